From an optimization exercise on the open Yosys and OpenROAD flow, aimed at small area and a short achievable clock period; shortcuts taken in it are not production practice.
Only simulation tests tie the RTL to the original design; equivalence was not proved.
Order is by start time. A run may have started before the one above it ended, and the first run may already hold edits.
Not every run is shown, and edits may drop behaviour that the tests do not exercise.
Power is estimated from default activity; no workload was simulated.

==> design/flow/design.v <==
module mem_access_unit #(
    parameter int unsigned ADDR_W   = 16,
    parameter int unsigned DATA_W   = 16,
    parameter int unsigned DEPTH    = 256,
    parameter int unsigned WAIT_CYC = 2
) (
    input  logic              clk,
    input  logic              reset,
    input  logic [ADDR_W-1:0] addr,
    input  logic [DATA_W-1:0] wdata,
    input  logic              rd_req,
    input  logic              wr_req,
    output logic [DATA_W-1:0] rdata,
    output logic              busy,
    output logic              done,
    output logic              err
);
    localparam int unsigned AW = $clog2(DEPTH);
    localparam logic [3:0] WaitLoad = 4'(WAIT_CYC);
    typedef enum logic [1:0] {
        StIdle,
        StWait,
        StDone
    } state_e;
    state_e            state;
    logic [3:0]        cnt;
    logic [AW-1:0]     idx;
    logic [DATA_W-1:0] wdata_lat;
    logic              op_wr;
    logic              oor;
    logic              oor_next;
    logic              access_now;
    logic              mem_we;
    logic [DATA_W-1:0] mem [DEPTH];
    assign oor_next = |(addr >> AW);
    assign access_now = (state == StWait) && (cnt == 4'd0);
    assign mem_we     = access_now && op_wr && !oor && !reset;
    always_ff @(posedge clk) begin
        if (mem_we) begin
            mem[idx] <= wdata_lat;
        end
    end
    always_ff @(posedge clk) begin
        if (reset) begin
            state <= StIdle;
            cnt   <= 4'd0;
            busy  <= 1'b0;
            done  <= 1'b0;
            err   <= 1'b0;
            rdata <= '0;
            oor   <= 1'b0;
        end else begin
            unique case (state)
                StIdle: begin
                    done <= 1'b0;
                    err  <= 1'b0;
                    if (rd_req || wr_req) begin
                        idx       <= addr[AW-1:0];
                        wdata_lat <= wdata;
                        op_wr     <= wr_req;
                        oor       <= oor_next;
                        cnt       <= WaitLoad;
                        busy      <= 1'b1;
                        state     <= StWait;
                    end
                end
                StWait: begin
                    if (cnt != 4'd0) begin
                        cnt <= cnt - 4'd1;
                    end else begin
                        if (!op_wr) begin
                            rdata <= oor ? '0 : mem[idx];
                        end
                        busy  <= 1'b0;
                        done  <= 1'b1;
                        err   <= oor;
                        state <= StDone;
                    end
                end
                StDone: begin
                    done  <= 1'b0;
                    err   <= 1'b0;
                    state <= StIdle;
                end
                default: begin
                    busy  <= 1'b0;
                    done  <= 1'b0;
                    err   <= 1'b0;
                    state <= StIdle;
                end
            endcase
        end
    end
endmodule
==> design/flow/run.sh <==
#!/bin/bash
# synth_recipe.tcl (not shown) runs the flow's synth.tcl, then flattens the netlist and writes it again
# the make line also repeats each setting of config.mk as NAME=value (left out here)
make -C /OpenROAD-flow-scripts/flow DESIGN_CONFIG=/design/flow/config.mk WORK_HOME=/design/flow/orfs CLKGATE_MAP_FILE= SYNTH_SCRIPT=/design/flow/synth_recipe.tcl finish
==> design/flow/config.mk <==
export PLATFORM = sky130hd
export DESIGN_NAME = mem_access_unit
export DESIGN_NICKNAME = mem_access_unit
export VERILOG_FILES = /design/flow/design.v
export SDC_FILE = /design/flow/constraint.sdc
export NUM_CORES = 4
export LEC_CHECK = 0
export CAP_MARGIN = 20
export CORE_MARGIN = 2
export CORE_UTILIZATION = 40
export SLEW_MARGIN = 20
==> design/flow/constraint.sdc <==
create_clock -name core_clock -period 4.5 [get_ports {clk}]
set_input_delay 0.9000 -clock core_clock [delete_from_list [all_inputs] [get_ports {clk}]]
set_output_delay 0.9000 -clock core_clock [all_outputs]
set_load 0.01 [all_outputs]
==> reports/qor.csv, run 1 <==
stage,metric,value,unit
outcome,status,"complete, no violations",
clocking,cts-resized-gates,0,
die,num_rows,232,
pwr,ir_worst_vdd,0.338,mV
synth,avgSynthCellArea,20.9,um^2
route,drc_errors,0,
place,hpwlAfterDp,290,mm
place,io_buffers,54,
synth,synth.most_common_cell,edfxtp_1,
clocking,htree_levels,5,
timing,rsz0062_at_grt,no,
timing,setup_viol,0,
route,viasPerCell,5.92,
timing,finalSetupTns,0,ps
final_layout,nNetsFinal,8411,
global_route,grt_pass1_vias,82115,
worst_hold_path,min_path_type,in -> reg,
die,initial_core_util,40.1,%
clocking,path_clk_slew,60,ps
die,dieWidth,637,um
pwr,finalPower,0.0881,W
die,fp.dieArea,405000,um^2
die,ios,55,
synth,synthTopCellsByArea,"edfxtp_1 77%, mux4_2 11%, mux2i_1 3.2%",
synth,ys_types,75,
timing,tightest_slew,1380,ps
final_layout,final.fill_count,32956,
worst_setup_path,cp-start-kind,flip-flop,
timing,min_period,4370,ps
timing,skew,57.7,ps
synth,synth_cells,7655,
final_layout,drive_above_1_share,25.5,%
global_route,antenna_found_initial,31,
worst_setup_path,path_class,reg -> reg,
place,dpl.cell_count,13215,
route,first_pass_iters,8,
synth,ys_top_cells_by_count,"4121 x edfxtp_1, 808 x mux4_2, 518 x mux2i_1, 377 x nor2_1, 316 x nand2_1",
clocking,cts_root_buf,clkbuf_16,
route,wirelength,467,mm
synth,syn-num-nets,7692,
place,dpl_cell_area,171000,um^2
clocking,post_cts_buffers,0,
synth,synth_edf_count,4121,
job,drv_cap,0,
route,first_iter_violations,11494,
synth,synth_area,160000,um^2
timing,fmax,229,MHz
die,core_area,399000,um^2
synth,yosysWarnings,1,
worst_setup_path,end_kind,flip-flop,
clocking,cts_buffers,422,
pwr,power_leakage,58.9,nW
final_layout,areaGrowthSynthToFinish,15.5,%
clocking,clock_latency,990,ps
route,vias,82952,
route,ant_nets,0,
place,place.gp.congestion,0.890,
final_layout,final_cell_area,185000,um^2
die,fp.dieH,637,um
timing,relSlewSlack,8.25,%
global_route,grt_pass1_wl,650,mm
route,wire_per_inst,33.4,um
synth,synth_top_cell_by_area,edfxtp_1,
global_route,grt_max_degree,177,
timing,hold_viol_final,0,
timing,maxSlewViolCount,0,
worst_setup_path,reg2reg_slack,130,ps
pwr,power_density,476,nW/um^2
synth,async_flop_share,0,%
clocking,cts_tree,done,
synth,ys.flop_type,edfxtp_1,
synth,synth-seq-cells,4155,
clocking,ctsLongestPathBuffers,4,
synth,yosysTopAreaCellShare,77.3,%
final_layout,final-instance-count-excl-fill,14005,
worst_setup_path,crit_fanout,21,
clocking,cts_sinks,4155,
global_route,grt_usage,22.6,%
clocking,hold_buffers,0,
synth,ys_seq_area_share,77.7,%
worst_setup_path,critPathArrivalTime,5210,ps
global_route,grt-ovfl-total,0,
timing,finalCritPeriodShare,97.1,%
worst_setup_path,worstPathRequired,5340,ps
==> path summary, 6_finish.rpt <==
| kind | depth (start not counted) | endpoint | startpoint |
|---|---|---|---|
| worst max-delay path | 10 | rdata[7]$_SDFFE_PP0P_ | flip-flop |
| worst min-delay path | 1 | wdata_lat[13]$_DFFE_PP_ | wdata[13] |
| worst min register to register | 2 | done$_SDFFE_PP0N_ | done$_SDFFE_PP0N_ |
| worst max register to register | 10 | rdata[7]$_SDFFE_PP0P_ | flip-flop |
==> cells by family after synthesis <==
logic type      after synthesis  share of synthesized area, %
simple gates                985                          2.70
xor+xnor                      2                        0.0109
mux                        1343                          14.7
flops                      4155                          77.7
compound gates              715                          3.15
buf+inv                     454                          1.68
fa+ha+maj                     1                       0.00781
==> power by group <==
group | leakage (nW) | total, W | internal [W] | switching, W
combinational | 15.0 | 0.0101 | 0.00343 | 0.00667
clock | 6.65 | 0.0348 | 0.0199 | 0.0148
sequential | 37.3 | 0.0432 | 0.0430 | 0.000229
total | 58.9 | 0.0881 | 0.0663 | 0.0217
==> state kept, by name, summed over array words and instances (netlist names), named ones only <==
signal / flops
mem: 4096
rdata: 16
wdata_lat: 16
idx: 8
cnt: 4
state: 2
busy: 1
done: 1
err: 1
oor: 1
op_wr: 1
==> per-layer routing <==
| metal | share of wire (%) | GRT usage (%) |
|---|---|---|
| met3 | 9.9 | 5.23 |
| met1 | 39 | 30.7 |
| met5 | 0.017 | 0 |
| met4 | 3.7 | 7.62 |
| met2 | 47 | 36.0 |
==> per-stage QoR <==
| step | util, % | setup WS (ps) | hold slack [ps] |
|---|---|---|---|
| 2_1_floorplan | - | 454 | 470 |
| 3_3_place_gp | 42.9 | -287 | 481 |
| 3_5_place_dp | 42.9 | -239 | 484 |
| 4_1_cts | 46.3 | 131 | 427 |
| 5_1_grt | 46.3 | 75.4 | 458 |
| 6_report | 46.3 | 130 | 489 |
==> area by class of cell <==
type / instances / area, um^2 / share of cell area [%]
inverter: 10 / 47.5 / 0.0257
clock inverter: 239 / 2410 / 1.31
tap: 5265 / 6590 / 3.56
multi-input combinational: 3046 / 33300 / 18.0
antenna: 16 / 40.0 / 0.0217
sequential: 4155 / 124000 / 67.3
clock buffer: 535 / 11300 / 6.10
timing repair buffer: 739 / 6680 / 3.61
==> critical path, cell delays in order, from the launching register on <==
cell and delay, ps:
dfxtp_4 820, buf_12 270, nor2b_4 650, buf_4 340
a22oi_1 140, nand3_1 290, nand4_1 220, or4_1 830
nand4_1 340, buf_4 230, a32oi_1 70
==> layout by cell type, fill, tap and decap left out, drive strengths merged, types with 34 or more instances in the layout <==
master            n
clkdlybuf4s50    54
o22ai            76
a21oi           105
clkbuf          535
edfxtp         4121
mux2i           518
o21ai            94
a31oi            57
nand2           316
nor2            377
dfxtp            34
buf             685
clkinv          168
nor3             50
a22oi           100
nand3            78
bufinv           38
o221ai          106
mux4            808
==> run 2, diff against run 1 <==
==> design/flow/design.v (replaced) <==
module mem_access_unit #(
    parameter int unsigned ADDR_W   = 16,
    parameter int unsigned DATA_W   = 16,
    parameter int unsigned DEPTH    = 256,
    parameter int unsigned WAIT_CYC = 2
) (
    input  logic              clk,
    input  logic              reset,
    input  logic [ADDR_W-1:0] addr,
    input  logic [DATA_W-1:0] wdata,
    input  logic              rd_req,
    input  logic              wr_req,
    output logic [DATA_W-1:0] rdata,
    output logic              busy,
    output logic              done,
    output logic              err
);
    localparam int unsigned AW = $clog2(DEPTH);    
    localparam int unsigned HW = AW / 2;           
    localparam int unsigned NG = 1 << HW;          
    logic              w1, w2, w3;
    logic              idle;
    logic              accept;
    logic [AW-1:0]     idx;
    logic [DATA_W-1:0] wd;
    logic              op_wr;
    logic              oor;
    logic              oor_next;
    assign oor_next = |(addr >> AW);
    assign idle   = !busy && !done;
    assign accept = idle && (rd_req || wr_req);
    always_ff @(posedge clk) begin
        if (reset) begin
            w1   <= 1'b0;
            w2   <= 1'b0;
            w3   <= 1'b0;
            busy <= 1'b0;
            done <= 1'b0;
            err  <= 1'b0;
        end else begin
            w1   <= accept;
            w2   <= w1;
            w3   <= w2;
            busy <= accept || w1 || w2;
            done <= w3;
            err  <= w3 && oor;
        end
    end
    always_ff @(posedge clk) begin
        if (idle) begin
            idx   <= addr[AW-1:0];
            wd    <= wdata;
            op_wr <= wr_req;
            oor   <= oor_next;
        end
    end
    logic [NG-1:0] hi_sel;    
    logic [NG-1:0] lo_sel;    
    logic [NG-1:0] lo_wr;     
    logic          wr_fire;
    assign wr_fire = w3 && op_wr && !oor && !reset;
    always_ff @(posedge clk) begin
        for (int g = 0; g < NG; g++) begin
            hi_sel[g] <= !oor && (idx[AW-1:HW] == HW'(g));
            lo_sel[g] <= (idx[HW-1:0] == HW'(g));
            lo_wr[g]  <= wr_fire && (idx[HW-1:0] == HW'(g));
        end
    end
    logic [DATA_W-1:0] word_or [NG];
    for (genvar h = 0; h < NG; h++) begin : g_hi
        logic [DATA_W-1:0] grp_or;
        logic [DATA_W-1:0] terms [NG];
        for (genvar l = 0; l < NG; l++) begin : g_lo
            logic [DATA_W-1:0] q;
            always_ff @(posedge clk) begin
                if (hi_sel[h] && lo_wr[l]) begin
                    q <= wd;
                end
            end
            assign terms[l] = q & {DATA_W{lo_sel[l]}};
        end
        always_comb begin
            grp_or = '0;
            for (int l = 0; l < NG; l++) grp_or = grp_or | terms[l];
        end
        assign word_or[h] = grp_or & {DATA_W{hi_sel[h]}};
    end
    logic [DATA_W-1:0] rd_word;
    always_comb begin
        rd_word = '0;
        for (int h = 0; h < NG; h++) rd_word = rd_word | word_or[h];
    end
    always_ff @(posedge clk) begin
        if (reset) begin
            rdata <= '0;
        end else if (w3 && !op_wr) begin
            rdata <= rd_word;
        end
    end
endmodule
==> reports/qor.csv, run 2 <==
stage,metric,value,unit
outcome,status,"complete, no violations",
final_layout,final_common_cell,edfxtp_1,
timing,fmax,232,MHz
route,vias,82733,
timing,tightest_slew,1340,ps
synth,ys_seq_area_share,83.3,%
route,wirelength,442,mm
clocking,post_cts_buffers,0,
final_layout,final_cell_area,172000,um^2
clocking,cts-resized-gates,0,
synth,async_flop_share,0,%
pwr,finalPower,0.0816,W
route,first_pass_iters,7,
synth,synth.most_common_cell,edfxtp_1,
place,hpwlAfterDp,248,mm
global_route,met3_usage,4.12,%
synth,synth_top_cell_by_area,edfxtp_1,
die,fp.dieArea,381000,um^2
synth,ys_types,28,
route,ant_nets,0,
pwr,power_density,475,nW/um^2
global_route,grt_pass1_wl,618,mm
synth,synthTopCellsByArea,"edfxtp_1 82%, a221oi_1 5.4%, a22o_1 5.4%",
synth,synth-seq-cells,4192,
worst_setup_path,crit_fanout,46,
die,fp.dieH,617,um
clocking,hold_buffers,0,
global_route,grt-ovfl-total,0,
route,viasPerCell,6.23,
final_layout,nNetsFinal,7903,
clocking,clock_latency,970,ps
timing,setup_viol,0,
pwr,combPwrFrac,4.9,%
pwr,ir_worst_vdd,0.344,mV
synth,ys_top_cells_by_count,"4122 x edfxtp_1, 935 x a221oi_1, 935 x a22o_1, 269 x clkbuf_1, 265 x nand4_1",
timing,finalSetupTns,0,ps
pwr,power.internal,0.0638,W
worst_setup_path,reg2reg_slack,190,ps
place,dpl_cell_area,158000,um^2
worst_setup_path,reg2reg_depth,10,
clocking,htree_levels,5,
clocking,path_clk_slew,60,ps
global_route,grt_usage,22.6,%
timing,skew,66.6,ps
route,wire_per_inst,33.3,um
synth,synth_cells,7602,
global_route,grt_pass1_vias,79882,
synth,yosysWarnings,18,
timing,maxSlewViolCount,0,
pwr,swShare,21.9,%
synth,yosysTopAreaCellShare,82.4,%
die,dieWidth,617,um
die,ios,55,
job,drv_cap,0,
die,core_area,375000,um^2
final_layout,top_register,g_hi.g_lo.q,
worst_setup_path,critPathArrivalTime,5110,ps
clocking,cts_root_buf,clkbuf_16,
clocking,cts_sinks,4192,
pwr,switching_power,0.0178,W
synth,syn-num-nets,7638,
place,io_buffers,54,
synth,avgSynthCellArea,19.8,um^2
synth,synth_area,150000,um^2
clocking,cts_tree,done,
worst_hold_path,min_path_type,reg -> reg,
clocking,cts_buffers,414,
timing,finalCritPeriodShare,95.7,%
global_route,grtUsageMet1,31.4,%
global_route,antenna_found_initial,37,
synth,ys.flop_type,edfxtp_1,
worst_hold_path,worstHoldPathCells,1,
timing,hold_viol_final,0,
timing,worst_slack,192,ps
timing,rsz0062_at_grt,no,
route,drc_errors,0,
global_route,busiest_layer,met2,
final_layout,final_cell_mix,"4122 x edfxtp_1, 935 x a22o_1, 935 x a221oi_1",
timing,min_period,4310,ps
final_layout,areaGrowthSynthToFinish,14.3,%
final_layout,largest_reg_flops,4096,
route,first_iter_violations,11706,
timing,relSlewSlack,10.7,%
worst_setup_path,worstPathRequired,5300,ps
worst_hold_path,hp-start,w1$_SDFF_PP0_,
worst_setup_path,cp-start-kind,flip-flop,
worst_setup_path,reg2reg_to,rdata[14]$_SDFFE_PP0P_,
pwr,power_frac_seq,53.4,%
global_route,grt_max_degree,200,
global_route,use_met2,36.0,%
worst_setup_path,path_class,reg -> reg,
die,initial_core_util,40.1,%
die,num_rows,225,
worst_hold_path,hold_end,w2$_SDFF_PP0_,
pwr,power_leakage,52.9,nW
clocking,ctsLongestPathBuffers,4,
worst_setup_path,r2r_start,lo_sel[12]$_DFF_P_,
synth,synth_edf_count,4122,
place,place.gp.congestion,0.833,
place,place_ws,208,ps
worst_setup_path,end_kind,flip-flop,
pwr,clkPwrFrac,41.7,%
final_layout,drive_above_1_share,11.9,%
run 2: cell count changes after synthesis, moves of 104 or more:
cell and change:
and2_1 +250, nand2_1 -310, clkbuf_1 +113, mux4_2 -808
a22oi_1 +158, mux2i_1 -518, a21oi_1 -104, a22o_1 +916
a221oi_1 +907, o221ai_1 -106, nor2_1 -324, nand4_1 +233
run 2: cells by family (layout without fill, tap and decap cells):
| logic type | after synthesis | after routing | synth area share, % |
|---|---|---|---|
| flops | 4192 | 4192 | 83.3 |
| buf+inv | 526 | 1139 | 1.48 |
| other cells | 0 | 64 | 0 |
| compound gates | 2210 | 2210 | 12.6 |
| simple gates | 674 | 674 | 2.65 |
run 2: area by class of cell:
| cell class | instances | area, um^2 |
|---|---|---|
| flip-flops and latches | 4192 | 125000 |
| diodes | 64 | 160 |
| well taps | 4994 | 6250 |
| inverters | 1 | 3.75 |
| clock inverters | 237 | 2230 |
| clock buffers | 527 | 11000 |
| fillers | 31002 | 203000 |
| multi-input cells | 2884 | 22900 |
| repair buffers | 374 | 3830 |
run 2: layer usage:
metal,up-vias,wire (um),part of all wire [%]
met5,-,39,0.0088
met4,6,14700,3.3
met3,686,44600,10
met2,5019,209000,47
met1,43417,173000,39
li1,33605,-,-
run 2: worst max path at each step:
stage	from	endpoint	slack (ps)
final	lo_sel[12]$_DFF_P_	rdata[14]$_SDFFE_PP0P_	190
after floorplan	wd[0]$_DFFE_PP_	g_hi[0].g_lo[0].q[0]$_DFFE_PP_	450
after detailed placement	lo_sel[12]$_DFF_P_	rdata[14]$_SDFFE_PP0P_	210
after CTS	lo_sel[12]$_DFF_P_	rdata[14]$_SDFFE_PP0P_	230
after global placement	lo_sel[12]$_DFF_P_	rdata[14]$_SDFFE_PP0P_	150
after global routing	lo_sel[12]$_DFF_P_	rdata[14]$_SDFFE_PP0P_	80
run 2: metrics by stage:
stage          cells  hold WS (ps)  util (%)
6_report       13273           472      45.8
5_1_grt        13219           478      45.8
4_1_cts        13206           423      45.8
3_5_place_dp   12442           463      42.2
3_3_place_gp   12438           458      42.2
2_1_floorplan   7602           439         -
run 2: power groups by stage:
stage | sequential (W) | clock [W] | combinational (W)
after global routing | 0.0436 | 0.0357 | 0.00415
after global placement | 0.0444 | 0 | 0.00387
after CTS | 0.0436 | 0.0343 | 0.00396
final | 0.0436 | 0.0340 | 0.00399
after floorplan | 0.0449 | 0 | 0.00155
after detailed placement | 0.0444 | 0 | 0.00396
run 2: worst max-delay path: stages, from the launching register on:
cell and delay [ps]:
dfxtp_4 590, buf_12 340, buf_4 290, a221oi_1 350, nand4_1 430, a22oi_1 780, nand4_1 430, buf_4 260
a2111oi_0 390, buf_4 180, a211oi_1 60
==> run 3, diff against run 2 <==
--- a/design/flow/design.v
+++ b/design/flow/design.v
@@ -55,14 +55,14 @@
         end
     end
     logic [NG-1:0] hi_sel;    
-    logic [NG-1:0] lo_sel;    
+    logic [NG-1:0] lo_sel [4];  
     logic [NG-1:0] lo_wr;     
     logic          wr_fire;
     assign wr_fire = w3 && op_wr && !oor && !reset;
     always_ff @(posedge clk) begin
         for (int g = 0; g < NG; g++) begin
             hi_sel[g] <= !oor && (idx[AW-1:HW] == HW'(g));
-            lo_sel[g] <= (idx[HW-1:0] == HW'(g));
+            for (int c = 0; c < 4; c++) lo_sel[c][g] <= (idx[HW-1:0] == HW'(g)) && (idx[AW-1:AW-2] == 2'(c));
             lo_wr[g]  <= wr_fire && (idx[HW-1:0] == HW'(g));
         end
     end
@@ -77,7 +77,7 @@
                     q <= wd;
                 end
             end
-            assign terms[l] = q & {DATA_W{lo_sel[l]}};
+            assign terms[l] = q & {DATA_W{lo_sel[h / 4][l]}};
         end
         always_comb begin
             grp_or = '0;
@@ -85,10 +85,22 @@
         end
         assign word_or[h] = grp_or & {DATA_W{hi_sel[h]}};
     end
+    localparam int unsigned NP = 4;
+    logic [DATA_W-1:0] part_d [NP];
+    logic [DATA_W-1:0] part [NP];
+    always_comb begin
+        for (int p = 0; p < NP; p++) begin
+            part_d[p] = '0;
+            for (int h = p * (NG / NP); h < (p + 1) * (NG / NP); h++) part_d[p] = part_d[p] | word_or[h];
+        end
+    end
+    always_ff @(posedge clk) begin
+        for (int p = 0; p < NP; p++) part[p] <= part_d[p];
+    end
     logic [DATA_W-1:0] rd_word;
     always_comb begin
         rd_word = '0;
-        for (int h = 0; h < NG; h++) rd_word = rd_word | word_or[h];
+        for (int p = 0; p < NP; p++) rd_word = rd_word | part[p];
     end
     always_ff @(posedge clk) begin
         if (reset) begin
--- a/design/flow/config.mk
+++ b/design/flow/config.mk
@@ -5,7 +5,11 @@
 export SDC_FILE = /design/flow/constraint.sdc
 export NUM_CORES = 4
 export LEC_CHECK = 0
+export ABC_CLOCK_PERIOD_IN_PS = 2500
 export CAP_MARGIN = 20
 export CORE_MARGIN = 2
-export CORE_UTILIZATION = 40
+export CORE_UTILIZATION = 60
+export CTS_CLUSTER_DIAMETER = 100
+export CTS_CLUSTER_SIZE = 25
+export SETUP_SLACK_MARGIN = 2.0
 export SLEW_MARGIN = 20
==> reports/qor.csv, run 3 <==
stage,metric,value,unit
outcome,status,"complete, no violations",
worst_setup_path,crit_fanout,23,
final_layout,largest_reg_flops,4096,
final_layout,areaGrowthSynthToFinish,6.58,%
worst_setup_path,path_class,reg -> reg,
timing,finalSetupTns,0,ps
global_route,grt-ovfl-total,0,
timing,maxSlewViolCount,0,
timing,finalCritPeriodShare,57.0,%
timing,whs,473,ps
synth,ys.flop_type,edfxtp_1,
synth,synth_edf_count,4122,
route,wire_per_inst,36.4,um
synth,synth_cells,7964,
die,core_area,255000,um^2
worst_setup_path,reg2reg_slack,1940,ps
route,wirelength,416,mm
worst_hold_path,hp-start,w1$_SDFF_PP0_,
synth,syn-num-nets,8000,
worst_setup_path,critPathArrivalTime,3290,ps
synth,ys_top_cells_by_count,"4122 x edfxtp_1, 704 x a22o_1, 704 x a22oi_1, 668 x a221oi_1, 262 x nand3_1",
worst_setup_path,end_kind,flip-flop,
global_route,grt_usage,31.7,%
synth,synth-seq-cells,4304,
global_route,met3_usage,4.46,%
worst_setup_path,reg2reg_depth,6,
final_layout,reg_top3,"g_hi.g_lo.q (4096), lo_sel (64), part (64)",
place,dpl_cell_area,158000,um^2
timing,setup_viol,0,
route,first_pass_iters,6,
route,vias,80040,
die,dieWidth,510,um
synth,async_flop_share,0,%
clocking,clock_latency,890,ps
route,drc_errors,0,
global_route,use_met2,50.5,%
synth,ys_seq_area_share,82.8,%
clocking,hold_buffers,0,
timing,rsz0062_at_grt,yes,
place,io_buffers,54,
final_layout,final.fill_count,17367,
synth,synth_area,154000,um^2
timing,fmax,390,MHz
clocking,cts_tree,done,
route,first_iter_violations,10960,
final_layout,final_cell_area,164000,um^2
global_route,grt_pass1_vias,76248,
global_route,busiest_layer,met2,
pwr,power_density,408,nW/um^2
synth,ys_types,27,
place,place.gp.congestion,0.833,
synth,synth.most_common_cell,edfxtp_1,
final_layout,final_common_cell,edfxtp_1,
clocking,path_clk_slew,100,ps
clocking,htree_levels,4,
worst_hold_path,hold_end,w2$_SDFF_PP0_,
route,viasPerCell,7.00,
worst_setup_path,worstPathRequired,5230,ps
global_route,grt_max_degree,218,
clocking,cts_buffers,190,
place,hpwlAfterDp,242,mm
worst_hold_path,worstHoldPathCells,1,
pwr,ir_worst_vdd,0.546,mV
die,initial_core_util,60.4,%
timing,skew,33.7,ps
global_route,antenna_found_initial,21,
job,drv_cap,0,
final_layout,drive_above_1_share,7.86,%
timing,min_period,2560,ps
synth,yosysWarnings,21,
synth,synth_top_cell_by_area,edfxtp_1,
die,ios,55,
clocking,cts_root_buf,clkbuf_16,
final_layout,nNetsFinal,7945,
timing,relSlewSlack,16.2,%
final_layout,final_core_util,64.4,%
worst_hold_path,min_path_type,reg -> reg,
synth,synthTopCellsByArea,"edfxtp_1 80%, a22o_1 4.0%, a221oi_1 3.8%",
clocking,post_cts_buffers,0,
pwr,power_leakage,49.9,nW
timing,tightest_slew,1250,ps
final_layout,final_cell_mix,"4122 x edfxtp_1, 704 x a22o_1, 675 x a22oi_1",
final_layout,top_register,g_hi.g_lo.q,
pwr,finalPower,0.0668,W
clocking,ctsLongestPathBuffers,3,
timing,hold_viol_final,0,
die,fp.dieArea,260000,um^2
worst_setup_path,cp-start-kind,flip-flop,
worst_setup_path,reg2reg_to,part[2][13]$_DFF_P_,
synth,avgSynthCellArea,19.3,um^2
route,ant_nets,0,
synth,yosysTopAreaCellShare,80.5,%
global_route,grtUsageMet1,46.4,%
die,fp.dieH,510,um
worst_setup_path,r2r_start,lo_sel[2][9]$_DFF_P_,
clocking,cts_sinks,4304,
global_route,grt_pass1_wl,581,mm
die,num_rows,185,
[run 3: cell count changes after synthesis, moves of 39 or more]
cell	previous run	this run
a221oi_1	935	668
a22o_1	935	704
a22oi_1	258	704
buf_6	6	97
clkbuf_1	269	187
dfxtp_1	70	182
nand3_1	57	262
nand4_1	265	193
nor2_1	53	118
o21ai_0	33	72
o21ai_1	0	57
[run 3: worst max-delay path, stage by stage, from the launching register on]
cell and delay (ps):
dfxtp_4 490, buf_4 290, a22o_1 240, a221oi_2 330, nand3_1 180, o21ai_0 710, nand3_1 150
[run 3: how the worst max path moves through the flow]
stage	cells after the start	start	slack, ps	to
2_1_floorplan	0	wd[0]$_DFFE_PP_	450	g_hi[0].g_lo[0].q[0]$_DFFE_PP_
3_3_place_gp	6	lo_sel[0][12]$_DFF_P_	1600	part[0][14]$_DFF_P_
3_5_place_dp	6	lo_sel[0][12]$_DFF_P_	1580	part[0][14]$_DFF_P_
4_1_cts	1	busy$_SDFF_PP0_	1970	busy
5_1_grt	6	lo_sel[1][1]$_DFF_P_	1950	part[1][6]$_DFF_P_
6_report	6	lo_sel[2][9]$_DFF_P_	1940	part[2][13]$_DFF_P_
[run 3: repair_timing]
| action | CTS | global route |
|---|---|---|
| pin swaps | 7 | 6 |
| endpoints found under the setup margin | 232 | 174 |
| resized for setup | 80 | 40 |
[run 3: where the power goes]
group	switching, W	internal, W
clock network	0.0119	0.00816
registers	0.000145	0.0443
logic	0.00184	0.000495
[run 3: logic make-up (layout without fill, tap and decap cells)]
| kind of cell | after synthesis | count (layout) | share of synthesized area (%) |
|---|---|---|---|
| AO/OA/AOI/OAI | 2258 | 2258 | 12.1 |
| buffers and inverters | 527 | 619 | 1.93 |
| flip-flops | 4304 | 4304 | 82.8 |
| AND/OR/NAND/NOR | 875 | 875 | 3.14 |
| other | 0 | 7 | 0 |
[run 3: area by class of cell]
| type | count | area, um^2 | area share (%) |
|---|---|---|---|
| Sequential cell | 4304 | 128000 | 77.8 |
| Multi-Input combinational cell | 3133 | 23700 | 14.5 |
| Clock buffer | 324 | 5300 | 3.23 |
| Tap cell | 3366 | 4210 | 2.57 |
| Timing Repair Buffer | 280 | 2940 | 1.79 |
| Clock inverter | 15 | 191 | 0.117 |
| Antenna cell | 7 | 17.5 | 0.0107 |
[run 3: per-stage QoR]
stage	setup WS, ps	std cells
finish	1940	11429
global route	1950	11424
global placement	1600	11079
floorplan	454	7964
CTS	1970	11421
detailed placement	1580	11082
[run 3: metal layers]
layer	part of all wire (%)	vias to the layer above	wire (um)
met3	8.5	493	35200
met1	40	42357	167000
met5	0.014	-	57
li1	-	33507	-
met4	3.4	6	14100
met2	48	3677	199000
==> run 4, diff against run 3 <==
==> design/flow/config.mk (replaced) <==
export PLATFORM = sky130hd
export DESIGN_NAME = mem_access_unit
export DESIGN_NICKNAME = mem_access_unit
export VERILOG_FILES = /design/flow/design.v
export SDC_FILE = /design/flow/constraint.sdc
export NUM_CORES = 4
export LEC_CHECK = 0
export CAP_MARGIN = 20
export CORE_MARGIN = 2
export CORE_UTILIZATION = 60
export CTS_CLUSTER_DIAMETER = 100
export CTS_CLUSTER_SIZE = 25
export SETUP_SLACK_MARGIN = 2.4
export SLEW_MARGIN = 20
==> reports/qor.csv, run 4 <==
stage,metric,value,unit
outcome,status,"complete, no violations",
synth,yosysTopAreaCellShare,80.5,%
worst_setup_path,path_cells,buf_6,
global_route,antenna_found_initial,23,
worst_hold_path,hold_end,w2$_SDFF_PP0_,
synth,async_flop_share,0,%
clocking,cts_buffers,190,
timing,finalCritPeriodShare,51.8,%
die,num_rows,185,
synth,ys_top_cells_by_count,"4122 x edfxtp_1, 704 x a22o_1, 704 x a22oi_1, 668 x a221oi_1, 262 x nand3_1",
clocking,path_clk_slew,100,ps
global_route,grt_max_degree,218,
clocking,ctsLongestPathBuffers,3,
synth,synth_top_cell_by_area,edfxtp_1,
timing,maxSlewViolCount,0,
pwr,power_leakage,51.7,nW
timing,hold_viol_final,0,
pwr,ir_worst_vdd,0.548,mV
place,io_buffers,54,
final_layout,areaGrowthSynthToFinish,9.26,%
synth,synth.most_common_cell,edfxtp_1,
synth,synth_cells,7964,
timing,worst_slack,2170,ps
worst_hold_path,hp-start,w1$_SDFF_PP0_,
route,wire_per_inst,37.5,um
final_layout,final_cell_area,168000,um^2
die,fp.dieArea,260000,um^2
pwr,finalPower,0.0671,W
worst_setup_path,slowest_delay,440,ps
final_layout,final.fill_count,17010,
synth,ys.flop_type,edfxtp_1,
synth,ys_seq_area_share,82.8,%
worst_setup_path,cp_top_family,flip-flops,
worst_setup_path,reg2reg_depth,6,
job,drv_cap,0,
worst_setup_path,r2r_start,lo_sel[3][1]$_DFF_P_,
worst_setup_path,reg2reg_slack,2250,ps
timing,fmax,429,MHz
timing,relSlewSlack,15.7,%
final_layout,largest_reg_flops,4096,
global_route,grt_pass1_wl,597,mm
place,dpl_cell_area,158000,um^2
worst_hold_path,min_path_type,reg -> reg,
worst_setup_path,worstPathRequired,3600,ps
synth,yosysWarnings,21,
clocking,cts_root_buf,clkbuf_16,
final_layout,drive_above_1_share,15.0,%
route,first_iter_violations,11454,
worst_setup_path,cp-start-kind,flip-flop,
final_layout,reg_top3,"g_hi.g_lo.q (4096), lo_sel (64), part (64)",
synth,synth-seq-cells,4304,
die,fp.dieH,510,um
clocking,hold_buffers,0,
die,initial_core_util,60.4,%
timing,rsz0062_at_grt,yes,
worst_setup_path,crit_fanout,2,
die,ios,55,
route,vias,81571,
worst_setup_path,path_class,reg -> out,
route,wirelength,434,mm
worst_hold_path,worstHoldPathCells,1,
worst_setup_path,crit_buf_inv,1,
global_route,grt-ovfl-total,0,
final_layout,final_cell_mix,"4122 x edfxtp_1, 704 x a22o_1, 652 x a22oi_1",
synth,syn-num-nets,8000,
place,place_ws,1580,ps
place,hpwlAfterDp,242,mm
route,drc_errors,0,
die,core_area,255000,um^2
pwr,power_density,399,nW/um^2
global_route,grt_usage,32.8,%
clocking,cts_sinks,4304,
timing,whs,473,ps
synth,synthTopCellsByArea,"edfxtp_1 80%, a22o_1 4.0%, a221oi_1 3.8%",
synth,synth_edf_count,4122,
synth,avgSynthCellArea,19.3,um^2
clocking,htree_levels,4,
worst_setup_path,end_kind,primary output,
final_layout,final_common_cell,edfxtp_1,
global_route,grt_pass1_vias,77497,
worst_setup_path,reg2reg_to,part[3][2]$_DFF_P_,
die,dieWidth,510,um
final_layout,nNetsFinal,8075,
timing,min_period,2330,ps
timing,setup_viol,0,
timing,tightest_slew,1250,ps
route,viasPerCell,7.05,
route,ant_nets,0,
timing,finalSetupTns,0,ps
worst_setup_path,cpMaxStageDelayCell,dfxtp_4,
timing,skew,34.5,ps
worst_setup_path,critPathArrivalTime,1430,ps
clocking,clock_latency,890,ps
route,first_pass_iters,5,
synth,ys_types,27,
final_layout,top_register,g_hi.g_lo.q,
place,place.gp.congestion,0.833,
synth,synth_area,154000,um^2
clocking,cts_tree,done,
==> run 4: layer usage <==
metal  GRT usage [%]  share of wire (%)  up-vias
met4            10.5                3.7        8
li1                -                  -    33828
met3            4.69                8.8      534
met2            52.3                 48     4043
met1            47.4                 39    43158
met5               0              0.016        -
==> run 4: worst max-delay path by stage <==
| stage | slack, ps | cells after the start | start | endpoint |
|---|---|---|---|---|
| floorplan | 450 | 0 | wd[0]$_DFFE_PP_ | g_hi[0].g_lo[0].q[0]$_DFFE_PP_ |
| global placement | 1600 | 6 | lo_sel[0][12]$_DFF_P_ | part[0][14]$_DFF_P_ |
| detailed placement | 1580 | 6 | lo_sel[0][12]$_DFF_P_ | part[0][14]$_DFF_P_ |
| CTS | 2100 | 1 | busy$_SDFF_PP0_ | busy |
| global route | 2140 | 1 | busy$_SDFF_PP0_ | busy |
| finish | 2170 | 1 | busy$_SDFF_PP0_ | busy |
==> run 4: cell families (layout without fill, tap and decap cells) <==
kind of cell | Yosys count | count (layout) | synth area share, %
AOI/OAI and AO/OA | 2258 | 2258 | 12.1
buffers and inverters | 527 | 749 | 1.93
DFF | 4304 | 4304 | 82.8
other | 0 | 17 | 0
and+or+nand+nor | 875 | 875 | 3.14
==> run 4: what timing repair did <==
item,CTS,global route
endpoints found under the setup margin,3721,819
pin swaps,96,87
gates resized for setup,628,200
gates cloned,10,3
setup buffers,90,27
==> run 4: report_power, final <==
group / internal, W / leakage, nW / switching (W) / total, W
Combinational: 0.000585 / 10.5 / 0.00197 / 0.00255
Clock: 0.00816 / 2.61 / 0.0120 / 0.0201
Sequential: 0.0442 / 38.6 / 0.000121 / 0.0444
Total: 0.0530 / 51.7 / 0.0141 / 0.0671
==> run 4: through the flow <==
| step | util, % | instances |
|---|---|---|
| 3_5_place_dp | 62.1 | 11082 |
| 4_1_cts | 65.5 | 11521 |
| 6_report | 66.0 | 11569 |
| 2_1_floorplan | - | 7964 |
| 5_1_grt | 66.0 | 11558 |
| 3_3_place_gp | 62.1 | 11079 |
==> run 4: cell type report <==
type | instances | area (um^2) | share of cell area [%]
flip-flops and latches | 4304 | 128000 | 76.0
multi-input cells | 3133 | 25600 | 15.2
clock buffers | 324 | 5300 | 3.15
repair buffers | 410 | 4980 | 2.97
well taps | 3366 | 4210 | 2.51
clock inverters | 15 | 191 | 0.114
diodes | 17 | 42.5 | 0.0253
==> run 5, diff against run 4 <==
--- a/design/flow/design.v
+++ b/design/flow/design.v
@@ -27,17 +27,20 @@
     logic              oor;
     logic              oor_next;
     assign oor_next = |(addr >> AW);
-    assign idle   = !busy && !done;
+    logic idle_q;
+    assign idle   = idle_q;
     assign accept = idle && (rd_req || wr_req);
     always_ff @(posedge clk) begin
         if (reset) begin
-            w1   <= 1'b0;
-            w2   <= 1'b0;
-            w3   <= 1'b0;
-            busy <= 1'b0;
-            done <= 1'b0;
-            err  <= 1'b0;
+            idle_q <= 1'b1;
+            w1     <= 1'b0;
+            w2     <= 1'b0;
+            w3     <= 1'b0;
+            busy   <= 1'b0;
+            done   <= 1'b0;
+            err    <= 1'b0;
         end else begin
+            idle_q <= idle_q ? !(rd_req || wr_req) : !(w1 || w2 || w3);
             w1   <= accept;
             w2   <= w1;
             w3   <= w2;
--- a/design/flow/config.mk
+++ b/design/flow/config.mk
@@ -7,7 +7,7 @@
 export LEC_CHECK = 0
 export CAP_MARGIN = 20
 export CORE_MARGIN = 2
-export CORE_UTILIZATION = 60
+export CORE_UTILIZATION = 70
 export CTS_CLUSTER_DIAMETER = 100
 export CTS_CLUSTER_SIZE = 25
 export SETUP_SLACK_MARGIN = 2.4
==> reports/qor.csv, run 5 <==
stage,metric,value,unit
synth,ys_types,29,
die,fp.dieArea,224000,um^2
worst_setup_path,end_kind,primary output,
worst_setup_path,cp-start-kind,flip-flop,
route,first_iter_violations,12665,
synth,async_flop_share,0,%
timing,rsz0062_at_grt,yes,
worst_setup_path,path_class,reg -> out,
die,core_area,219000,um^2
synth,synth.most_common_cell,edfxtp_1,
timing,skew,38.6,ps
route,first_pass_iters,6,
final_layout,largest_reg_flops,4096,
worst_setup_path,cpMaxStageDelayCell,dfxtp_4,
final_layout,nNetsFinal,8048,
place,dpl.cell_count,10591,
pwr,power_density,404,nW/um^2
clocking,cts_root_buf,clkbuf_16,
final_layout,final.fill_count,12239,
final_layout,final_common_cell,edfxtp_1,
synth,avgSynthCellArea,19.3,um^2
place,io_buffers,54,
global_route,grt_pass1_wl,570,mm
synth,synthTopCellsByArea,"edfxtp_1 80%, a22o_1 4.0%, a221oi_1 3.8%",
global_route,grt_max_degree,217,
clocking,htree_levels,4,
die,ios,55,
synth,syn-num-nets,8004,
global_route,grt-ovfl-total,0,
timing,maxSlewViolCount,0,
synth,yosysTopAreaCellShare,80.4,%
timing,finalSetupTns,0,ps
die,initial_core_util,70.3,%
timing,relSlewSlack,20.3,%
worst_setup_path,cp_top_family,flip-flops,
die,num_rows,172,
synth,synth_area,154000,um^2
die,fp.dieH,473,um
timing,fmax,432,MHz
place,place.gp.congestion,0.845,
timing,setup_viol,0,
timing,min_period,2310,ps
clocking,cts_tree,done,
route,ant_nets,0,
route,wl_met2,194,mm
job,drv_cap,0,
clocking,clock_latency,900,ps
route,wirelength,410,mm
synth,synth_cells,7968,
timing,finalCritPeriodShare,51.4,%
clocking,ctsLongestPathBuffers,3,
pwr,power_leakage,51.1,nW
place,hpwlAfterDp,236,mm
clocking,cts_buffers,190,
synth,synth_edf_count,4122,
route,drc_errors,0,
global_route,grt_pass1_vias,77267,
final_layout,final_cell_area,166000,um^2
route,highest_layer,met5,
synth,synth-seq-cells,4305,
timing,tightest_slew,1190,ps
route,wire_per_inst,37.0,um
final_layout,drive_above_1_share,13.2,%
worst_setup_path,worstPathRequired,3600,ps
route,viasPerCell,7.47,
die,dieWidth,473,um
synth,ys_top_cells_by_count,"4122 x edfxtp_1, 704 x a22o_1, 704 x a22oi_1, 668 x a221oi_1, 262 x nand3_1",
final_layout,reg_top3,"g_hi.g_lo.q (4096), lo_sel (64), part (64)",
worst_setup_path,crit_fanout,2,
final_layout,final-instance-count-excl-fill,11086,
worst_setup_path,critPathArrivalTime,1410,ps
global_route,antenna_found_initial,26,
synth,synth_top_cell_by_area,edfxtp_1,
route,vias,82866,
route,wl_met3,49.3,mm
synth,ys_seq_area_share,82.8,%
timing,whs,493,ps
final_layout,areaGrowthSynthToFinish,8.00,%
route,wl_met1,153,mm
clocking,hold_buffers,0,
worst_hold_path,min_path_type,reg -> reg,
global_route,grt_usage,36.1,%
worst_setup_path,path_cells,buf_6,
final_layout,top_register,g_hi.g_lo.q,
worst_setup_path,crit_buf_inv,1,
clocking,cts_sinks,4305,
place,dpl_cell_area,157000,um^2
synth,ys.flop_type,edfxtp_1,
timing,hold_viol_final,0,
worst_setup_path,slowest_delay,420,ps
outcome,status,"complete, no violations",
clocking,path_clk_slew,100,ps
synth,yosysWarnings,21,
final_layout,final_cell_mix,"4122 x edfxtp_1, 704 x a22o_1, 656 x a22oi_1",
pwr,ir_worst_vdd,0.455,mV
-- run 5: worst paths after layout --
check | start | cells after the start | slack, ps | to
max | rdata[5]$_SDFFE_PP0P_ | 1 | 2190 | rdata[5]
min | w2$_SDFF_PP0_ | 1 | 490 | w3$_SDFF_PP0_
max reg2reg | lo_sel[0][1]$_DFF_P_ | 6 | 2330 | part[0][7]$_DFF_P_
min reg2reg | w2$_SDFF_PP0_ | 1 | 490 | w3$_SDFF_PP0_
-- run 5: routing by layer --
layer,track usage [%],up-vias
li1,-,33805
met1,53.2,43053
met2,56.1,5335
met3,7.01,653
met4,11.2,20
met5,0,-
-- run 5: cell type report --
cell class	instances	area [um^2]	area share, %
timing repair buffer	379	4190	2.52
antenna	50	125	0.0753
multi-input combinational	3134	25000	15.0
sequential	4305	128000	76.9
inverter	2	7.51	0.00452
clock inverter	6	63.8	0.0384
tap	2871	3590	2.16
clock buffer	339	5510	3.31
-- run 5: what timing repair did --
| action | in CTS | in global routing |
|---|---|---|
| resized for setup | 472 | 203 |
| cloned | 0 | 1 |
| pin swaps | 55 | 66 |
| setup endpoints to repair | 3481 | 971 |
| setup buffers | 50 | 47 |
-- run 5: kinds of logic (layout without fill, tap and decap cells) --
logic type / Yosys count / count (layout) / synth area share (%)
DFF: 4305 / 4305 / 82.8
AOI/OAI and AO/OA: 2258 / 2258 / 12.1
and+or+nand+nor: 876 / 876 / 3.14
buffers and inverters: 529 / 726 / 1.98
other: 0 / 50 / 0
-- run 5: metrics by stage --
stage / utilization [%] / setup WS (ps) / power [W]
5_1_grt: 75.8 / 2160 / 0.0686
3_5_place_dp: 71.8 / 1550 / 0.0479
4_1_cts: 75.2 / 2110 / 0.0670
2_1_floorplan: - / 454 / 0.0468
3_3_place_gp: 71.8 / 1570 / 0.0478
6_report: 75.9 / 2190 / 0.0672
-- run 5: power breakdown --
| part | internal, W | leakage, nW | switching [W] |
|---|---|---|---|
| clock network | 0.00839 | 2.65 | 0.0116 |
| logic | 0.000590 | 9.88 | 0.00209 |
| registers | 0.0444 | 38.6 | 0.000138 |
==> run 6, diff against run 5 <==
==> design/flow/flow/run.sh (new file) <==
#!/bin/bash
set -euo pipefail
cat >> config.mk <<'EOC'
export CTS_ARGS = -sink_clustering_enable -repair_clock_nets -sink_clustering_size 25 -sink_clustering_max_diameter 100 -dont_use_dummy_load
EOC
bash standard.sh > standard.log 2>&1
==> design/flow/standard.sh (new file) <==
#!/bin/bash
# synth_recipe.tcl (not shown) runs the flow's synth.tcl, then flattens the netlist and writes it again
# the make line also repeats each setting of config.mk as NAME=value (left out here)
make -C /OpenROAD-flow-scripts/flow DESIGN_CONFIG=/design/flow/config.mk WORK_HOME=/design/flow/orfs CLKGATE_MAP_FILE= SYNTH_SCRIPT=/design/flow/synth_recipe.tcl "${@:-finish}"
--- a/design/flow/config.mk
+++ b/design/flow/config.mk
@@ -12,3 +12,5 @@
 export CTS_CLUSTER_SIZE = 25
 export SETUP_SLACK_MARGIN = 2.4
 export SLEW_MARGIN = 20
+export TNS_END_PERCENT = 20
+export CTS_ARGS = -sink_clustering_enable -repair_clock_nets -sink_clustering_size 25 -sink_clustering_max_diameter 100 -dont_use_dummy_load
removed: design/flow/run.sh
==> reports/qor.csv, run 6 <==
stage,metric,value,unit
pwr,power_leakage,50.2,nW
timing,setup_viol,0,
route,drc_errors,0,
timing,rsz0062_at_grt,yes,
final_layout,final-instance-count-excl-fill,10870,
outcome,status,"complete, no violations",
clocking,clock_latency,890,ps
timing,maxSlewViolCount,0,
synth,synth_area,154000,um^2
final_layout,drive_above_1_share,10.2,%
clocking,cts_root_buf,clkbuf_16,
final_layout,final_cell_mix,"4122 x edfxtp_1, 704 x a22o_1, 668 x a22oi_1",
worst_setup_path,worstPathRequired,5010,ps
die,dieWidth,473,um
synth,yosysTopAreaCellShare,80.4,%
worst_setup_path,cp-start-kind,flip-flop,
die,fp.dieArea,224000,um^2
global_route,grt_pass1_wl,569,mm
synth,ys.flop_type,edfxtp_1,
synth,ys_seq_area_share,82.8,%
synth,synthTopCellsByArea,"edfxtp_1 80%, a22o_1 4.0%, a221oi_1 3.8%",
timing,whs,496,ps
worst_setup_path,path_class,reg -> reg,
route,first_iter_violations,13058,
final_layout,nNetsFinal,8000,
synth,synth_top_cell_by_area,edfxtp_1,
global_route,grt_usage,36.1,%
timing,fmax,422,MHz
global_route,grt_pass1_vias,77197,
place,place_ws,1550,ps
pwr,ir_worst_vdd,0.450,mV
die,ios,55,
synth,ys_types,29,
worst_setup_path,end_kind,flip-flop,
route,wirelength,405,mm
final_layout,largest_reg_flops,4096,
global_route,antenna_found_initial,22,
synth,avgSynthCellArea,19.3,um^2
clocking,htree_levels,4,
worst_setup_path,critPathArrivalTime,2870,ps
timing,relSlewSlack,20.3,%
job,drv_cap,0,
route,ant_nets,0,
timing,hold_viol_final,0,
clocking,ctsLongestPathBuffers,3,
final_layout,final_common_cell,edfxtp_1,
timing,skew,58.6,ps
die,core_area,219000,um^2
synth,synth_cells,7968,
synth,yosysWarnings,21,
place,place.gp.congestion,0.845,
final_layout,areaGrowthSynthToFinish,6.60,%
timing,finalSetupTns,0,ps
route,first_pass_iters,8,
die,initial_core_util,70.3,%
global_route,grt-ovfl-total,0,
clocking,cts_sinks,4305,
worst_hold_path,min_path_type,reg -> reg,
synth,ys_top_cells_by_count,"4122 x edfxtp_1, 704 x a22o_1, 704 x a22oi_1, 668 x a221oi_1, 262 x nand3_1",
global_route,grt_max_degree,217,
die,num_rows,172,
route,viasPerCell,7.54,
clocking,cts_tree,done,
timing,min_period,2370,ps
synth,syn-num-nets,8004,
pwr,power_density,402,nW/um^2
place,hpwlAfterDp,236,mm
synth,synth_edf_count,4122,
timing,tightest_slew,1200,ps
final_layout,top_register,g_hi.g_lo.q,
worst_setup_path,crit_fanout,16,
synth,async_flop_share,0,%
place,dpl.cell_count,10591,
timing,worst_slack,2130,ps
timing,finalCritPeriodShare,52.6,%
synth,synth-seq-cells,4305,
clocking,path_clk_slew,90,ps
synth,synth.most_common_cell,edfxtp_1,
clocking,hold_buffers,0,
route,wire_per_inst,37.3,um
clocking,cts_buffers,190,
die,fp.dieH,473,um
route,vias,81995,
place,io_buffers,54,
final_layout,reg_top3,"g_hi.g_lo.q (4096), lo_sel (64), part (64)",
pwr,finalPower,0.0659,W
[run 6: cell counts after synthesis]
No cell type changed its count.
[run 6: layout make-up]
class,count,area [um^2]
Timing Repair Buffer,331,3580
Multi-Input combinational cell,3134,24300
Sequential cell,4305,128000
Clock buffer,190,4750
Inverter,2,7.51
Fill cell,12396,55000
Antenna cell,37,92.6
Tap cell,2871,3590
[run 6: logic make-up after synthesis]
logic type | after synthesis | share of synthesized area (%)
flops | 4305 | 82.8
compound gates | 2258 | 12.1
simple gates | 876 | 3.14
buf+inv | 529 | 1.98
[run 6: per-stage QoR]
step                      util (%)  area, um^2
after floorplan                  -      154000
after global placement        71.8      157000
after detailed placement      71.8      157000
after CTS                     74.7      164000
after global routing          74.9      164000
final                         74.9      164000
[run 6: layer usage]
metal  global-route usage (%)  vias to the layer above  wire length, um
met5                        0                        -              153
met4                     11.6                       10            14000
li1                         -                    33530                -
met2                     55.8                     5227           192000
met1                     53.2                    42618           152000
met3                     7.09                      610            47100
[run 6: worst max-delay path: stages (launching register included)]
cell and delay, ps:
dfxtp_2 800, buf_4 370, and2_1 790
[run 6: final timing paths]
check	cells after the start	slack, ps	start	end
max	2	2130	lo_wr[7]$_DFF_P_	g_hi[2].g_lo[7].q[3]$_DFFE_PP_
min	1	500	w1$_SDFF_PP0_	w2$_SDFF_PP0_
max reg2reg	2	2130	lo_wr[7]$_DFF_P_	g_hi[2].g_lo[7].q[3]$_DFFE_PP_
min reg2reg	1	500	w1$_SDFF_PP0_	w2$_SDFF_PP0_
[run 6: power by group]
part / switching [W] / internal, W
Combinational: 0.00204 / 0.000562
Clock: 0.0112 / 0.00755
Sequential: 0.000153 / 0.0444
Total: 0.0134 / 0.0525
[run 6: what timing repair did]
item,4_1_cts,5_1_grt
cloned,0,1
pin swaps,54,7
resized for setup,389,52
setup buffers,47,1
endpoints found under the setup margin,3481,2283
==> run 7, diff against run 6 <==
--- a/design/flow/config.mk
+++ b/design/flow/config.mk
@@ -12,5 +12,4 @@
 export CTS_CLUSTER_SIZE = 25
 export SETUP_SLACK_MARGIN = 2.4
 export SLEW_MARGIN = 20
-export TNS_END_PERCENT = 20
 export CTS_ARGS = -sink_clustering_enable -repair_clock_nets -sink_clustering_size 25 -sink_clustering_max_diameter 100 -dont_use_dummy_load
==> reports/qor.csv, run 7 <==
stage,metric,value,unit
synth,avgSynthCellArea,19.3,um^2
clocking,cts_tree,done,
global_route,met3_usage,7.12,%
timing,hold_viol_final,0,
final_layout,final_common_cell,edfxtp_1,
die,fp.dieArea,224000,um^2
synth,synth_area,154000,um^2
clocking,htree_levels,4,
die,core_area,219000,um^2
final_layout,final.fill_count,12242,
synth,synth_edf_count,4122,
route,ant_nets,0,
synth,async_flop_share,0,%
worst_setup_path,reg2reg_slack,2260,ps
route,first_pass_iters,5,
die,fp.dieH,473,um
timing,fmax,434,MHz
place,hpwlAfterDp,236,mm
synth,synth_cells,7968,
global_route,grt_usage,36.1,%
worst_setup_path,critPathCapture,rdata[7],
final_layout,areaGrowthSynthToFinish,7.58,%
synth,ys_types,29,
die,num_rows,172,
global_route,grtUsageMet1,53.1,%
pwr,power_density,398,nW/um^2
final_layout,final_cell_mix,"4122 x edfxtp_1, 703 x a22o_1, 656 x a22oi_1",
worst_setup_path,worstPathRequired,3600,ps
clocking,ctsLongestPathBuffers,3,
place,dpl_cell_area,157000,um^2
global_route,antenna_found_initial,25,
worst_setup_path,crit_fanout,2,
final_layout,largest_reg_flops,4096,
outcome,status,"complete, no violations",
timing,maxSlewViolCount,0,
synth,ys_seq_area_share,82.8,%
worst_setup_path,cp-start-kind,flip-flop,
worst_setup_path,critPathArrivalTime,1400,ps
route,wire_per_inst,37.5,um
timing,relSlewSlack,19.3,%
timing,min_period,2300,ps
synth,yosysTopAreaCellShare,80.4,%
pwr,power_leakage,51.0,nW
global_route,use_met2,55.8,%
route,wirelength,409,mm
global_route,grt_max_degree,217,
global_route,grt-ovfl-total,0,
global_route,grt_pass1_vias,77295,
worst_setup_path,crit_buf_inv,1,
final_layout,reg_top3,"g_hi.g_lo.q (4096), lo_sel (64), part (64)",
worst_setup_path,cp_top_family,flip-flops,
timing,rsz0062_at_grt,yes,
synth,ys_top_cells_by_count,"4122 x edfxtp_1, 704 x a22o_1, 704 x a22oi_1, 668 x a221oi_1, 262 x nand3_1",
synth,syn-num-nets,8004,
timing,setup_viol,0,
final_layout,drive_above_1_share,13.4,%
final_layout,nNetsFinal,8064,
worst_setup_path,path_depth,1,
timing,skew,61.0,ps
route,vias,82657,
global_route,grt_pass1_wl,570,mm
worst_setup_path,slowest_delay,410,ps
synth,synth.most_common_cell,edfxtp_1,
clocking,clock_latency,890,ps
worst_hold_path,min_path_type,reg -> reg,
die,dieWidth,473,um
clocking,path_clk_slew,90,ps
worst_setup_path,crit_path_start,rdata[7]$_SDFFE_PP0P_,
synth,yosysWarnings,21,
job,drv_cap,0,
place,dpl.cell_count,10591,
synth,ys.flop_type,edfxtp_1,
timing,finalCritPeriodShare,51.2,%
timing,finalSetupTns,0,ps
final_layout,top_register,g_hi.g_lo.q,
worst_setup_path,r2r_start,lo_sel[3][4]$_DFF_P_,
synth,synth-seq-cells,4305,
worst_setup_path,path_cells,buf_6,
route,viasPerCell,7.57,
worst_setup_path,reg2reg_to,part[3][10]$_DFF_P_,
clocking,cts_root_buf,clkbuf_16,
die,initial_core_util,70.3,%
synth,synth_top_cell_by_area,edfxtp_1,
worst_setup_path,cpMaxStageDelayCell,dfxtp_4,
worst_setup_path,reg2reg_depth,7,
worst_setup_path,path_class,reg -> out,
global_route,busiest_layer,met2,
clocking,cts_sinks,4305,
synth,synthTopCellsByArea,"edfxtp_1 80%, a22o_1 4.0%, a221oi_1 3.8%",
die,ios,55,
place,io_buffers,54,
route,drc_errors,0,
worst_setup_path,end_kind,primary output,
timing,tightest_slew,1210,ps
final_layout,final-instance-count-excl-fill,10926,
pwr,ir_worst_vdd,0.458,mV
clocking,cts_buffers,190,
route,first_iter_violations,13067,
place,place.gp.congestion,0.845,
final_layout,final_cell_area,166000,um^2
==> run 7: changes by cell type in the layout (fill, tap and decap cells not counted), sizes merged <==
cell | before | now
buf | 295 | 352
diode | 37 | 29
clkbuf | 191 | 198
==> run 7: layout make-up <==
class                      instances  area, um^2  share of cell area [%]
inverter                           2        7.51                 0.00453
antenna                           29        72.6                  0.0438
clock buffer                     190        4750                    2.87
tap                             2871        3590                    2.17
multi-input combinational       3134       25000                    15.1
timing repair buffer             395        4370                    2.64
sequential                      4305      128000                    77.2
==> run 7: kinds of logic (layout without fill, tap and decap cells) <==
group	Yosys count	after routing	synth area share [%]
AND/OR/NAND/NOR	876	876	3.14
AO/OA/AOI/OAI	2258	2258	12.1
other	0	29	0
buffers and inverters	529	587	1.98
flip-flops	4305	4305	82.8
==> run 7: worst min path at each step <==
stage	from	endpoint	cells after the start
floorplan	w2$_SDFF_PP0_	w3$_SDFF_PP0_	1
CTS	w2$_SDFF_PP0_	w3$_SDFF_PP0_	1
finish	w1$_SDFF_PP0_	w2$_SDFF_PP0_	1
global placement	w2$_SDFF_PP0_	w3$_SDFF_PP0_	1
detailed placement	w2$_SDFF_PP0_	w3$_SDFF_PP0_	1
global route	w1$_SDFF_PP0_	w2$_SDFF_PP0_	1
==> run 7: stage by stage <==
stage / power, W / util [%] / worst slack (ps) / hold WS, ps
after floorplan: 0.0468 / - / 454 / 460
after global placement: 0.0478 / 71.8 / 1570 / 468
after detailed placement: 0.0479 / 71.8 / 1550 / 476
after CTS: 0.0658 / 74.8 / 2130 / 494
after global routing: 0.0673 / 75.6 / 2170 / 515
final: 0.0660 / 75.6 / 2200 / 496
==> run 7: power by group <==
part / switching (W) / total, W / internal [W]
combinational: 0.00209 / 0.00268 / 0.000592
sequential: 0.000138 / 0.0445 / 0.0444
clock: 0.0113 / 0.0188 / 0.00755
==> run 7: routing by layer <==
layer	part of all wire (%)	routed length [um]
met1	37	153000
met2	47	193000
met3	12	48100
met4	3.6	14800
met5	0.017	70
==> run 7: timing repair <==
item / CTS / global route
setup endpoints to repair: 3481 / 960
setup buffers: 48 / 64
resized for setup: 482 / 209
hold buffers: 0 / 0
pin swaps: 58 / 75
cloned: 0 / 3
==> run 8, diff against run 7 <==
--- a/design/flow/config.mk
+++ b/design/flow/config.mk
@@ -7,9 +7,9 @@
 export LEC_CHECK = 0
 export CAP_MARGIN = 20
 export CORE_MARGIN = 2
-export CORE_UTILIZATION = 70
+export CORE_UTILIZATION = 65
 export CTS_CLUSTER_DIAMETER = 100
 export CTS_CLUSTER_SIZE = 25
-export SETUP_SLACK_MARGIN = 2.4
+export SETUP_SLACK_MARGIN = 2.3
 export SLEW_MARGIN = 20
 export CTS_ARGS = -sink_clustering_enable -repair_clock_nets -sink_clustering_size 25 -sink_clustering_max_diameter 100 -dont_use_dummy_load
==> reports/qor.csv, run 8 <==
stage,metric,value,unit
clocking,ctsLongestPathBuffers,3,
clocking,cts_sinks,4305,
final_layout,final.fill_count,14745,
global_route,antenna_found_initial,26,
worst_setup_path,worstPathRequired,5210,ps
worst_setup_path,crit_fanout,7,
pwr,swShare,20.6,%
outcome,status,"complete, no violations",
worst_hold_path,min_path_type,reg -> reg,
route,wl_met3,45.8,mm
synth,yosysTopAreaCellShare,80.4,%
synth,avgSynthCellArea,19.3,um^2
worst_setup_path,r2r_start,lo_sel[0][11]$_DFF_P_,
timing,skew,47.4,ps
pwr,power_leakage,50.7,nW
die,dieWidth,491,um
route,first_pass_iters,6,
place,io_buffers,54,
synth,ys.flop_type,edfxtp_1,
synth,synth.most_common_cell,edfxtp_1,
worst_setup_path,slowest_delay,470,ps
timing,finalSetupTns,0,ps
worst_setup_path,cp-start-kind,flip-flop,
worst_setup_path,critPathCapture,part[0][8]$_DFF_P_,
clocking,cts_buffers,190,
route,first_iter_violations,11846,
global_route,grt_max_degree,202,
timing,setup_viol,0,
synth,synth_cells,7968,
synth,ys_top_cells_by_count,"4122 x edfxtp_1, 704 x a22o_1, 704 x a22oi_1, 668 x a221oi_1, 262 x nand3_1",
final_layout,areaGrowthSynthToFinish,7.43,%
final_layout,nNetsFinal,8034,
timing,maxSlewViolCount,0,
worst_setup_path,reg2reg_to,part[0][8]$_DFF_P_,
final_layout,top_register,g_hi.g_lo.q,
die,fp.dieH,491,um
global_route,grt-ovfl-total,0,
synth,ys_types,29,
route,wl_met1,162,mm
route,vias,82006,
die,core_area,235000,um^2
synth,async_flop_share,0,%
timing,finalCritPeriodShare,51.5,%
worst_setup_path,reg2reg_depth,6,
die,num_rows,178,
route,ant_nets,0,
synth,ys_seq_area_share,82.8,%
job,drv_cap,0,
worst_setup_path,path_class,reg -> reg,
pwr,ir_worst_vdd,0.428,mV
synth,synth_edf_count,4122,
timing,hold_viol_final,0,
final_layout,drive_above_1_share,12.5,%
clocking,path_clk_slew,100,ps
synth,synthTopCellsByArea,"edfxtp_1 80%, a22o_1 4.0%, a221oi_1 3.8%",
pwr,clkPwrFrac,28.7,%
route,highest_layer,met5,
die,ios,55,
die,initial_core_util,65.4,%
global_route,grt_pass1_wl,585,mm
final_layout,final_common_cell,edfxtp_1,
worst_setup_path,path_depth,6,
timing,tightest_slew,1210,ps
synth,syn-num-nets,8004,
clocking,htree_levels,4,
global_route,grt_pass1_vias,77222,
synth,synth-seq-cells,4305,
route,wl_met2,198,mm
worst_setup_path,cp_top_family,compound AO/OA/AOI/OAI gates,
final_layout,final_cell_area,165000,um^2
route,wirelength,420,mm
route,drc_errors,0,
place,place.gp.congestion,0.866,
final_layout,final-instance-count-excl-fill,11176,
route,viasPerCell,7.34,
worst_setup_path,path_cells,"buf_12, a22o_1, a221oi_2, nand4_1, a22oi_2, nand3_4",
route,wire_per_inst,37.6,um
synth,synth_area,154000,um^2
die,fp.dieArea,241000,um^2
pwr,switching_power,0.0136,W
final_layout,reg_top3,"g_hi.g_lo.q (4096), lo_sel (64), part (64)",
clocking,cts_root_buf,clkbuf_16,
place,dpl_cell_area,158000,um^2
timing,rsz0062_at_grt,yes,
pwr,power_frac_seq,67.4,%
pwr,power.internal,0.0525,W
place,dpl.cell_count,10870,
clocking,cts_tree,done,
pwr,power_density,400,nW/um^2
final_layout,final_cell_mix,"4122 x edfxtp_1, 704 x a22o_1, 655 x a22oi_1",
worst_setup_path,critPathArrivalTime,3020,ps
global_route,grt_usage,34.3,%
timing,fmax,432,MHz
worst_setup_path,crit_buf_inv,1,
pwr,combPwrFrac,3.9,%
worst_setup_path,reg2reg_slack,2180,ps
worst_setup_path,end_kind,flip-flop,
clocking,clock_latency,880,ps
place,hpwlAfterDp,239,mm
timing,min_period,2320,ps
synth,yosysWarnings,21,
worst_setup_path,cpMaxStageDelayCell,a22oi_2,
synth,synth_top_cell_by_area,edfxtp_1,
pwr,finalPower,0.0661,W
worst_setup_path,crit_path_start,lo_sel[0][11]$_DFF_P_,
final_layout,largest_reg_flops,4096,
timing,whs,493,ps
timing,relSlewSlack,19.3,%
## run 8: cells by family after synthesis
kind of cell	Yosys count	share of synthesized area, %
AOI/OAI and AO/OA	2258	12.1
buffers and inverters	529	1.98
DFF	4305	82.8
and+or+nand+nor	876	3.14
## run 8: area by class of cell
class	instances	area, um^2	area share [%]
antenna	30	75.1	0.0454
sequential	4305	128000	77.2
multi-input combinational	3134	24800	15.0
tap	3150	3940	2.38
timing repair buffer	365	4090	2.47
inverter	2	7.51	0.00454
clock buffer	190	4750	2.87
## run 8: through the flow
step	setup WS (ps)	util (%)
floorplan	454	-
global placement	1640	67.0
detailed placement	1630	67.0
CTS	2140	69.7
global route	2200	70.2
finish	2180	70.3
## run 8: worst min-delay path by stage
stage	from	to	slack [ps]	cells after the start
6_report	w2$_SDFF_PP0_	w3$_SDFF_PP0_	490	1
3_3_place_gp	w1$_SDFF_PP0_	w2$_SDFF_PP0_	470	1
2_1_floorplan	w2$_SDFF_PP0_	w3$_SDFF_PP0_	460	1
4_1_cts	w1$_SDFF_PP0_	w2$_SDFF_PP0_	490	1
5_1_grt	w1$_SDFF_PP0_	w2$_SDFF_PP0_	500	1
3_5_place_dp	w2$_SDFF_PP0_	w3$_SDFF_PP0_	480	1
## run 8: power groups by stage
stage	Clock, W	Sequential [W]	Combinational [W]
6_report	0.0190	0.0445	0.00258
5_1_grt	0.0202	0.0445	0.00271
4_1_cts	0.0190	0.0445	0.00249
3_5_place_dp	0	0.0455	0.00241
3_3_place_gp	0	0.0455	0.00233
2_1_floorplan	0	0.0461	0.000725
## run 8: worst register-to-register path, delay by kind of cell, from the launching register on
family	cells	cell delay, ps
AO/OA/AOI/OAI	3	910
AND/OR/NAND/NOR	2	580
flip-flops	1	460
buffers and inverters	1	200
## run 8: metal layers
layer,vias to the layer above,global-route usage [%]
met2,4927,53.3
li1,33559,-
met3,613,6.05
met4,8,10.7
met1,42899,50.6
met5,-,0
## run 8: timing repair
item	4_1_cts	5_1_grt
hold buffers	0	0
resized for setup	475	137
endpoints found under the setup margin	3123	458
pin swaps	51	77
setup buffers	43	36
cloned	3	3
==> run 9, diff against run 8 <==
--- a/design/flow/config.mk
+++ b/design/flow/config.mk
@@ -7,7 +7,7 @@
 export LEC_CHECK = 0
 export CAP_MARGIN = 20
 export CORE_MARGIN = 2
-export CORE_UTILIZATION = 65
+export CORE_UTILIZATION = 70
 export CTS_CLUSTER_DIAMETER = 100
 export CTS_CLUSTER_SIZE = 25
 export SETUP_SLACK_MARGIN = 2.3
==> reports/qor.csv, run 9 <==
stage,metric,value,unit
global_route,grt_pass1_wl,564,mm
worst_setup_path,end_kind,primary output,
synth,ys_seq_area_share,82.8,%
final_layout,largest_reg_flops,4096,
die,initial_core_util,70.3,%
timing,rsz0062_at_grt,yes,
global_route,antenna_found_initial,23,
timing,maxSlewViolCount,0,
pwr,power_density,402,nW/um^2
final_layout,multi_input_area,24400,um^2
timing,relSlewSlack,19.5,%
clocking,cts_sinks,4305,
timing,hold_viol_final,0,
pwr,finalPower,0.0659,W
timing,finalSetupTns,0,ps
job,drv_cap,0,
outcome,status,"complete, no violations",
synth,synth_top_cell_by_area,edfxtp_1,
timing,fmax,435,MHz
clocking,path_clk_slew,100,ps
die,dieWidth,473,um
worst_setup_path,cp-start-kind,flip-flop,
final_layout,drive_above_1_share,10.5,%
clocking,cts_buffers,190,
clocking,hold_buffers,0,
clocking,htree_levels,4,
worst_hold_path,min_path_type,reg -> reg,
synth,yosysWarnings,21,
worst_setup_path,worstPathRequired,3600,ps
worst_setup_path,crit_buf_inv,1,
synth,synth.most_common_cell,edfxtp_1,
synth,synthTopCellsByArea,"edfxtp_1 80%, a22o_1 4.0%, a221oi_1 3.8%",
final_layout,reg_top3,"g_hi.g_lo.q (4096), lo_sel (64), part (64)",
clocking,cts_root_buf,clkbuf_16,
clocking,cts_tree,done,
die,fp.dieArea,224000,um^2
route,wire_per_inst,37.1,um
synth,yosysTopAreaCellShare,80.4,%
global_route,grt-ovfl-total,0,
final_layout,final_cell_mix,"4122 x edfxtp_1, 704 x a22o_1, 663 x a22oi_1",
timing,setup_viol,0,
synth,avgSynthCellArea,19.3,um^2
final_layout,seqCellArea,128000,um^2
synth,syn-num-nets,8004,
place,place.gp.congestion,0.845,
final_layout,nNetsFinal,7976,
worst_setup_path,cpMaxStageDelayCell,dfxtp_4,
final_layout,final_common_cell,edfxtp_1,
worst_setup_path,cp_top_family,flip-flops,
worst_setup_path,critPathArrivalTime,1400,ps
worst_setup_path,path_cells,buf_6,
synth,synth_edf_count,4122,
synth,async_flop_share,0,%
synth,synth-seq-cells,4305,
global_route,grt_pass1_vias,76725,
timing,skew,52.3,ps
global_route,grt_usage,35.7,%
final_layout,final.fill_count,12457,
synth,synth_area,154000,um^2
route,viasPerCell,7.51,
route,ant_nets,0,
worst_setup_path,r2r_start,lo_wr[2]$_DFF_P_,
worst_setup_path,path_class,reg -> out,
place,hpwlAfterDp,236,mm
timing,tightest_slew,1210,ps
place,io_buffers,54,
global_route,grt_max_degree,217,
synth,ys_top_cells_by_count,"4122 x edfxtp_1, 704 x a22o_1, 704 x a22oi_1, 668 x a221oi_1, 262 x nand3_1",
clocking,ctsLongestPathBuffers,3,
synth,ys_types,29,
timing,finalCritPeriodShare,51.1,%
route,wirelength,403,mm
clocking,clock_latency,890,ps
synth,ys.flop_type,edfxtp_1,
worst_hold_path,hp-start,w1$_SDFF_PP0_,
final_layout,areaGrowthSynthToFinish,6.46,%
die,num_rows,172,
die,ios,55,
route,first_pass_iters,6,
route,first_iter_violations,12448,
route,drc_errors,0,
die,fp.dieH,473,um
timing,worst_slack,2200,ps
worst_setup_path,crit_path_start,rdata[0]$_SDFFE_PP0P_,
final_layout,top_register,g_hi.g_lo.q,
route,vias,81595,
synth,synth_cells,7968,
worst_setup_path,slowest_delay,400,ps
place,place_ws,1550,ps
pwr,power_leakage,50.1,nW
timing,min_period,2300,ps
worst_setup_path,crit_fanout,2,
die,core_area,219000,um^2
pwr,ir_worst_vdd,0.462,mV
==> run 9: changes by cell type in the layout (fill, tap and decap cells not counted), sizes merged <==
cell    previous run  this run
buf              324       271
diode             30        53
clkbuf           194       191
bufbuf             2         0
==> run 9: per-stage QoR <==
stage / instance area (um^2) / utilization [%] / hold slack (ps) / cells
after floorplan: 154000 / - / 460 / 7968
after global placement: 157000 / 71.8 / 468 / 10590
after detailed placement: 157000 / 71.8 / 476 / 10591
after CTS: 163000 / 74.4 / 494 / 10786
after global routing: 164000 / 74.8 / 515 / 10815
final: 164000 / 74.8 / 496 / 10862
==> run 9: worst paths after layout <==
check                              endpoint  slack (ps)  depth (start not counted)
min reg2reg                   w2$_SDFF_PP0_         500                          1
max reg2reg  g_hi[8].g_lo[2].q[8]$_DFFE_PP_        2230                          2
max                                rdata[0]        2200                          1
min                           w2$_SDFF_PP0_         500                          1
==> run 9: cell type report <==
type / count / area share, %
timing repair buffer: 307 / 1.98
inverter: 2 / 0.00458
clock buffer: 190 / 2.90
antenna: 53 / 0.0809
multi-input combinational: 3134 / 14.9
sequential: 4305 / 77.9
tap: 2871 / 2.19
==> run 9: logic make-up (layout without fill, tap and decap cells) <==
family | after synthesis | count (layout) | share of synthesized area (%)
compound gates | 2258 | 2258 | 12.1
buf+inv | 529 | 499 | 1.98
flops | 4305 | 4305 | 82.8
other cells | 0 | 53 | 0
simple gates | 876 | 876 | 3.14
==> run 9: timing repair <==
action / in CTS / in global routing
setup buffers: 5 / 22
setup endpoints to repair: 2754 / 404
pin swaps: 25 / 38
resized for setup: 358 / 110
==> run 9: power breakdown <==
group,internal (W),switching [W]
Sequential,0.0444,0.000155
Combinational,0.000551,0.00203
Clock,0.00755,0.0112
Total,0.0525,0.0134
==> run 9: layer usage <==
layer	wire [um]	track usage [%]	share of wire (%)
met5	55	0	0.014
met4	13400	11.1	3.3
met3	48100	6.84	12
met2	191000	55.2	47
met1	151000	52.7	37

afterwards: timing with drivers on the ports:
No port has a modelled driver above. Below, the same layouts with a new extraction and two added sets of constraints.
Step 1 (the two cells are an assumption about what drives the block):
set clk [get_ports {clk}]
set_driving_cell -lib_cell sky130_fd_sc_hd__clkbuf_16 $clk
set_driving_cell -lib_cell sky130_fd_sc_hd__buf_2 [delete_from_list [all_inputs] $clk]
Step 2, shift: input delay + t, output delay - t, t = (earliest + latest rising clock arrival at the registers) / 2. This alone moves slack from input paths to output paths.
Slacks: ideal ports / drivers / drivers and shift; pairs: ideal ports / drivers.
run | t (ns) | setup WS [ns] | worst hold slack (ns) | worst setup path at the end | worst slew at a driven data input, ns
run 1 | 1.072 | 0.130 / 0.130 / -0.391 | 0.489 / 0.417 / 0.499 | input to register | 0.21
run 2 | 1.050 | 0.192 / 0.192 / 0.192 | 0.472 / 0.402 / 0.472 | register to register | 0.06
run 3 | 0.964 | 1.936 / 1.936 / 1.841 | 0.473 / 0.473 / 0.473 | input to register | 0.08
run 4 | 0.964 | 2.171 / 2.077 / 1.869 | 0.473 / 0.473 / 0.473 | input to register | 0.07
run 5 | 0.965 | 2.185 / 2.095 / 1.912 | 0.493 / 0.493 / 0.493 | input to register | 0.05
run 6 | 0.955 | 2.132 / 2.106 / 1.930 | 0.496 / 0.496 / 0.496 | input to register | 0.05
run 7 | 0.952 | 2.196 / 2.106 / 1.885 | 0.496 / 0.496 / 0.496 | input to register | 0.05
run 8 | 0.969 | 2.185 / 2.131 / 1.766 | 0.493 / 0.492 / 0.493 | input to register | 0.06
run 9 | 0.953 | 2.200 / 2.112 / 1.935 | 0.496 / 0.496 / 0.496 | input to register | 0.05
Met with ideal ports but missed after step 2: setup timing in run 1. The setup slack of run 1, which loses most, moves by 0.000 ns with the drivers and by -0.521 ns with both steps.
